Context: an optimization exercise on an open-source flow, tuned for small area, a short achievable clock period and few clock cycles per item. The choices shown serve that exercise and are no tape-out recipe.
Function was checked by simulation only, so behaviour that the tests miss may differ from the original.
The runs stand in the order in which they began. Some may have run side by side, so a run need not build on the results above it, and the first need not be the original design.
Some runs may be left out. An edit can pass the tests and still lose a function that they never use.

### design/flow/design.v
package kfs_pkg;
  localparam int CHANNELS  = 4;
  localparam int CH_W      = 2;
  localparam int SAMPLE_W  = 8;
  localparam int FRAC_W    = 16;
  localparam int VAR_W     = 24;
  localparam int EST_W     = 25;
  localparam int K_W       = 16;
  localparam int CFG_W     = 24;
  localparam int CFG_IDX_W = 1;
  localparam int KQ_DEPTH  = 3;
  localparam int OQ_DEPTH  = 4;
  localparam logic [EST_W-1:0] EST_RESET = 25'd65536;
  localparam logic [VAR_W-1:0] VAR_RESET = 24'd1966080;
  localparam logic [CFG_W-1:0] Q_RESET   = 24'd806;
  localparam logic [CFG_W-1:0] R_RESET   = 24'd1031641;
  localparam logic [EST_W-1:0] EST_MAX = {EST_W{1'b1}};
  localparam logic [VAR_W-1:0] VAR_MAX = {VAR_W{1'b1}};
  localparam logic [CFG_IDX_W-1:0] CFG_PROCESS_NOISE     = 1'b0;
  localparam logic [CFG_IDX_W-1:0] CFG_MEASUREMENT_NOISE = 1'b1;
endpackage
module kfs_state_mem (
  input  logic       clk,
  input  logic       rst_n,
  input  logic       push,
  input  logic [9:0] push_data,
  input  logic       out_stall,
  output logic       out_valid,
  output logic [9:0] head,
  output logic [2:0] count
);
  logic [3:0][9:0] q;
  logic [2:0]      cnt;
  logic            pop;
  logic [2:0]      wpos;
  assign pop  = (cnt != 3'd0) && !out_stall;
  assign wpos = cnt - {2'b00, pop};
  always_ff @(posedge clk) begin
    if (!rst_n) begin
      cnt <= 3'd0;
    end else begin
      cnt <= cnt - {2'b00, pop} + {2'b00, push};
    end
  end
  always_ff @(posedge clk) begin
    if (pop) begin
      q[0] <= q[1];
      q[1] <= q[2];
      q[2] <= q[3];
    end
    if (push) begin
      for (int j = 0; j < 4; j++) begin
        if (wpos == j[2:0]) q[j] <= push_data;
      end
    end
  end
  assign out_valid = (cnt != 3'd0);
  assign head      = q[0];
  assign count     = cnt;
endmodule
module kfs_div (
  input  logic [24:0] rem_i,
  input  logic [24:0] den1,
  input  logic [25:0] den2,
  input  logic [26:0] den3,
  output logic [1:0]  digit,
  output logic [24:0] rem_o
);
  logic [26:0] tr;
  logic [27:0] s1, s2, s3;
  always_comb begin
    tr = {rem_i, 2'b00};
    s1 = {1'b0, tr} - {3'b000, den1};
    s2 = {1'b0, tr} - {2'b00, den2};
    s3 = {1'b0, tr} - {1'b0, den3};
    if (!s3[27]) begin
      digit = 2'd3;
      rem_o = s3[24:0];
    end else if (!s2[27]) begin
      digit = 2'd2;
      rem_o = s2[24:0];
    end else if (!s1[27]) begin
      digit = 2'd1;
      rem_o = s1[24:0];
    end else begin
      digit = 2'd0;
      rem_o = tr[24:0];
    end
  end
endmodule
module scalar_kalman_smoother (
  input  logic                            clk,
  input  logic                            rst_n,
  input  logic                            in_valid,
  output logic                            in_stall,
  input  logic [kfs_pkg::CH_W-1:0]        in_channel,
  input  logic [kfs_pkg::SAMPLE_W-1:0]    in_sample,
  input  logic [kfs_pkg::SAMPLE_W-1:0]    in_nudge,
  output logic                            out_valid,
  input  logic                            out_stall,
  output logic [kfs_pkg::CH_W-1:0]        out_channel_out,
  output logic [kfs_pkg::SAMPLE_W-1:0]    out_filtered,
  input  logic                            cfg_we,
  input  logic [kfs_pkg::CFG_IDX_W-1:0]   cfg_index,
  input  logic [kfs_pkg::CFG_W-1:0]       cfg_data
);
  localparam int KD = kfs_pkg::KQ_DEPTH;
  logic [23:0] q_r, r_r;
  always_ff @(posedge clk) begin
    if (!rst_n) begin
      q_r <= kfs_pkg::Q_RESET;
      r_r <= kfs_pkg::R_RESET;
    end else if (cfg_we) begin
      if (cfg_index == kfs_pkg::CFG_PROCESS_NOISE) q_r <= cfg_data;
      else                                         r_r <= cfg_data;
    end
  end
  logic [24:0] qr_r;      
  logic [26:0] qr3_r;     
  logic [24:0] ds_r;      
  logic [26:0] ds3_r;     
  logic [25:0] r3_r;      
  always_ff @(posedge clk) begin
    qr_r  <= {1'b0, q_r} + {1'b0, r_r};
    qr3_r <= {2'b00, q_r} + {2'b00, r_r} + {1'b0, q_r, 1'b0} + {1'b0, r_r, 1'b0};
    ds_r  <= {1'b0, kfs_pkg::VAR_MAX} + {1'b0, r_r};
    ds3_r <= 27'h2FFFFFD + {3'b000, r_r} + {2'b00, r_r, 1'b0};
    r3_r  <= {2'b00, r_r} + {1'b0, r_r, 1'b0};
  end
  logic [3:0][24:0]          xr;      
  logic [3:0]                xv;
  logic [3:0][23:0]          pcm;     
  logic [3:0]                pcv;
  logic [3:0][23:0]          pch;     
  logic [3:0][KD-1:0][15:0]  fk;      
  logic [3:0][KD-1:0][23:0]  fp;      
  logic [3:0][1:0]           fcnt;
  logic [3:0]                busy;    
  logic        flush;
  assign flush = cfg_we;
  logic        s0_v;
  logic [1:0]  s0_ch;
  logic [7:0]  s0_z, s0_u;
  logic        s1_v;
  logic [1:0]  s1_ch;
  logic [7:0]  s1_z, s1_u;
  logic [15:0] s1_k;
  logic        s2_v;
  logic [1:0]  s2_ch;
  logic [16:0] s2_kp;
  logic [23:0] s2_c;
  logic [24:0] s2_xsat;
  logic [7:0]  s2_u;
  logic        s2_corr;
  logic [24:0] s2_xs;
  logic        go;
  logic [24:0] xn;
  logic        e1_v, e2_v, e3_v, e4_v;
  logic [1:0]  e1_ch, e2_ch, e3_ch, e4_ch;
  logic [3:0]      popv, pushv, xwv;
  logic [3:0]      busy_n;
  logic [3:0][1:0] fcnt_n;
  logic [3:0]      elig_n, lvl0, lvl1;
  logic            iss_v_r;
  logic [1:0]      iss_ch_r;
  logic            iss_v_n;
  logic [1:0]      iss_ch_n;
  function automatic logic [1:0] first4(input logic [3:0] m);
    if (m[0])      first4 = 2'd0;
    else if (m[1]) first4 = 2'd1;
    else if (m[2]) first4 = 2'd2;
    else           first4 = 2'd3;
  endfunction
  always_comb begin
    for (int c = 0; c < 4; c++) begin
      popv[c]  = go && (s0_ch == c[1:0]);
      pushv[c] = e4_v && (e4_ch == c[1:0]);
      xwv[c]   = s2_v && (s2_ch == c[1:0]);
      if (flush) begin
        fcnt_n[c] = 2'd0;
        busy_n[c] = 1'b0;
      end else begin
        fcnt_n[c] = fcnt[c] + {1'b0, pushv[c]} - {1'b0, popv[c]};
        busy_n[c] = (busy[c] && !pushv[c]) || (iss_v_r && (iss_ch_r == c[1:0]));
      end
      elig_n[c] = !busy_n[c] && (fcnt_n[c] != KD[1:0]);
      lvl0[c]   = elig_n[c] && (fcnt_n[c] == 2'd0);
      lvl1[c]   = elig_n[c] && (fcnt_n[c] == 2'd1);
    end
    iss_v_n = (elig_n != 4'b0) && !cfg_we && rst_n;
    if (s0_v && lvl0[s0_ch]) iss_ch_n = s0_ch;
    else if (lvl0 != 4'b0)   iss_ch_n = first4(lvl0);
    else if (lvl1 != 4'b0)   iss_ch_n = first4(lvl1);
    else                     iss_ch_n = first4(elig_n);
  end
  always_ff @(posedge clk) begin
    iss_v_r  <= iss_v_n;
    iss_ch_r <= iss_ch_n;
  end
  logic [23:0] pst;
  logic [24:0] pq_sum;
  logic [23:0] pp1;
  logic [24:0] den1;
  logic [26:0] den3;
  logic [24:0] r7;
  logic [1:0]  d7;
  always_comb begin
    pst    = pch[iss_ch_r];
    pq_sum = {1'b0, pst} + {1'b0, q_r};
    pp1    = pq_sum[24] ? kfs_pkg::VAR_MAX : pq_sum[23:0];
    den1   = pq_sum[24] ? ds_r  : ({1'b0, pst} + qr_r);
    den3   = pq_sum[24] ? ds3_r : ({3'b000, pst} + {2'b00, pst, 1'b0} + qr3_r);
  end
  kfs_div u_s7 (.rem_i({1'b0, pp1}), .den1(den1), .den2({den1, 1'b0}), .den3(den3), .digit(d7), .rem_o(r7));
  logic [24:0] e1_d, e2_d, e3_d, e4_d;
  logic [26:0] e1_d3, e2_d3, e3_d3, e4_d3;
  logic [24:0] e1_rem, e2_rem, e3_rem, e4_rem;
  logic [1:0]  e1_k;
  logic [5:0]  e2_k;
  logic [9:0]  e3_k;
  logic [13:0] e4_k;
  always_ff @(posedge clk) begin
    e1_v   <= rst_n && !flush && iss_v_r;
    e1_ch  <= iss_ch_r;
    e1_d   <= den1;
    e1_d3  <= den3;
    e1_rem <= r7;
    e1_k   <= d7;
  end
  logic [24:0] r6, r5, r4, r3, r2, r1;
  logic [1:0]  d6, d5, d4, d3, d2, d1;
  kfs_div u_s6 (.rem_i(e1_rem), .den1(e1_d), .den2({e1_d, 1'b0}), .den3(e1_d3), .digit(d6), .rem_o(r6));
  kfs_div u_s5 (.rem_i(r6),     .den1(e1_d), .den2({e1_d, 1'b0}), .den3(e1_d3), .digit(d5), .rem_o(r5));
  kfs_div u_s4 (.rem_i(e2_rem), .den1(e2_d), .den2({e2_d, 1'b0}), .den3(e2_d3), .digit(d4), .rem_o(r4));
  kfs_div u_s3 (.rem_i(r4),     .den1(e2_d), .den2({e2_d, 1'b0}), .den3(e2_d3), .digit(d3), .rem_o(r3));
  kfs_div u_s2 (.rem_i(e3_rem), .den1(e3_d), .den2({e3_d, 1'b0}), .den3(e3_d3), .digit(d2), .rem_o(r2));
  kfs_div u_s1 (.rem_i(r2),     .den1(e3_d), .den2({e3_d, 1'b0}), .den3(e3_d3), .digit(d1), .rem_o(r1));
  always_ff @(posedge clk) begin
    e2_v   <= rst_n && !flush && e1_v;
    e2_ch  <= e1_ch;
    e2_d   <= e1_d;
    e2_d3  <= e1_d3;
    e2_rem <= r5;
    e2_k   <= {e1_k, d6, d5};
    e3_v   <= rst_n && !flush && e2_v;
    e3_ch  <= e2_ch;
    e3_d   <= e2_d;
    e3_d3  <= e2_d3;
    e3_rem <= r3;
    e3_k   <= {e2_k, d4, d3};
    e4_v   <= rst_n && !flush && e3_v;
    e4_ch  <= e3_ch;
    e4_d   <= e3_d;
    e4_d3  <= e3_d3;
    e4_rem <= r1;
    e4_k   <= {e3_k, d2, d1};
  end
  logic [24:0] r0;
  logic [1:0]  d0;
  logic [15:0] kq;
  logic [15:0] k_new;
  logic [40:0] pearly, pacc;
  logic [23:0] p_new;
  kfs_div u_s0 (.rem_i(e4_rem), .den1(e4_d), .den2({e4_d, 1'b0}), .den3(e4_d3), .digit(d0), .rem_o(r0));
  function automatic logic [25:0] rrow(input logic [1:0] d, input logic [23:0] r, input logic [25:0] r3);
    unique case (d)
      2'd0:    rrow = 26'd0;
      2'd1:    rrow = {2'b00, r};
      2'd2:    rrow = {1'b0, r, 1'b0};
      default: rrow = r3;
    endcase
  endfunction
  always_comb begin
    kq     = {e4_k, d0};
    k_new  = (e4_d == '0) ? 16'd0 : kq;
    pearly = {1'b0, rrow(e4_k[13:12], r_r, r3_r), 14'b0} + {3'b0, rrow(e4_k[11:10], r_r, r3_r), 12'b0}
           + {5'b0, rrow(e4_k[9:8], r_r, r3_r), 10'b0}   + {7'b0, rrow(e4_k[7:6], r_r, r3_r), 8'b0}
           + {9'b0, rrow(e4_k[5:4], r_r, r3_r), 6'b0}    + {11'b0, rrow(e4_k[3:2], r_r, r3_r), 4'b0}
           + {13'b0, rrow(e4_k[1:0], r_r, r3_r), 2'b0};
    pacc   = pearly + {15'b0, rrow(d0, r_r, r3_r)} + {16'b0, r0};
    p_new  = pacc[39:16];
  end
  logic        accept;
  logic        credit_ok;
  logic [2:0]  oq_cnt;
  assign credit_ok = ({1'b0, oq_cnt} + {3'b000, s1_v} + {3'b000, s2_v}) < 4'(kfs_pkg::OQ_DEPTH);
  assign go        = s0_v && (fcnt[s0_ch] != 2'd0) && credit_ok;
  assign in_stall  = s0_v && !go;
  assign accept    = in_valid && !in_stall;
  always_ff @(posedge clk) begin
    if (!rst_n) begin
      s0_v <= 1'b0;
    end else if (accept) begin
      s0_v <= 1'b1;
    end else if (go) begin
      s0_v <= 1'b0;
    end
  end
  always_ff @(posedge clk) begin
    if (accept) begin
      s0_ch <= in_channel;
      s0_z  <= in_sample;
      s0_u  <= in_nudge;
    end
  end
  always_ff @(posedge clk) begin
    s1_v  <= rst_n && go;
    s1_ch <= s0_ch;
    s1_z  <= s0_z;
    s1_u  <= s0_u;
    s1_k  <= fk[s0_ch][0];
  end
  function automatic logic above(input logic [24:0] x, input logic wneg, input logic [7:0] w);
    above = wneg || (x[24:16] > {1'b0, w}) || ((x[24:16] == {1'b0, w}) && (x[15:0] != 16'd0));
  endfunction
  logic [23:0] zk, uk;
  logic [24:0] c_pre;
  logic [24:0] xsat_pre;
  logic [8:0]  w_pre;
  logic [24:0] xcur;
  logic        fwd;
  always_comb begin
    zk       = 24'(s1_z) * 24'(s1_k);
    uk       = 24'(s1_u) * 24'(s1_k);
    c_pre    = {1'b0, s1_u, 16'b0} - {1'b0, uk} + {1'b0, zk};
    xsat_pre = (s1_k == 16'd0) ? kfs_pkg::EST_MAX : ({1'b0, zk} - {s1_k, 9'b0});
    w_pre    = {1'b0, s1_z} - {1'b0, s1_u};
    xcur     = xv[s1_ch] ? xr[s1_ch] : kfs_pkg::EST_RESET;
    fwd      = s2_v && (s2_ch == s1_ch);
  end
  always_ff @(posedge clk) begin
    s2_v    <= rst_n && s1_v;
    s2_ch   <= s1_ch;
    s2_kp   <= 17'h10000 - {1'b0, s1_k};
    s2_c    <= c_pre[23:0];
    s2_xsat <= xsat_pre;
    s2_u    <= s1_u;
    s2_corr <= fwd ? above(xn, w_pre[8], w_pre[7:0]) : above(xcur, w_pre[8], w_pre[7:0]);
    s2_xs   <= fwd ? xn : xcur;
  end
  logic [9:0]  sum9;
  logic        sat;
  logic [41:0] nfull;
  logic [7:0]  filt;
  always_comb begin
    sum9  = {1'b0, s2_xs[24:16]} + {2'b00, s2_u};
    sat   = sum9[9];
    nfull = 42'(s2_xs) * 42'(s2_kp) + {2'b00, s2_c, 16'b0} + (s2_corr ? 42'hFFFF : 42'h0);
    xn    = sat ? s2_xsat : nfull[40:16];
    filt  = xn[24] ? 8'hFF : xn[23:16];
  end
  logic [3:0][1:0] wposv;
  always_comb begin
    for (int c = 0; c < 4; c++) begin
      wposv[c] = fcnt[c] - {1'b0, popv[c]};
    end
  end
  always_ff @(posedge clk) begin
    if (!rst_n) begin
      xv   <= '0;
      pcv  <= '0;
      fcnt <= '0;
      busy <= '0;
    end else begin
      for (int c = 0; c < 4; c++) begin
        if (xwv[c]) xv[c] <= 1'b1;
        if (popv[c]) pcv[c] <= 1'b1;
      end
      fcnt <= fcnt_n;
      busy <= busy_n;
    end
  end
  always_ff @(posedge clk) begin
    for (int c = 0; c < 4; c++) begin
      if (xwv[c]) xr[c] <= xn;
      if (!rst_n)     pch[c] <= kfs_pkg::VAR_RESET;
      else if (flush) pch[c] <= pcv[c] ? pcm[c] : kfs_pkg::VAR_RESET;
      else if (pushv[c]) pch[c] <= p_new;
      if (popv[c]) begin
        pcm[c] <= fp[c][0];
        for (int j = 0; j < KD - 1; j++) begin
          fk[c][j] <= fk[c][j+1];
          fp[c][j] <= fp[c][j+1];
        end
      end
      if (pushv[c]) begin
        for (int j = 0; j < KD; j++) begin
          if (wposv[c] == j[1:0]) begin
            fk[c][j] <= k_new;
            fp[c][j] <= p_new;
          end
        end
      end
    end
  end
  logic [9:0] oq_head;
  kfs_state_mem u_oq (
    .clk       (clk),
    .rst_n     (rst_n),
    .push      (s2_v),
    .push_data ({s2_ch, filt}),
    .out_stall (out_stall),
    .out_valid (out_valid),
    .head      (oq_head),
    .count     (oq_cnt)
  );
  assign out_channel_out = oq_head[9:8];
  assign out_filtered    = oq_head[7:0];
endmodule
### design/flow/run.sh
#!/bin/bash
# synth_recipe.tcl (not shown) runs the flow's synth.tcl, then flattens the netlist and writes it again
# the make line also repeats each setting of config.mk as NAME=value (left out here)
make -C /OpenROAD-flow-scripts/flow DESIGN_CONFIG=/design/flow/config.mk WORK_HOME=/design/flow/orfs CLKGATE_MAP_FILE= SYNTH_SCRIPT=/design/flow/synth_recipe.tcl finish
### design/flow/constraint.sdc
create_clock -name core_clock -period 10.0 [get_ports {clk}]
set_input_delay 2.0000 -clock core_clock [delete_from_list [all_inputs] [get_ports {clk}]]
set_output_delay 2.0000 -clock core_clock [all_outputs]
set_load 0.01 [all_outputs]
### design/flow/config.mk
export PLATFORM = sky130hd
export DESIGN_NAME = scalar_kalman_smoother
export DESIGN_NICKNAME = scalar_kalman_smoother
export VERILOG_FILES = /design/flow/design.v
export SDC_FILE = /design/flow/constraint.sdc
export NUM_CORES = 4
export LEC_CHECK = 0
export CAP_MARGIN = 20
export CORE_MARGIN = 2
export CORE_UTILIZATION = 40
export SLEW_MARGIN = 20
==> summary.txt, run 1 <==
status no timing/DRC/antenna violations; gr usage total 23.9%; clock tree sinks 1,519; pin slew with the least headroom to its limit 1.09 ns; Compound-Gate Fraction of Synth Area 18.0%; Final Wtd Congestion 0.934; mux contribution to synthesized area 4.17%; Core Footprint 309,000 um^2; vias in the first global route 97,600; routed vias/inst 5.49; asr flop ratio synth 0%; Period minus WS final 9.49 ns; CTS buffer count 177; worst-path fanout max 17; Critical Path AT 10.16 ns; Main synth FF type dfxtp_1; unique cell type count in the Yosys netlist 111; # Max-Cap Violations 0; worst slack at placement 0.544 ns; clk slew on worst S/H paths 0.06 ns; CTS tree done; adder-cell share of the synthesized area 24.5%; routed len/inst 21.0 um; Routed WL 382 mm; number of cells on the critical path 33; simple-gate share of the synthesized area 14.1%; Syn Inst Count 14,100; final net count 15,900; first-pass GRT wire length 589 mm; EDFF count, synth 384; Post-CTS Resized 0; CP startpoint s2_kp[7]; post-synthesis cell area 124,000 um^2; hold_buf cts 0; Fmax 0.105 GHz; Top Family by Delay on Critical Path adder cells; RSZ-0062 raised after global routing true; reg2reg start s2_kp[7]; Root Buffer clkbuf_16; routed vias 100,000; row cnt 204; Die Wd 561 um; slowest CP cell dfxtp_1; Clock Path Buffers 4; final hold slack 0.281 ns; Worst Hold Class flop to flop; Initial DRT Pass Iterations 6; area delta synth->final 9.12%; endpoints failing hold 0; sequential cell area 34,300 um^2; Slew Limit Fails 0; Post-DP HPWL 296 mm; Yosys reg bits 1,519; max incr delay on CP 0.85 ns; largest family of logic cells by synthesized area adder cells; Slew HR 27.6%; most used cell, CP fa_1; initial DRC count 7,789; layout filler cell count 30,200; post-CTS setup buffers 0; syn_nets 16,100; reg2reg end s2_corr; xor/xnor share of the synthesized area 5.27%; Bufs and invs on worst path 4; crit share post-route 94.9%; grt total ovfl 0; Required @ worst endpoint 10.68 ns; CP endpoint kind flop; Final WS setup 0.514 ns; ANT nets after route 0; CP endpoint s2_corr; R2R Setup Slk 0.51 ns; I/O pin total 60; H-tree levels 4; Multi-input gate area 82,400 um^2; share of cells above drive strength 1 5.95%; startpoint types flop; Setup CP Type flop to flop; IO Port Bufs 59; Mean Syn Cell Area 8.82 um^2; YS warnings 3; Worst Reg-to-Reg Cells 33; Setup Skew 0.0755 ns; # setup viols final 0; Die H 561 um; Initial Util 40.2%; Skew-Pair Late Insertion Delay 0.87 ns; Remaining DRCs 0; sequential area share after synthesis 27.6%; Die ar. 315,000 um^2; largest net degree at the start of global routing 75; antenna violations before repair 22
worst register-to-register path, delay by kind of cell, from the launching register on:
kind | cells | cell delay, ns
adders and majority gates | 8 | 3.38
and+or+nand+nor | 13 | 2.69
AOI/OAI and AO/OA | 8 | 2.19
DFF | 1 | 0.85
buffers and inverters | 4 | 0.23
area by class of cell:
type,count,share of cell area (%)
clock inverters,81,0.631
well taps,4120,3.80
repair buffers,322,1.92
inverters,1428,3.95
diodes,13,0.0240
flip-flops and latches,1519,25.3
clock buffers,237,3.62
multi-input cells,10500,60.8
metal layers:
layer  part of all wire, %  global-route usage (%)
met1                    46                    33.7
met2                    43                    37.0
met3                   6.3                    3.01
met4                   4.7                    9.97
met5                0.0086                       0
stage by stage:
step / instances / utilization, % / instance area, um^2 / TNS (ns)
floorplan: 14100 / - / 124000 / 0
global placement: 17900 / 42.0 / 130000 / 0
detailed placement: 17900 / 42.0 / 130000 / 0
CTS: 18200 / 43.9 / 136000 / 0
global route: 18200 / 43.9 / 136000 / -0.0149
finish: 18200 / 43.9 / 136000 / 0
Yosys cell counts (105+ instances only):
library cell | instances | area, um^2
nor2b_1 | 183 | 1140
nand3_1 | 159 | 796
o21ai_0 | 929 | 4650
mux2i_1 | 303 | 3030
nand2_1 | 1677 | 6290
inv_1 | 1393 | 5230
a22oi_1 | 131 | 983
a211oi_1 | 163 | 1220
fa_1 | 817 | 16400
xnor2_1 | 501 | 4390
xor2_1 | 247 | 2160
a21o_1 | 319 | 2390
nor2_1 | 817 | 3070
and2_1 | 317 | 1980
a21oi_1 | 957 | 4790
clkbuf_1 | 517 | 1940
nor3_1 | 174 | 871
o21bai_1 | 105 | 788
dfxtp_1 | 1135 | 22700
ha_1 | 1129 | 14100
o21a_1 | 136 | 1020
a31oi_1 | 165 | 1030
nand2b_1 | 130 | 813
o211ai_1 | 114 | 856
edfxtp_1 | 384 | 11500
worst min path at each step:
stage / cells past startpoint / to / startpoint
after floorplan: 0 / e2_ch[0] / e1_ch[0]
after global placement: 0 / e4_ch[1] / e3_ch[1]
after detailed placement: 0 / e4_k[5] / e3_k[1]
after CTS: 0 / e4_k[8] / e3_k[4]
after global routing: 0 / e4_k[8] / e3_k[4]
final: 0 / e4_k[8] / e3_k[4]
layout by cell type, fill, tap and decap left out, types with 80 or more instances in the layout:
cell and count:
a21oi_1 954, xor2_1 247, nand3_1 154, and3_1 80
nand2_1 1677, dfxtp_1 1122, a21o_1 318, a31oi_1 164
a211oi_1 162, fa_1 817, nor2b_1 175, nor2_1 812
mux2i_1 303, clkbuf_16 181, o21a_1 136, o211ai_1 114
and2_1 317, buf_4 261, a22oi_1 131, o21bai_1 105
inv_1 1393, ha_1 1129, xnor2_1 499, o21ai_0 926
edfxtp_1 384, nand2b_1 129, nor3_1 170
state kept, by name, indices dropped and copies added, names as in the netlist, 26 cells and up:
signal and flops:
fp 288, fk 192, xr 100, pch 96, pcm 96, u_oq.q 40, ds3_r 27, e1_d3 27
e2_d3 27, e3_d3 27, e4_d3 27, qr3_r 27, r3_r 26
logic make-up after synthesis:
| group | after synthesis |
|---|---|
| mux | 427 |
| flops | 1519 |
| buf+inv | 2064 |
| fa+ha+maj | 1946 |
| simple gates | 3831 |
| compound gates | 3554 |
| xor+xnor | 748 |
Testbench counts, summed over its fixed seeds: cycles 3,674, items 2,048.
Power of run 1 is left out: the tool's default activity adds up to more than one toggle a clock period on the data nets, which glitch-free logic cannot reach.
==> run 2: changes to the inputs <==
--- a/design/flow/design.v
+++ b/design/flow/design.v
@@ -129,8 +129,6 @@
   end
   logic [3:0][24:0]          xr;      
   logic [3:0]                xv;
-  logic [3:0][23:0]          pcm;     
-  logic [3:0]                pcv;
   logic [3:0][23:0]          pch;     
   logic [3:0][KD-1:0][15:0]  fk;      
   logic [3:0][KD-1:0][23:0]  fp;      
@@ -143,7 +141,10 @@
   logic [7:0]  s0_z, s0_u;
   logic        s1_v;
   logic [1:0]  s1_ch;
-  logic [7:0]  s1_z, s1_u;
+  logic [7:0]  s1_u;
+  logic [7:0]  s1_wa;     
+  logic        s1_wn;     
+  logic [9:0]  s1_zc;     
   logic [15:0] s1_k;
   logic        s2_v;
   logic [1:0]  s2_ch;
@@ -219,6 +220,7 @@
   logic [5:0]  e2_k;
   logic [9:0]  e3_k;
   logic [13:0] e4_k;
+  logic [40:0] e4_pk;     
   always_ff @(posedge clk) begin
     e1_v   <= rst_n && !flush && iss_v_r;
     e1_ch  <= iss_ch_r;
@@ -227,6 +229,14 @@
     e1_rem <= r7;
     e1_k   <= d7;
   end
+  function automatic logic [25:0] rrow(input logic [1:0] d, input logic [23:0] r, input logic [25:0] r3);
+    unique case (d)
+      2'd0:    rrow = 26'd0;
+      2'd1:    rrow = {2'b00, r};
+      2'd2:    rrow = {1'b0, r, 1'b0};
+      default: rrow = r3;
+    endcase
+  endfunction
   logic [24:0] r6, r5, r4, r3, r2, r1;
   logic [1:0]  d6, d5, d4, d3, d2, d1;
   kfs_div u_s6 (.rem_i(e1_rem), .den1(e1_d), .den2({e1_d, 1'b0}), .den3(e1_d3), .digit(d6), .rem_o(r6));
@@ -254,6 +264,9 @@
     e4_d3  <= e3_d3;
     e4_rem <= r1;
     e4_k   <= {e3_k, d2, d1};
+    e4_pk  <= {1'b0, rrow(e3_k[9:8], r_r, r3_r), 14'b0} + {3'b0, rrow(e3_k[7:6], r_r, r3_r), 12'b0}
+            + {5'b0, rrow(e3_k[5:4], r_r, r3_r), 10'b0} + {7'b0, rrow(e3_k[3:2], r_r, r3_r), 8'b0}
+            + {9'b0, rrow(e3_k[1:0], r_r, r3_r), 6'b0};
   end
   logic [24:0] r0;
   logic [1:0]  d0;
@@ -262,21 +275,10 @@
   logic [40:0] pearly, pacc;
   logic [23:0] p_new;
   kfs_div u_s0 (.rem_i(e4_rem), .den1(e4_d), .den2({e4_d, 1'b0}), .den3(e4_d3), .digit(d0), .rem_o(r0));
-  function automatic logic [25:0] rrow(input logic [1:0] d, input logic [23:0] r, input logic [25:0] r3);
-    unique case (d)
-      2'd0:    rrow = 26'd0;
-      2'd1:    rrow = {2'b00, r};
-      2'd2:    rrow = {1'b0, r, 1'b0};
-      default: rrow = r3;
-    endcase
-  endfunction
   always_comb begin
     kq     = {e4_k, d0};
     k_new  = (e4_d == '0) ? 16'd0 : kq;
-    pearly = {1'b0, rrow(e4_k[13:12], r_r, r3_r), 14'b0} + {3'b0, rrow(e4_k[11:10], r_r, r3_r), 12'b0}
-           + {5'b0, rrow(e4_k[9:8], r_r, r3_r), 10'b0}   + {7'b0, rrow(e4_k[7:6], r_r, r3_r), 8'b0}
-           + {9'b0, rrow(e4_k[5:4], r_r, r3_r), 6'b0}    + {11'b0, rrow(e4_k[3:2], r_r, r3_r), 4'b0}
-           + {13'b0, rrow(e4_k[1:0], r_r, r3_r), 2'b0};
+    pearly = e4_pk + {11'b0, rrow(e4_k[3:2], r_r, r3_r), 4'b0} + {13'b0, rrow(e4_k[1:0], r_r, r3_r), 2'b0};
     pacc   = pearly + {15'b0, rrow(d0, r_r, r3_r)} + {16'b0, r0};
     p_new  = pacc[39:16];
   end
@@ -306,25 +308,28 @@
   always_ff @(posedge clk) begin
     s1_v  <= rst_n && go;
     s1_ch <= s0_ch;
-    s1_z  <= s0_z;
     s1_u  <= s0_u;
+    s1_wa <= (s0_z >= s0_u) ? (s0_z - s0_u) : (s0_u - s0_z);
+    s1_wn <= (s0_z < s0_u);
+    s1_zc <= 10'd512 - {2'b00, s0_z};
     s1_k  <= fk[s0_ch][0];
   end
   function automatic logic above(input logic [24:0] x, input logic wneg, input logic [7:0] w);
     above = wneg || (x[24:16] > {1'b0, w}) || ((x[24:16] == {1'b0, w}) && (x[15:0] != 16'd0));
   endfunction
-  logic [23:0] zk, uk;
-  logic [24:0] c_pre;
+  logic [23:0] wk;
+  logic [24:0] zck;
+  logic [25:0] c_pre;
   logic [24:0] xsat_pre;
   logic [8:0]  w_pre;
   logic [24:0] xcur;
   logic        fwd;
   always_comb begin
-    zk       = 24'(s1_z) * 24'(s1_k);
-    uk       = 24'(s1_u) * 24'(s1_k);
-    c_pre    = {1'b0, s1_u, 16'b0} - {1'b0, uk} + {1'b0, zk};
-    xsat_pre = (s1_k == 16'd0) ? kfs_pkg::EST_MAX : ({1'b0, zk} - {s1_k, 9'b0});
-    w_pre    = {1'b0, s1_z} - {1'b0, s1_u};
+    wk       = 24'(s1_wa) * 24'(s1_k);
+    zck      = 25'(s1_zc) * 25'(s1_k);
+    c_pre    = {2'b00, s1_u, 16'b0} + ({2'b00, wk} ^ {26{s1_wn}}) + {25'b0, s1_wn};
+    xsat_pre = (s1_k == 16'd0) ? kfs_pkg::EST_MAX : (25'd0 - zck);
+    w_pre    = s1_wn ? (9'd0 - {1'b0, s1_wa}) : {1'b0, s1_wa};
     xcur     = xv[s1_ch] ? xr[s1_ch] : kfs_pkg::EST_RESET;
     fwd      = s2_v && (s2_ch == s1_ch);
   end
@@ -358,13 +363,11 @@
   always_ff @(posedge clk) begin
     if (!rst_n) begin
       xv   <= '0;
-      pcv  <= '0;
       fcnt <= '0;
       busy <= '0;
     end else begin
       for (int c = 0; c < 4; c++) begin
         if (xwv[c]) xv[c] <= 1'b1;
-        if (popv[c]) pcv[c] <= 1'b1;
       end
       fcnt <= fcnt_n;
       busy <= busy_n;
@@ -373,11 +376,10 @@
   always_ff @(posedge clk) begin
     for (int c = 0; c < 4; c++) begin
       if (xwv[c]) xr[c] <= xn;
-      if (!rst_n)     pch[c] <= kfs_pkg::VAR_RESET;
-      else if (flush) pch[c] <= pcv[c] ? pcm[c] : kfs_pkg::VAR_RESET;
-      else if (pushv[c]) pch[c] <= p_new;
+      if (!rst_n)                           pch[c] <= kfs_pkg::VAR_RESET;
+      else if (flush && (fcnt[c] != 2'd0)) pch[c] <= fp[c][0];
+      else if (!flush && pushv[c])          pch[c] <= p_new;
       if (popv[c]) begin
-        pcm[c] <= fp[c][0];
         for (int j = 0; j < KD - 1; j++) begin
           fk[c][j] <= fk[c][j+1];
           fp[c][j] <= fp[c][j+1];
@@ -387,7 +389,7 @@
         for (int j = 0; j < KD; j++) begin
           if (wposv[c] == j[1:0]) begin
             fk[c][j] <= k_new;
-            fp[c][j] <= p_new;
+            fp[c][j] <= pch[c];
           end
         end
       end
--- a/design/flow/config.mk
+++ b/design/flow/config.mk
@@ -7,5 +7,6 @@
 export LEC_CHECK = 0
 export CAP_MARGIN = 20
 export CORE_MARGIN = 2
-export CORE_UTILIZATION = 40
+export CORE_UTILIZATION = 60
+export PLACE_DENSITY = 0.72
 export SLEW_MARGIN = 20
==> summary.txt, run 2 <==
most used cell, CP fa_1; grt total ovfl 0 (unchanged); routed vias 103,000 (+2.6%); post-synthesis cell area 123,000 um^2 (-1.0%); ANT nets after route 0 (unchanged); antenna violations before repair 36 (+64%); largest family of logic cells by synthesized area adder cells; slowest CP cell dfxtp_1; most common cell in the netlist nand2_1; Synth top area share 19.1% (+0.86 points); Final Wtd Congestion 0.996 (+6.7%); Remaining DRCs 0 (unchanged); # setup viols final 0 (unchanged); Initial DRT Pass Iterations 8 (+2); asr flop ratio synth 0% (unchanged); H-tree levels 4 (unchanged); Root Buffer clkbuf_16; Post-Route Setup TNS 0 ns (unchanged); initial DRC count 9,703 (+25%); Worst Hold Class flop to flop; status no timing/DRC/antenna violations; final net count 15,900 (-0.54%); Routed WL 386 mm (+1.0%); Slew HR 25.2% (-2.4 points); largest net degree at the start of global routing 81 (+8.0%); Post-Route Utilization 64.9% (+21 points); CTS buffer count 159 (-10%); Required @ worst endpoint 10.67 ns (about the same); worst-path fanout max 11 (-6); Fmax 0.107 GHz (+1.5%); Setup Skew 0.0811 ns (+0.00562 ns); IO Port Bufs 59 (unchanged); Mean Syn Cell Area 8.80 um^2 (-0.28%); Initial Util 60.3% (+20 points); commonest non-fill, non-tap cells in the layout 1,584 x nand2_1, 1,418 x inv_1, 1,168 x dfxtp_1, 1,164 x ha_1, 942 x o21ai_0; area delta synth->final 7.63%; Main synth FF type dfxtp_1; RSZ-0062 raised after global routing false; Skew-Pair Late Insertion Delay 0.84 ns (-0.03 ns); routed len/inst 23.1 um (+10%); Core Footprint 204,000 um^2 (-34%); syn_nets 16,000 (-0.54%); commonest non-fill, non-tap cell in the layout nand2_1; most area-hungry cell type in the Yosys netlist dfxtp_1; Die ar. 209,000 um^2 (-34%); Multi-input gate area 83,300 um^2 (+1.1%); unique cell type count in the Yosys netlist 107 (-3.6%); first-pass GRT wire length 595 mm (+0.91%); CTS tree done; Post-CTS Resized 0 (unchanged); pin slew with the least headroom to its limit 1.09 ns (+0.00808 ns); Largest regs fp (288), fk (192), xr (100); post-CTS setup buffers 0 (unchanged); share of cells above drive strength 1 5.84% (-0.11 points); row cnt 166 (-19%); YS warnings 3 (unchanged); Syn Inst Count 14,000 (-0.74%); startpoint types flop; xor/xnor share of the synthesized area 5.64% (+0.37 points); CP endpoint kind flop; Die Wd 457 um (-19%); clk slew on worst S/H paths 0.07 ns (about the same); clock tree sinks 1,464 (-3.6%); vias in the first global route 102,000 (+4.5%); Post-DP HPWL 297 mm (+0.52%); Die H 457 um (-19%); layout filler cell count 17,000 (-44%); sequential area share after synthesis 26.2% (-1.4 points); top cell types by occurrence after synthesis 1,585 x nand2_1, 1,418 x inv_1, 1,176 x dfxtp_1; most flop-heavy register fp; mux contribution to synthesized area 5.46% (+1.3 points); EDFF count, synth 288 (-25%); max reg flops 288 (unchanged); # Max-Cap Violations 0 (unchanged); gr usage total 36.5% (+13 points); adder-cell share of the synthesized area 24.8% (+0.32 points); hold_buf cts 0 (unchanged); simple-gate share of the synthesized area 14.3% (+0.21 points); crit share post-route 93.4% (-1.4 points); Critical Path AT 10.01 ns (-0.15 ns); sequential cell area 32,200 um^2 (-6.0%); routed vias/inst 6.15 (+12%); max incr delay on CP 0.68 ns (-0.17 ns); Compound-Gate Fraction of Synth Area 17.2% (-0.78 points); Synth area leaders dfxtp_1 19%, fa_1 13%, ha_1 12%, edfxtp_1 7.0%, nand2_1 4.8%; I/O pin total 60 (unchanged); Period minus WS final 9.34 ns (-0.141 ns); Yosys reg bits 1,464 (-3.6%); endpoints failing hold 0 (unchanged); Slew Limit Fails 0 (unchanged); Clock Path Buffers 3 (-1); R2R Setup Slk 0.66 ns (+0.14 ns); Setup CP Type flop to flop
[run 2: changes by cell type after synthesis, moves of 44 or more]
cell	delta
edfxtp_1	-96
nor2_1	-87
xnor2_1	+44
a22oi_1	+74
nand2_1	-92
mux2i_1	+159
a31oi_1	-54
a21oi_1	-123
and2_1	+65
[run 2: stage by stage]
stage	std cells	setup WS [ns]	hold WS, ns	instance area (um^2)
after global routing	16700	0.148	0.329	132000
final	16700	0.655	0.317	132000
after global placement	16400	0.558	0.311	127000
after floorplan	14000	1.33	0.310	123000
after detailed placement	16400	0.571	0.312	127000
after CTS	16700	0.492	0.314	132000
[run 2: cells by family after synthesis]
| group | Yosys count |
|---|---|
| flip-flops | 1464 |
| XOR/XNOR | 793 |
| adder cells (fa/ha/maj) | 1963 |
| AO/OA/AOI/OAI | 3357 |
| AND/OR/NAND/NOR | 3782 |
| multiplexers | 580 |
| buffers and inverters | 2046 |
[run 2: layout make-up]
cell class | instances | area share [%]
multi-input combinational | 10500 | 62.9
timing repair buffer | 315 | 1.97
inverter | 1436 | 4.07
antenna | 23 | 0.0435
clock buffer | 224 | 3.43
tap | 2688 | 2.54
clock inverter | 75 | 0.687
sequential | 1464 | 24.3
[run 2: worst paths after layout]
path,from,end,cells past startpoint
max reg2reg,s2_xs[4],s2_corr,36
min,e3_d3[23],e4_d3[23],0
min reg2reg,e3_d3[23],e4_d3[23],0
max,s2_xs[4],s2_corr,36
[run 2: worst max-delay path: cells and delay by family (launching register included)]
family	cells	cell delay (ns)
AND/OR/NAND/NOR	9	2.10
XOR/XNOR	1	0.10
AO/OA/AOI/OAI	10	2.12
adder cells (fa/ha/maj)	8	3.19
flip-flops	1	0.68
buffers and inverters	7	0.72
multiplexers	1	0.28
[run 2: layer usage]
layer	track usage, %	wire length, um
met1	48.2	160000
met3	7.50	34700
met4	18.5	21400
met2	56.7	170000
met5	0	0
Testbench counts for the RTL of run 2, summed over its fixed seeds: cycles 3,674, items 2,048.
Power of run 2 is left out for the same reason.
==> run 3: changes to the inputs <==
--- a/design/flow/design.v
+++ b/design/flow/design.v
@@ -9,6 +9,7 @@
   localparam int CFG_W     = 24;
   localparam int CFG_IDX_W = 1;
   localparam int KQ_DEPTH  = 3;
+  localparam int KQ_CNT_W  = 2;
   localparam int OQ_DEPTH  = 4;
   localparam logic [EST_W-1:0] EST_RESET = 25'd65536;
   localparam logic [VAR_W-1:0] VAR_RESET = 24'd1966080;
@@ -23,39 +24,35 @@
   input  logic       clk,
   input  logic       rst_n,
   input  logic       push,
-  input  logic [9:0] push_data,
+  input  logic [11:0] push_data,
   input  logic       out_stall,
   output logic       out_valid,
-  output logic [9:0] head,
+  output logic [11:0] head,
   output logic [2:0] count
 );
-  logic [3:0][9:0] q;
+  logic [3:0][11:0] q;
   logic [2:0]      cnt;
+  logic [1:0]      rp, wp;
   logic            pop;
-  logic [2:0]      wpos;
-  assign pop  = (cnt != 3'd0) && !out_stall;
-  assign wpos = cnt - {2'b00, pop};
+  assign pop = (cnt != 3'd0) && !out_stall;
   always_ff @(posedge clk) begin
     if (!rst_n) begin
       cnt <= 3'd0;
+      rp  <= 2'd0;
+      wp  <= 2'd0;
     end else begin
       cnt <= cnt - {2'b00, pop} + {2'b00, push};
+      if (pop)  rp <= rp + 2'd1;
+      if (push) wp <= wp + 2'd1;
     end
   end
   always_ff @(posedge clk) begin
-    if (pop) begin
-      q[0] <= q[1];
-      q[1] <= q[2];
-      q[2] <= q[3];
-    end
-    if (push) begin
-      for (int j = 0; j < 4; j++) begin
-        if (wpos == j[2:0]) q[j] <= push_data;
-      end
+    for (int j = 0; j < 4; j++) begin
+      if (push && (wp == j[1:0])) q[j] <= push_data;
     end
   end
   assign out_valid = (cnt != 3'd0);
-  assign head      = q[0];
+  assign head      = q[rp];
   assign count     = cnt;
 endmodule
 module kfs_div (
@@ -105,6 +102,7 @@
   input  logic [kfs_pkg::CFG_W-1:0]       cfg_data
 );
   localparam int KD = kfs_pkg::KQ_DEPTH;
+  localparam int KC = kfs_pkg::KQ_CNT_W;
   logic [23:0] q_r, r_r;
   always_ff @(posedge clk) begin
     if (!rst_n) begin
@@ -115,25 +113,20 @@
       else                                         r_r <= cfg_data;
     end
   end
-  logic [24:0] qr_r;      
-  logic [26:0] qr3_r;     
-  logic [24:0] ds_r;      
-  logic [26:0] ds3_r;     
-  logic [25:0] r3_r;      
-  always_ff @(posedge clk) begin
-    qr_r  <= {1'b0, q_r} + {1'b0, r_r};
-    qr3_r <= {2'b00, q_r} + {2'b00, r_r} + {1'b0, q_r, 1'b0} + {1'b0, r_r, 1'b0};
-    ds_r  <= {1'b0, kfs_pkg::VAR_MAX} + {1'b0, r_r};
-    ds3_r <= 27'h2FFFFFD + {3'b000, r_r} + {2'b00, r_r, 1'b0};
-    r3_r  <= {2'b00, r_r} + {1'b0, r_r, 1'b0};
+  logic [25:0] rx3;
+  always_ff @(posedge clk) begin
+    rx3 <= {2'b00, r_r} + {1'b0, r_r, 1'b0};
   end
   logic [3:0][24:0]          xr;      
+  logic [3:0]                xf;
   logic [3:0]                xv;
   logic [3:0][23:0]          pch;     
   logic [3:0][KD-1:0][15:0]  fk;      
   logic [3:0][KD-1:0][23:0]  fp;      
-  logic [3:0][1:0]           fcnt;
+  logic [3:0][KC-1:0]        fcnt;
   logic [3:0]                busy;    
+  logic [3:0]                psat;    
+  logic [3:0]                conv;    
   logic        flush;
   assign flush = cfg_we;
   logic        s0_v;
@@ -144,23 +137,32 @@
   logic [7:0]  s1_u;
   logic [7:0]  s1_wa;     
   logic        s1_wn;     
-  logic [9:0]  s1_zc;     
   logic [15:0] s1_k;
   logic        s2_v;
   logic [1:0]  s2_ch;
   logic [16:0] s2_kp;
+  logic [8:0]  s2_bone, s2_btwo, s2_bneg;    
   logic [23:0] s2_c;
-  logic [24:0] s2_xsat;
+  logic        s2_rp;     
   logic [7:0]  s2_u;
-  logic        s2_corr;
-  logic [24:0] s2_xs;
+  logic        s2_wneg;   
+  logic [24:0] s2_w1;     
+  logic [24:0] s2_xs;     
+  logic        s2_f;
   logic        go;
+  logic        sat;
+  logic        e1_sat;
+  logic [23:0] p_new;
   logic [24:0] xn;
+  logic        fn;
   logic        e1_v, e2_v, e3_v, e4_v;
   logic [1:0]  e1_ch, e2_ch, e3_ch, e4_ch;
   logic [3:0]      popv, pushv, xwv;
   logic [3:0]      busy_n;
-  logic [3:0][1:0] fcnt_n;
+  logic [3:0]      psat_n;
+  logic [3:0]      conv_n;
+  logic [3:0]      keep;    
+  logic [3:0][KC-1:0] fcnt_n;
   logic [3:0]      elig_n, lvl0, lvl1;
   logic            iss_v_r;
   logic [1:0]      iss_ch_r;
@@ -176,17 +178,24 @@
     for (int c = 0; c < 4; c++) begin
       popv[c]  = go && (s0_ch == c[1:0]);
       pushv[c] = e4_v && (e4_ch == c[1:0]);
-      xwv[c]   = s2_v && (s2_ch == c[1:0]);
+      xwv[c]   = s2_v && !sat && (s2_ch == c[1:0]);
+      keep[c]  = conv[c] && (fcnt[c] == KC'(1));
       if (flush) begin
-        fcnt_n[c] = 2'd0;
+        fcnt_n[c] = '0;
         busy_n[c] = 1'b0;
+        conv_n[c] = 1'b0;
+        psat_n[c] = 1'b0;
       end else begin
-        fcnt_n[c] = fcnt[c] + {1'b0, pushv[c]} - {1'b0, popv[c]};
-        busy_n[c] = (busy[c] && !pushv[c]) || (iss_v_r && (iss_ch_r == c[1:0]));
+        fcnt_n[c] = fcnt[c] + KC'(pushv[c]) - KC'(popv[c] && !keep[c]);
+        busy_n[c] = (busy[c] && !pushv[c]) || (iss_v_r && (iss_ch_r == c[1:0]) && !e1_sat);
+        psat_n[c] = !pushv[c] && (psat[c] || (iss_v_r && (iss_ch_r == c[1:0]) && e1_sat));
+        conv_n[c] = conv[c] || ((fcnt[c] == KC'(1)) && !popv[c] && (pch[c] == fp[c][0]))
+                             || ((fcnt[c] == KC'(2)) && (pch[c] == fp[c][1]))
+                             || ((fcnt[c] == KC'(3)) && (pch[c] == fp[c][2]));
       end
-      elig_n[c] = !busy_n[c] && (fcnt_n[c] != KD[1:0]);
-      lvl0[c]   = elig_n[c] && (fcnt_n[c] == 2'd0);
-      lvl1[c]   = elig_n[c] && (fcnt_n[c] == 2'd1);
+      elig_n[c] = !busy_n[c] && (!conv_n[c] || (fcnt_n[c] == KC'(0))) && (fcnt_n[c] != KC'(KD));
+      lvl0[c]   = elig_n[c] && (fcnt_n[c] == KC'(0));
+      lvl1[c]   = elig_n[c] && (fcnt_n[c] == KC'(1));
     end
     iss_v_n = (elig_n != 4'b0) && !cfg_we && rst_n;
     if (s0_v && lvl0[s0_ch]) iss_ch_n = s0_ch;
@@ -205,14 +214,32 @@
   logic [26:0] den3;
   logic [24:0] r7;
   logic [1:0]  d7;
+  logic [27:0] t1, t2, t3;
+  logic [27:0] c1, c2, c3;
+  logic [24:0] qr;
+  logic [26:0] qr3;
+  always_comb begin
+    qr  = {1'b0, q_r} + {1'b0, r_r};
+    qr3 = {2'b0, qr} + {1'b0, qr, 1'b0};
+    c1  = {4'b0, q_r} + {3'b0, q_r, 1'b0} - {4'b0, r_r};
+    c2  = {3'b0, q_r, 1'b0} - {3'b0, r_r, 1'b0};
+    c3  = {4'b0, q_r} - {4'b0, r_r} - {3'b0, r_r, 1'b0};
+  end
   always_comb begin
-    pst    = pch[iss_ch_r];
+    pst    = psat[iss_ch_r] ? ~q_r : pch[iss_ch_r];
     pq_sum = {1'b0, pst} + {1'b0, q_r};
-    pp1    = pq_sum[24] ? kfs_pkg::VAR_MAX : pq_sum[23:0];
-    den1   = pq_sum[24] ? ds_r  : ({1'b0, pst} + qr_r);
-    den3   = pq_sum[24] ? ds3_r : ({3'b000, pst} + {2'b00, pst, 1'b0} + qr3_r);
+    e1_sat = pq_sum[24];
+    pp1    = pq_sum[23:0];
+    den1   = {1'b0, pst} + qr;
+    den3   = {3'b0, pst} + {2'b0, pst, 1'b0} + qr3;
+    t1     = {4'b0, pst} + {3'b0, pst, 1'b0} + c1;
+    t2     = {3'b0, pst, 1'b0} + c2;
+    t3     = {4'b0, pst} + c3;
+    if (!t3[27])      begin d7 = 2'd3; r7 = t3[24:0]; end
+    else if (!t2[27]) begin d7 = 2'd2; r7 = t2[24:0]; end
+    else if (!t1[27]) begin d7 = 2'd1; r7 = t1[24:0]; end
+    else              begin d7 = 2'd0; r7 = {pq_sum[22:0], 2'b00}; end
   end
-  kfs_div u_s7 (.rem_i({1'b0, pp1}), .den1(den1), .den2({den1, 1'b0}), .den3(den3), .digit(d7), .rem_o(r7));
   logic [24:0] e1_d, e2_d, e3_d, e4_d;
   logic [26:0] e1_d3, e2_d3, e3_d3, e4_d3;
   logic [24:0] e1_rem, e2_rem, e3_rem, e4_rem;
@@ -222,7 +249,7 @@
   logic [13:0] e4_k;
   logic [40:0] e4_pk;     
   always_ff @(posedge clk) begin
-    e1_v   <= rst_n && !flush && iss_v_r;
+    e1_v   <= rst_n && !flush && iss_v_r && !e1_sat;
     e1_ch  <= iss_ch_r;
     e1_d   <= den1;
     e1_d3  <= den3;
@@ -264,29 +291,34 @@
     e4_d3  <= e3_d3;
     e4_rem <= r1;
     e4_k   <= {e3_k, d2, d1};
-    e4_pk  <= {1'b0, rrow(e3_k[9:8], r_r, r3_r), 14'b0} + {3'b0, rrow(e3_k[7:6], r_r, r3_r), 12'b0}
-            + {5'b0, rrow(e3_k[5:4], r_r, r3_r), 10'b0} + {7'b0, rrow(e3_k[3:2], r_r, r3_r), 8'b0}
-            + {9'b0, rrow(e3_k[1:0], r_r, r3_r), 6'b0};
+    e4_pk  <= {1'b0, rrow(e3_k[9:8], r_r, rx3), 14'b0} + {3'b0, rrow(e3_k[7:6], r_r, rx3), 12'b0}
+            + {5'b0, rrow(e3_k[5:4], r_r, rx3), 10'b0} + {7'b0, rrow(e3_k[3:2], r_r, rx3), 8'b0}
+            + {9'b0, rrow(e3_k[1:0], r_r, rx3), 6'b0};
   end
   logic [24:0] r0;
   logic [1:0]  d0;
   logic [15:0] kq;
   logic [15:0] k_new;
-  logic [40:0] pearly, pacc;
-  logic [23:0] p_new;
+  logic [40:0] pacc;
   kfs_div u_s0 (.rem_i(e4_rem), .den1(e4_d), .den2({e4_d, 1'b0}), .den3(e4_d3), .digit(d0), .rem_o(r0));
+  function automatic logic [81:0] csa(input logic [40:0] a, input logic [40:0] b, input logic [40:0] c);
+    csa = {a ^ b ^ c, ((a & b) | (a & c) | (b & c)) << 1};
+  endfunction
+  logic [40:0] e_s, e_c, l_s, l_c, f_s, f_c;
   always_comb begin
-    kq     = {e4_k, d0};
-    k_new  = (e4_d == '0) ? 16'd0 : kq;
-    pearly = e4_pk + {11'b0, rrow(e4_k[3:2], r_r, r3_r), 4'b0} + {13'b0, rrow(e4_k[1:0], r_r, r3_r), 2'b0};
-    pacc   = pearly + {15'b0, rrow(d0, r_r, r3_r)} + {16'b0, r0};
-    p_new  = pacc[39:16];
+    kq           = {e4_k, d0};
+    k_new        = (e4_d == '0) ? 16'd0 : kq;
+    {e_s, e_c}   = csa(e4_pk, {11'b0, rrow(e4_k[3:2], r_r, rx3), 4'b0}, {13'b0, rrow(e4_k[1:0], r_r, rx3), 2'b0});
+    {l_s, l_c}   = csa({15'b0, rrow(d0, r_r, rx3)}, {16'b0, r0}, e_s);
+    {f_s, f_c}   = csa(l_s, l_c, e_c);
+    pacc         = f_s + f_c;
+    p_new        = pacc[39:16];
   end
   logic        accept;
   logic        credit_ok;
   logic [2:0]  oq_cnt;
   assign credit_ok = ({1'b0, oq_cnt} + {3'b000, s1_v} + {3'b000, s2_v}) < 4'(kfs_pkg::OQ_DEPTH);
-  assign go        = s0_v && (fcnt[s0_ch] != 2'd0) && credit_ok;
+  assign go        = s0_v && (fcnt[s0_ch] != KC'(0)) && credit_ok && !s2_hold;
   assign in_stall  = s0_v && !go;
   assign accept    = in_valid && !in_stall;
   always_ff @(posedge clk) begin
@@ -305,59 +337,104 @@
       s0_u  <= in_nudge;
     end
   end
+  logic        s2_hold;
+  assign s2_hold = s2_v && sat;
+  always_ff @(posedge clk) begin
+    if (!rst_n) begin
+      s1_v <= 1'b0;
+    end else if (!s2_hold) begin
+      s1_v <= go;
+    end
+  end
   always_ff @(posedge clk) begin
-    s1_v  <= rst_n && go;
+    if (!s2_hold) begin
     s1_ch <= s0_ch;
     s1_u  <= s0_u;
     s1_wa <= (s0_z >= s0_u) ? (s0_z - s0_u) : (s0_u - s0_z);
     s1_wn <= (s0_z < s0_u);
-    s1_zc <= 10'd512 - {2'b00, s0_z};
     s1_k  <= fk[s0_ch][0];
+    end
   end
-  function automatic logic above(input logic [24:0] x, input logic wneg, input logic [7:0] w);
-    above = wneg || (x[24:16] > {1'b0, w}) || ((x[24:16] == {1'b0, w}) && (x[15:0] != 16'd0));
-  endfunction
   logic [23:0] wk;
-  logic [24:0] zck;
   logic [25:0] c_pre;
-  logic [24:0] xsat_pre;
-  logic [8:0]  w_pre;
   logic [24:0] xcur;
+  logic        xfcur;
+  logic [16:0] kp_pre;
+  logic [18:0] kpx;
+  logic [8:0]  bone_pre, btwo_pre, bneg_pre;
   logic        fwd;
   always_comb begin
     wk       = 24'(s1_wa) * 24'(s1_k);
-    zck      = 25'(s1_zc) * 25'(s1_k);
     c_pre    = {2'b00, s1_u, 16'b0} + ({2'b00, wk} ^ {26{s1_wn}}) + {25'b0, s1_wn};
-    xsat_pre = (s1_k == 16'd0) ? kfs_pkg::EST_MAX : (25'd0 - zck);
-    w_pre    = s1_wn ? (9'd0 - {1'b0, s1_wa}) : {1'b0, s1_wa};
     xcur     = xv[s1_ch] ? xr[s1_ch] : kfs_pkg::EST_RESET;
-    fwd      = s2_v && (s2_ch == s1_ch);
+    xfcur    = xv[s1_ch] && xf[s1_ch];
+    kp_pre   = 17'h10000 - {1'b0, s1_k};
+    kpx      = {1'b0, kp_pre, 1'b0};
+    for (int i = 0; i < 9; i++) begin
+      bone_pre[i] = kpx[2*i+1] ^ kpx[2*i];
+      btwo_pre[i] = (kpx[2*i+2] ^ kpx[2*i+1]) & ~(kpx[2*i+1] ^ kpx[2*i]);
+      bneg_pre[i] = kpx[2*i+2] & ~(kpx[2*i+1] & kpx[2*i]);
+    end
+    fwd      = s2_v && !sat && (s2_ch == s1_ch);
   end
   always_ff @(posedge clk) begin
-    s2_v    <= rst_n && s1_v;
-    s2_ch   <= s1_ch;
-    s2_kp   <= 17'h10000 - {1'b0, s1_k};
-    s2_c    <= c_pre[23:0];
-    s2_xsat <= xsat_pre;
-    s2_u    <= s1_u;
-    s2_corr <= fwd ? above(xn, w_pre[8], w_pre[7:0]) : above(xcur, w_pre[8], w_pre[7:0]);
-    s2_xs   <= fwd ? xn : xcur;
+    if (!rst_n) begin
+      s2_v <= 1'b0;
+    end else if (!s2_hold) begin
+      s2_v <= s1_v;
+    end
   end
+  always_ff @(posedge clk) begin
+    if (s2_hold) begin
+      s2_rp   <= 1'b1;
+      s2_xs   <= {9'h1FF - {1'b0, s2_u}, 16'hFFFF};
+      s2_f    <= 1'b0;
+    end else begin
+      s2_rp   <= 1'b0;
+      s2_ch   <= s1_ch;
+      s2_kp   <= kp_pre;
+      s2_bone <= bone_pre;
+      s2_btwo <= btwo_pre;
+      s2_bneg <= bneg_pre;
+      s2_c    <= c_pre[23:0];
+      s2_u    <= s1_u;
+      s2_wneg <= s1_wn;
+      s2_w1   <= {1'b0, s1_wa, 16'h0001};
+      s2_xs   <= fwd ? xn : xcur;
+      s2_f    <= fwd ? fn : xfcur;
+    end
+  end
+  logic        c16;
   logic [9:0]  sum9;
-  logic        sat;
+  logic        corr;
   logic [41:0] nfull;
-  logic [7:0]  filt;
+  logic [25:0] xdiff;
+  logic [8:0][26:0] brow;
+  logic [16:0] bnegbits;
   always_comb begin
-    sum9  = {1'b0, s2_xs[24:16]} + {2'b00, s2_u};
-    sat   = sum9[9];
-    nfull = 42'(s2_xs) * 42'(s2_kp) + {2'b00, s2_c, 16'b0} + (s2_corr ? 42'hFFFF : 42'h0);
-    xn    = sat ? s2_xsat : nfull[40:16];
-    filt  = xn[24] ? 8'hFF : xn[23:16];
+    c16   = s2_f && (s2_xs[15:0] == 16'hFFFF);
+    sum9  = {1'b0, s2_xs[24:16]} + {2'b00, s2_u} + {9'b0, c16};
+    sat   = sum9[9] && !s2_rp;
+    xdiff = {1'b0, s2_xs} + {25'b0, s2_f} - {1'b0, s2_w1};
+    corr  = s2_rp || s2_wneg || !xdiff[25];
+    bnegbits = '0;
+    for (int i = 0; i < 9; i++) begin
+      brow[i] = {~s2_bneg[i], ((s2_bone[i] ? {1'b0, s2_xs} : 26'd0) | (s2_btwo[i] ? {s2_xs, 1'b0} : 26'd0))
+                              ^ {26{s2_bneg[i]}}};
+      bnegbits[2*i] = s2_bneg[i];
+    end
+    nfull = {15'b0, brow[0]}       + {13'b0, brow[1], 2'b0}  + {11'b0, brow[2], 4'b0}
+          + {9'b0, brow[3], 6'b0}  + {7'b0, brow[4], 8'b0}   + {5'b0, brow[5], 10'b0}
+          + {3'b0, brow[6], 12'b0} + {1'b0, brow[7], 14'b0}  + {brow[8][25:0], 16'b0}
+          + {25'b0, bnegbits} + 42'h2AAAC000000
+          + (s2_f ? {25'b0, s2_kp} : 42'd0) + {2'b00, s2_c, 16'b0};
+    xn    = nfull[40:16];
+    fn    = !sat && corr && (nfull[15:0] != 16'd0);
   end
-  logic [3:0][1:0] wposv;
+  logic [3:0][KC-1:0] wposv;
   always_comb begin
     for (int c = 0; c < 4; c++) begin
-      wposv[c] = fcnt[c] - {1'b0, popv[c]};
+      wposv[c] = fcnt[c] - KC'(popv[c] && !keep[c]);
     end
   end
   always_ff @(posedge clk) begin
@@ -365,21 +442,28 @@
       xv   <= '0;
       fcnt <= '0;
       busy <= '0;
+      conv <= '0;
+      psat <= '0;
     end else begin
       for (int c = 0; c < 4; c++) begin
         if (xwv[c]) xv[c] <= 1'b1;
       end
       fcnt <= fcnt_n;
       busy <= busy_n;
+      conv <= conv_n;
+      psat <= psat_n;
     end
   end
   always_ff @(posedge clk) begin
     for (int c = 0; c < 4; c++) begin
-      if (xwv[c]) xr[c] <= xn;
+      if (xwv[c]) begin
+        xr[c] <= xn;
+        xf[c] <= fn;
+      end
       if (!rst_n)                           pch[c] <= kfs_pkg::VAR_RESET;
-      else if (flush && (fcnt[c] != 2'd0)) pch[c] <= fp[c][0];
+      else if (flush && (fcnt[c] != KC'(0))) pch[c] <= fp[c][0];
       else if (!flush && pushv[c])          pch[c] <= p_new;
-      if (popv[c]) begin
+      if (popv[c] && !keep[c]) begin
         for (int j = 0; j < KD - 1; j++) begin
           fk[c][j] <= fk[c][j+1];
           fp[c][j] <= fp[c][j+1];
@@ -387,7 +471,7 @@
       end
       if (pushv[c]) begin
         for (int j = 0; j < KD; j++) begin
-          if (wposv[c] == j[1:0]) begin
+          if (wposv[c] == KC'(j)) begin
             fk[c][j] <= k_new;
             fp[c][j] <= pch[c];
           end
@@ -395,17 +479,19 @@
       end
     end
   end
-  logic [9:0] oq_head;
+  logic [11:0] oq_head;
+  logic [8:0]  top9;
   kfs_state_mem u_oq (
     .clk       (clk),
     .rst_n     (rst_n),
-    .push      (s2_v),
-    .push_data ({s2_ch, filt}),
+    .push      (s2_v && !sat),
+    .push_data ({s2_ch, xn[24:16], fn && (xn[15:0] == 16'hFFFF)}),
     .out_stall (out_stall),
     .out_valid (out_valid),
     .head      (oq_head),
     .count     (oq_cnt)
   );
-  assign out_channel_out = oq_head[9:8];
-  assign out_filtered    = oq_head[7:0];
+  assign top9            = oq_head[9:1] + {8'b0, oq_head[0]};
+  assign out_channel_out = oq_head[11:10];
+  assign out_filtered    = top9[8] ? 8'hFF : top9[7:0];
 endmodule
==> design/flow/config.mk (replaced) <==
export PLATFORM = sky130hd
export DESIGN_NAME = scalar_kalman_smoother
export DESIGN_NICKNAME = scalar_kalman_smoother
export VERILOG_FILES = /design/flow/design.v
export SDC_FILE = /design/flow/constraint.sdc
export NUM_CORES = 4
export LEC_CHECK = 0
export CAP_MARGIN = 35
export CORE_MARGIN = 2
export CORE_UTILIZATION = 45
export PLACE_DENSITY = 0.62
export SETUP_SLACK_MARGIN = 3.3
export SLEW_MARGIN = 35
==> summary.txt, run 3 <==
routed vias/inst 5.86 (-4.7%); ANT nets after route 0 (unchanged); Setup CP Type flop to flop; EDFF count, synth 449 (+56%); Fmax 0.148 GHz (+38%); most used cell, CP buf_12; routed vias 102,000 (-0.40%); Post-DP HPWL 287 mm (-3.6%); Yosys reg bits 1,385 (-5.4%); Required @ worst endpoint 10.69 ns (+0.02 ns); crit share post-route 67.6% (-26 points); most flop-heavy register fp; endpoints failing hold 0 (unchanged); most area-hungry cell type in the Yosys netlist dfxtp_1; grt total ovfl 0 (unchanged); routed len/inst 22.1 um (-4.5%); slowest CP cell a2111o_2; Mean Syn Cell Area 8.81 um^2 (+0.14%); YS warnings 3 (unchanged); CTS tree done; Period minus WS final 6.76 ns (-2.58 ns); Final WS setup 3.24 ns (+2.58 ns); CP endpoint kind flop; area delta synth->final 13.8%; Largest regs fp (288), fk (192), xr (100); IO Port Bufs 59 (unchanged); Synth area leaders dfxtp_1 16%, ha_1 12%, edfxtp_1 11%, fa_1 8.9%, xnor2_1 6.2%; Post-Route Setup TNS 0 ns (unchanged); Initial Util 45.2% (-15 points); final net count 15,500 (-2.4%); Die ar. 273,000 um^2 (+31%); CTS buffer count 161 (+1.3%); Synth top area share 15.5% (-3.6 points); post-synthesis cell area 121,000 um^2 (-1.8%); row cnt 190 (+14%); sequential cell area 32,400 um^2 (+0.57%); I/O pin total 60 (unchanged); unique cell type count in the Yosys netlist 105 (-1.9%); Syn Inst Count 13,700 (-1.9%); worst-path fanout max 7 (-4); largest net degree at the start of global routing 95 (+17%); Bufs and invs on worst path 8 (+1); RSZ-0062 raised after global routing true; Die H 522 um (+14%); Core Footprint 267,000 um^2 (+31%); pin slew with the least headroom to its limit 1.10 ns (+0.00340 ns); clock tree sinks 1,385 (-5.4%); commonest non-fill, non-tap cells in the layout 1,279 x nand2_1, 1,072 x ha_1, 1,051 x inv_1, 861 x dfxtp_1, 838 x o21ai_0; max incr delay on CP 0.58 ns (-0.10 ns); # Max-Cap Violations 0 (unchanged); H-tree levels 4 (unchanged); Die Wd 522 um (+14%); startpoint types flop; worst slack at placement 1.22 ns (+0.654 ns); sequential area share after synthesis 26.7% (+0.50 points); Slew HR 26.0% (+0.89 points); Root Buffer clkbuf_16; first-pass GRT wire length 581 mm (-2.3%); Remaining DRCs 0 (unchanged); syn_nets 15,400 (-3.5%); layout filler cell count 24,600 (+45%); Final Wtd Congestion 0.956 (-4.0%); max reg flops 288 (unchanged); antenna violations before repair 12 (-67%); Clock Path Buffers 4 (+1); Post-Layout Inst Area 138,000 um^2 (+3.8%); asr flop ratio synth 0% (unchanged); Worst Hold Class flop to flop; Main synth FF type dfxtp_1; Slew Limit Fails 0 (unchanged); # setup viols final 0 (unchanged); Initial DRT Pass Iterations 9 (+1); Top Family by Delay on Critical Path compound AO/OA/AOI/OAI gates; gr usage total 27.2% (-9.3 points); initial DRC count 9,408 (-3.0%); Critical Path AT 7.45 ns (-2.56 ns); clk slew on worst S/H paths 0.06 ns (about the same); most common cell in the netlist nand2_1; Routed WL 386 mm (-0.20%); Skew-Pair Late Insertion Delay 0.88 ns (+0.04 ns); top cell types by occurrence after synthesis 1,286 x nand2_1, 1,133 x ha_1, 1,083 x inv_1; Placement Cell Area 125,000 um^2 (-1.6%); Multi-input gate area 85,500 um^2 (+2.6%); Setup Skew 0.0917 ns (+0.0106 ns); commonest non-fill, non-tap cell in the layout nand2_1; status no timing/DRC/antenna violations; share of cells above drive strength 1 11.9% (+6.0 points); vias in the first global route 96,200 (-5.6%)
[run 3: cells by family after synthesis]
| logic type | after synthesis | share of synthesized area (%) |
|---|---|---|
| compound gates | 3761 | 20.2 |
| mux | 454 | 4.60 |
| flops | 1385 | 26.7 |
| xor+xnor | 1292 | 9.37 |
| fa+ha+maj | 1672 | 20.6 |
| buf+inv | 1843 | 5.80 |
| simple gates | 3307 | 12.7 |
[run 3: metrics by stage]
step | utilization [%] | hold slack (ns) | std cells
after detailed placement | 46.7 | 0.312 | 16800
final | 51.4 | 0.314 | 17400
after floorplan | - | 0.310 | 13700
after global routing | 51.4 | 0.319 | 17400
after global placement | 46.7 | 0.310 | 16800
after CTS | 50.2 | 0.313 | 17300
[run 3: worst paths after layout]
| check | start | end | slack (ns) | cells past startpoint |
|---|---|---|---|---|
| setup / recovery | e4_d[6] | pch[67] | 3.24 | 30 |
| hold / removal | e1_ch[0] | e2_ch[0] | 0.31 | 0 |
| setup reg to reg | e4_d[6] | pch[67] | 3.24 | 30 |
| hold reg to reg | e1_ch[0] | e2_ch[0] | 0.31 | 0 |
[run 3: cell type report]
class / count / area share, %
Antenna cell: 3 / 0.00546
Clock buffer: 216 / 3.34
Clock inverter: 78 / 0.684
Inverter: 1106 / 3.06
Multi-Input combinational cell: 10500 / 62.2
Sequential cell: 1385 / 23.6
Tap cell: 3552 / 3.23
Timing Repair Buffer: 597 / 3.95
Timing Repair inverter: 2 / 0.0109
[run 3: timing repair]
action,in CTS,in global routing
pin swaps,132,220
gates cloned,27,10
endpoints found under the setup margin,338,280
setup buffers,180,138
hold buffers,0,0
gates resized for setup,446,502
[run 3: worst reg2reg max path, delay by kind of cell (launching register included)]
family          cells  cell delay, ns
compound gates     11            2.09
fa+ha+maj           4            1.56
simple gates        6            1.49
buf+inv             8            0.94
flops               1            0.41
xor+xnor            1            0.14
[run 3: routing by layer]
layer / vias up / track usage, % / share of wire (%)
li1: 48600 / - / -
met1: 49300 / 38.1 / 44
met2: 3721 / 41.9 / 44
met3: 699 / 3.96 / 7.4
met4: 10 / 10.9 / 4.6
met5: - / 0 / 0.015
Testbench counts for the RTL of run 3, summed over its fixed seeds: cycles 3,527, items 2,048.
Power of run 3 is left out for the same reason.
==> run 4: changes to the inputs <==
--- a/design/flow/config.mk
+++ b/design/flow/config.mk
@@ -5,9 +5,10 @@
 export SDC_FILE = /design/flow/constraint.sdc
 export NUM_CORES = 4
 export LEC_CHECK = 0
+export ABC_AREA = 1
 export CAP_MARGIN = 35
 export CORE_MARGIN = 2
 export CORE_UTILIZATION = 45
 export PLACE_DENSITY = 0.62
-export SETUP_SLACK_MARGIN = 3.3
+export SETUP_SLACK_MARGIN = 4.0
 export SLEW_MARGIN = 35
==> summary.txt, run 4 <==
status no timing/DRC/antenna violations; Hold Path Depth 0 (unchanged); final hold slack 0.327 ns (+0.0129 ns); max reg flops 288 (unchanged); Period minus WS final 6.09 ns (-0.673 ns); Setup Skew 0.107 ns (+0.0155 ns); pin slew with the least headroom to its limit 0.922 ns (-0.176 ns); routed vias 120,000 (+17%); commonest non-fill, non-tap cell in the layout nand2_1; Top Family by Delay on Critical Path adder cells; clock tree sinks 1,385 (unchanged); Skew-Pair Late Insertion Delay 0.89 ns (about the same); Remaining DRCs 0 (unchanged); # Max-Cap Violations 0 (unchanged); Syn Inst Count 16,700 (+21%); ANT nets after route 0 (unchanged); Die H 529 um (+1.4%); Mean Syn Cell Area 7.46 um^2 (-15%); commonest non-fill, non-tap cells in the layout 3,052 x nand2_1, 2,259 x inv_1, 1,502 x a21oi_1, 1,041 x ha_1, 1,023 x nor2_1; worst-path fanout max 4 (-3); post-synthesis cell area 124,000 um^2 (+2.8%); Post-DP HPWL 355 mm (+24%); Routed WL 466 mm (+21%); syn_nets 18,400 (+19%); routed len/inst 22.6 um (+2.1%); Initial Util 45.3% (+0.14 points); Die Wd 529 um (+1.4%); row cnt 192 (+1.1%); most flop-heavy register fp; Post-Route Setup TNS 0 ns (unchanged); Yosys reg bits 1,385 (unchanged); clk slew on worst S/H paths 0.06 ns (about the same); CP endpoint kind flop; Required @ worst endpoint 10.67 ns (-0.02 ns); number of cells on the critical path 25 (-17%); # setup viols final 0 (unchanged); area delta synth->final 13.9% (about the same); CTS buffer count 167 (+3.7%); Largest regs fp (288), fk (192), xr (100); Slew Limit Fails 0 (unchanged); asr flop ratio synth 0% (unchanged); Worst Reg-to-Reg Cells 25 (-17%); EDFF count, synth 449 (unchanged); Setup CP Type flop to flop; antenna violations before repair 13 (+1); Worst Hold Class flop to flop; vias in the first global route 112,000 (+17%); Root Buffer clkbuf_16; most used cell, CP fa_1; simple-gate share of the synthesized area 18.2% (+5.5 points); Compound-Gate Fraction of Synth Area 19.0% (-1.2 points); H-tree levels 4 (unchanged); final net count 18,600 (+20%); mux contribution to synthesized area 0.0574% (-4.5 points); CTS tree done; grt total ovfl 0 (unchanged); max incr delay on CP 0.63 ns (+0.05 ns); sequential area share after synthesis 25.9% (-0.73 points); adder-cell share of the synthesized area 20.0% (-0.59 points); Synth area leaders dfxtp_1 15%, ha_1 11%, edfxtp_1 11%, nand2_1 9.4%, fa_1 8.6%; Final Non-Filler Cells 20,700 (+18%); routed vias/inst 5.81 (-0.85%); top cell types by occurrence after synthesis 3,121 x nand2_1, 2,337 x inv_1, 1,572 x a21oi_1; largest net degree at the start of global routing 88 (-7.4%); first-pass GRT wire length 691 mm (+19%); Initial DRT Pass Iterations 9 (unchanged); RSZ-0062 raised after global routing true; endpoints failing hold 0 (unchanged); initial DRC count 13,000 (+38%); Main synth FF type dfxtp_1; Bufs and invs on worst path 4 (-4); share of cells above drive strength 1 10.1% (-1.8 points); largest family of logic cells by synthesized area adder cells; IO Port Bufs 59 (unchanged); xor/xnor share of the synthesized area 7.46% (-1.9 points); unique cell type count in the Yosys netlist 78 (-26%); slowest CP cell fa_2; hold_buf cts 0 (unchanged); gr usage total 31.9% (+4.8 points); Fmax 0.164 GHz (+11%); I/O pin total 60 (unchanged); Critical Path AT 6.76 ns (-0.69 ns); Final Wtd Congestion 1.04 (+8.3%); most common cell in the netlist nand2_1; Die ar. 280,000 um^2 (+2.8%); Core Footprint 274,000 um^2 (+2.5%); Clock Path Buffers 4 (unchanged); Slew HR 38.2% (+12 points); most area-hungry cell type in the Yosys netlist dfxtp_1; Placed Cells 20,000 (+19%); startpoint types flop; Synth top area share 15.1% (-0.42 points); crit share post-route 60.9% (-6.7 points); YS warnings 3 (unchanged)
## run 4: metal layers
layer / vias to the layer above / global-route usage (%) / share of wire (%)
met1: 57000 / 45.4 / 44
met3: 1071 / 5.05 / 9.2
li1: 56500 / - / -
met4: 6 / 13.5 / 5.1
met5: - / 0 / 0.0073
met2: 5577 / 47.7 / 42
## run 4: cell type report
cell class	count	area, um^2
clock buffer	237	4840
clock inverter	61	611
timing repair inverter	20	121
multi-input combinational	12200	84000
sequential	1385	32400
tap	3686	4610
antenna	12	30.0
fill	26700	133000
inverter	2418	9570
timing repair buffer	601	5420
## run 4: final timing paths
| path | from | slack, ns | to |
|---|---|---|---|
| worst min-delay path | e2_k[0] | 0.33 | e3_k[4] |
| worst min register to register | e2_k[0] | 0.33 | e3_k[4] |
| worst max-delay path | s2_btwo[1] | 3.91 | u_oq.q[36] |
| worst max register to register | s2_btwo[1] | 3.91 | u_oq.q[36] |
## run 4: cells by family after synthesis
group           Yosys count
buf+inv                3029
simple gates           5437
mux                       7
fa+ha+maj              1669
xor+xnor               1057
compound gates         4068
flops                  1385
## run 4: repair_timing
item                       in CTS  in global routing
gates resized for setup       482                565
pin swaps                      73                142
cloned                         15                 18
setup endpoints to repair     412                358
setup buffers                 221                145
## run 4: per-stage QoR
step | setup slack (ns) | area (um^2) | util [%]
3_3_place_gp | 1.72 | 128000 | 46.8
3_5_place_dp | 2.09 | 128000 | 46.9
6_report | 3.91 | 142000 | 51.6
2_1_floorplan | 4.01 | 124000 | -
4_1_cts | 3.97 | 138000 | 50.3
5_1_grt | 3.68 | 141000 | 51.6
Power of run 4 is left out for the same reason.
==> run 5: changes to the inputs <==
--- a/design/flow/design.v
+++ b/design/flow/design.v
@@ -137,12 +137,13 @@
   logic [7:0]  s1_u;
   logic [7:0]  s1_wa;     
   logic        s1_wn;     
+  logic [8:0]  s1_w9;     
   logic [15:0] s1_k;
   logic        s2_v;
   logic [1:0]  s2_ch;
   logic [16:0] s2_kp;
   logic [8:0]  s2_bone, s2_btwo, s2_bneg;    
-  logic [23:0] s2_c;
+  logic [25:0] s2_c;      
   logic        s2_rp;     
   logic [7:0]  s2_u;
   logic        s2_wneg;   
@@ -155,8 +156,8 @@
   logic [23:0] p_new;
   logic [24:0] xn;
   logic        fn;
-  logic        e1_v, e2_v, e3_v, e4_v;
-  logic [1:0]  e1_ch, e2_ch, e3_ch, e4_ch;
+  logic        e1_v, e2_v, e3_v;
+  logic [1:0]  e1_ch, e2_ch, e3_ch;
   logic [3:0]      popv, pushv, xwv;
   logic [3:0]      busy_n;
   logic [3:0]      psat_n;
@@ -177,7 +178,7 @@
   always_comb begin
     for (int c = 0; c < 4; c++) begin
       popv[c]  = go && (s0_ch == c[1:0]);
-      pushv[c] = e4_v && (e4_ch == c[1:0]);
+      pushv[c] = e3_v && (e3_ch == c[1:0]);
       xwv[c]   = s2_v && !sat && (s2_ch == c[1:0]);
       keep[c]  = conv[c] && (fcnt[c] == KC'(1));
       if (flush) begin
@@ -203,9 +204,11 @@
     else if (lvl1 != 4'b0)   iss_ch_n = first4(lvl1);
     else                     iss_ch_n = first4(elig_n);
   end
+  logic [23:0] pst_r;
   always_ff @(posedge clk) begin
     iss_v_r  <= iss_v_n;
     iss_ch_r <= iss_ch_n;
+    pst_r    <= pushv[iss_ch_n] ? p_new : (psat_n[iss_ch_n] ? ~q_r : pch[iss_ch_n]);
   end
   logic [23:0] pst;
   logic [24:0] pq_sum;
@@ -218,15 +221,15 @@
   logic [27:0] c1, c2, c3;
   logic [24:0] qr;
   logic [26:0] qr3;
-  always_comb begin
-    qr  = {1'b0, q_r} + {1'b0, r_r};
-    qr3 = {2'b0, qr} + {1'b0, qr, 1'b0};
-    c1  = {4'b0, q_r} + {3'b0, q_r, 1'b0} - {4'b0, r_r};
-    c2  = {3'b0, q_r, 1'b0} - {3'b0, r_r, 1'b0};
-    c3  = {4'b0, q_r} - {4'b0, r_r} - {3'b0, r_r, 1'b0};
+  always_ff @(posedge clk) begin
+    qr  <= {1'b0, q_r} + {1'b0, r_r};
+    qr3 <= {2'b0, q_r} + {2'b0, r_r} + {1'b0, q_r, 1'b0} + {1'b0, r_r, 1'b0};
+    c1  <= {4'b0, q_r} + {3'b0, q_r, 1'b0} - {4'b0, r_r};
+    c2  <= {3'b0, q_r, 1'b0} - {3'b0, r_r, 1'b0};
+    c3  <= {4'b0, q_r} - {4'b0, r_r} - {3'b0, r_r, 1'b0};
   end
   always_comb begin
-    pst    = psat[iss_ch_r] ? ~q_r : pch[iss_ch_r];
+    pst    = pst_r;
     pq_sum = {1'b0, pst} + {1'b0, q_r};
     e1_sat = pq_sum[24];
     pp1    = pq_sum[23:0];
@@ -240,21 +243,23 @@
     else if (!t1[27]) begin d7 = 2'd1; r7 = t1[24:0]; end
     else              begin d7 = 2'd0; r7 = {pq_sum[22:0], 2'b00}; end
   end
-  logic [24:0] e1_d, e2_d, e3_d, e4_d;
-  logic [26:0] e1_d3, e2_d3, e3_d3, e4_d3;
-  logic [24:0] e1_rem, e2_rem, e3_rem, e4_rem;
-  logic [1:0]  e1_k;
-  logic [5:0]  e2_k;
-  logic [9:0]  e3_k;
-  logic [13:0] e4_k;
-  logic [40:0] e4_pk;     
+  logic [24:0] e1_d, e2_d, e3_d;
+  logic [26:0] e1_d3, e2_d3, e3_d3;
+  logic [24:0] e1_rem, e2_rem, e3_rem;
+  logic [3:0]  e1_k;
+  logic [9:0]  e2_k;
+  logic [13:0] e3_k;
+  logic [40:0] e3_pk;     
+  logic [24:0] r6;
+  logic [1:0]  d6;
+  kfs_div u_s6 (.rem_i(r7), .den1(den1), .den2({den1, 1'b0}), .den3(den3), .digit(d6), .rem_o(r6));
   always_ff @(posedge clk) begin
     e1_v   <= rst_n && !flush && iss_v_r && !e1_sat;
     e1_ch  <= iss_ch_r;
     e1_d   <= den1;
     e1_d3  <= den3;
-    e1_rem <= r7;
-    e1_k   <= d7;
+    e1_rem <= r6;
+    e1_k   <= {d7, d6};
   end
   function automatic logic [25:0] rrow(input logic [1:0] d, input logic [23:0] r, input logic [25:0] r3);
     unique case (d)
@@ -264,51 +269,44 @@
       default: rrow = r3;
     endcase
   endfunction
-  logic [24:0] r6, r5, r4, r3, r2, r1;
-  logic [1:0]  d6, d5, d4, d3, d2, d1;
-  kfs_div u_s6 (.rem_i(e1_rem), .den1(e1_d), .den2({e1_d, 1'b0}), .den3(e1_d3), .digit(d6), .rem_o(r6));
-  kfs_div u_s5 (.rem_i(r6),     .den1(e1_d), .den2({e1_d, 1'b0}), .den3(e1_d3), .digit(d5), .rem_o(r5));
-  kfs_div u_s4 (.rem_i(e2_rem), .den1(e2_d), .den2({e2_d, 1'b0}), .den3(e2_d3), .digit(d4), .rem_o(r4));
-  kfs_div u_s3 (.rem_i(r4),     .den1(e2_d), .den2({e2_d, 1'b0}), .den3(e2_d3), .digit(d3), .rem_o(r3));
-  kfs_div u_s2 (.rem_i(e3_rem), .den1(e3_d), .den2({e3_d, 1'b0}), .den3(e3_d3), .digit(d2), .rem_o(r2));
-  kfs_div u_s1 (.rem_i(r2),     .den1(e3_d), .den2({e3_d, 1'b0}), .den3(e3_d3), .digit(d1), .rem_o(r1));
+  logic [24:0] r5, r4, r3, r2, r1;
+  logic [1:0]  d5, d4, d3, d2, d1;
+  kfs_div u_s5 (.rem_i(e1_rem), .den1(e1_d), .den2({e1_d, 1'b0}), .den3(e1_d3), .digit(d5), .rem_o(r5));
+  kfs_div u_s4 (.rem_i(r5),     .den1(e1_d), .den2({e1_d, 1'b0}), .den3(e1_d3), .digit(d4), .rem_o(r4));
+  kfs_div u_s3 (.rem_i(r4),     .den1(e1_d), .den2({e1_d, 1'b0}), .den3(e1_d3), .digit(d3), .rem_o(r3));
+  kfs_div u_s2 (.rem_i(e2_rem), .den1(e2_d), .den2({e2_d, 1'b0}), .den3(e2_d3), .digit(d2), .rem_o(r2));
+  kfs_div u_s1 (.rem_i(r2),     .den1(e2_d), .den2({e2_d, 1'b0}), .den3(e2_d3), .digit(d1), .rem_o(r1));
   always_ff @(posedge clk) begin
     e2_v   <= rst_n && !flush && e1_v;
     e2_ch  <= e1_ch;
     e2_d   <= e1_d;
     e2_d3  <= e1_d3;
-    e2_rem <= r5;
-    e2_k   <= {e1_k, d6, d5};
+    e2_rem <= r3;
+    e2_k   <= {e1_k, d5, d4, d3};
     e3_v   <= rst_n && !flush && e2_v;
     e3_ch  <= e2_ch;
     e3_d   <= e2_d;
     e3_d3  <= e2_d3;
-    e3_rem <= r3;
-    e3_k   <= {e2_k, d4, d3};
-    e4_v   <= rst_n && !flush && e3_v;
-    e4_ch  <= e3_ch;
-    e4_d   <= e3_d;
-    e4_d3  <= e3_d3;
-    e4_rem <= r1;
-    e4_k   <= {e3_k, d2, d1};
-    e4_pk  <= {1'b0, rrow(e3_k[9:8], r_r, rx3), 14'b0} + {3'b0, rrow(e3_k[7:6], r_r, rx3), 12'b0}
-            + {5'b0, rrow(e3_k[5:4], r_r, rx3), 10'b0} + {7'b0, rrow(e3_k[3:2], r_r, rx3), 8'b0}
-            + {9'b0, rrow(e3_k[1:0], r_r, rx3), 6'b0};
+    e3_rem <= r1;
+    e3_k   <= {e2_k, d2, d1};
+    e3_pk  <= {1'b0, rrow(e2_k[9:8], r_r, rx3), 14'b0} + {3'b0, rrow(e2_k[7:6], r_r, rx3), 12'b0}
+            + {5'b0, rrow(e2_k[5:4], r_r, rx3), 10'b0} + {7'b0, rrow(e2_k[3:2], r_r, rx3), 8'b0}
+            + {9'b0, rrow(e2_k[1:0], r_r, rx3), 6'b0};
   end
   logic [24:0] r0;
   logic [1:0]  d0;
   logic [15:0] kq;
   logic [15:0] k_new;
   logic [40:0] pacc;
-  kfs_div u_s0 (.rem_i(e4_rem), .den1(e4_d), .den2({e4_d, 1'b0}), .den3(e4_d3), .digit(d0), .rem_o(r0));
+  kfs_div u_s0 (.rem_i(e3_rem), .den1(e3_d), .den2({e3_d, 1'b0}), .den3(e3_d3), .digit(d0), .rem_o(r0));
   function automatic logic [81:0] csa(input logic [40:0] a, input logic [40:0] b, input logic [40:0] c);
     csa = {a ^ b ^ c, ((a & b) | (a & c) | (b & c)) << 1};
   endfunction
   logic [40:0] e_s, e_c, l_s, l_c, f_s, f_c;
   always_comb begin
-    kq           = {e4_k, d0};
-    k_new        = (e4_d == '0) ? 16'd0 : kq;
-    {e_s, e_c}   = csa(e4_pk, {11'b0, rrow(e4_k[3:2], r_r, rx3), 4'b0}, {13'b0, rrow(e4_k[1:0], r_r, rx3), 2'b0});
+    kq           = {e3_k, d0};
+    k_new        = (e3_d == '0) ? 16'd0 : kq;
+    {e_s, e_c}   = csa(e3_pk, {11'b0, rrow(e3_k[3:2], r_r, rx3), 4'b0}, {13'b0, rrow(e3_k[1:0], r_r, rx3), 2'b0});
     {l_s, l_c}   = csa({15'b0, rrow(d0, r_r, rx3)}, {16'b0, r0}, e_s);
     {f_s, f_c}   = csa(l_s, l_c, e_c);
     pacc         = f_s + f_c;
@@ -352,11 +350,13 @@
     s1_u  <= s0_u;
     s1_wa <= (s0_z >= s0_u) ? (s0_z - s0_u) : (s0_u - s0_z);
     s1_wn <= (s0_z < s0_u);
+    s1_w9 <= {1'b0, s0_z} - {1'b0, s0_u};
     s1_k  <= fk[s0_ch][0];
     end
   end
-  logic [23:0] wk;
   logic [25:0] c_pre;
+  logic [41:0] aux_pre;
+  logic [16:0] bneg_bits_pre;
   logic [24:0] xcur;
   logic        xfcur;
   logic [16:0] kp_pre;
@@ -364,8 +364,7 @@
   logic [8:0]  bone_pre, btwo_pre, bneg_pre;
   logic        fwd;
   always_comb begin
-    wk       = 24'(s1_wa) * 24'(s1_k);
-    c_pre    = {2'b00, s1_u, 16'b0} + ({2'b00, wk} ^ {26{s1_wn}}) + {25'b0, s1_wn};
+    c_pre    = {2'b00, s1_u, 16'b0} + 26'(s1_w9) * 26'(s1_k) - (s1_w9[8] ? {1'b0, s1_k, 9'b0} : 26'd0);
     xcur     = xv[s1_ch] ? xr[s1_ch] : kfs_pkg::EST_RESET;
     xfcur    = xv[s1_ch] && xf[s1_ch];
     kp_pre   = 17'h10000 - {1'b0, s1_k};
@@ -376,6 +375,9 @@
       bneg_pre[i] = kpx[2*i+2] & ~(kpx[2*i+1] & kpx[2*i]);
     end
     fwd      = s2_v && !sat && (s2_ch == s1_ch);
+    bneg_bits_pre = '0;
+    for (int i = 0; i < 9; i++) bneg_bits_pre[2*i] = bneg_pre[i];
+    aux_pre  = {2'b00, c_pre[23:0], 16'b0} + 42'h2AAAC000000 + {25'b0, bneg_bits_pre};
   end
   always_ff @(posedge clk) begin
     if (!rst_n) begin
@@ -396,7 +398,7 @@
       s2_bone <= bone_pre;
       s2_btwo <= btwo_pre;
       s2_bneg <= bneg_pre;
-      s2_c    <= c_pre[23:0];
+      s2_c    <= aux_pre[41:16];
       s2_u    <= s1_u;
       s2_wneg <= s1_wn;
       s2_w1   <= {1'b0, s1_wa, 16'h0001};
@@ -426,8 +428,7 @@
     nfull = {15'b0, brow[0]}       + {13'b0, brow[1], 2'b0}  + {11'b0, brow[2], 4'b0}
           + {9'b0, brow[3], 6'b0}  + {7'b0, brow[4], 8'b0}   + {5'b0, brow[5], 10'b0}
           + {3'b0, brow[6], 12'b0} + {1'b0, brow[7], 14'b0}  + {brow[8][25:0], 16'b0}
-          + {25'b0, bnegbits} + 42'h2AAAC000000
-          + (s2_f ? {25'b0, s2_kp} : 42'd0) + {2'b00, s2_c, 16'b0};
+          + {s2_c, bnegbits[15:0]} + (s2_f ? {25'b0, s2_kp} : 42'd0);
     xn    = nfull[40:16];
     fn    = !sat && corr && (nfull[15:0] != 16'd0);
   end
--- a/design/flow/config.mk
+++ b/design/flow/config.mk
@@ -10,5 +10,5 @@
 export CORE_MARGIN = 2
 export CORE_UTILIZATION = 45
 export PLACE_DENSITY = 0.62
-export SETUP_SLACK_MARGIN = 4.0
+export SETUP_SLACK_MARGIN = 3.7
 export SLEW_MARGIN = 35
==> summary.txt, run 5 <==
row cnt 195 (+1.6%); CP endpoint kind flop; clk slew on worst S/H paths 0.06 ns (about the same); crit share post-route 73.7% (+13 points); Core Footprint 282,000 um^2 (+2.7%); status no timing/DRC/antenna violations; Bufs and invs on worst path 26 (+22); routed vias 122,000 (+1.8%); worst-path fanout max 6 (+2); sequential cell area 34,000 um^2 (+5.1%); Period minus WS final 7.37 ns (+1.28 ns); initial DRC count 14,200 (+9.7%); post-synthesis cell area 127,000 um^2 (+2.2%); ANT nets after route 0 (unchanged); Post-DP HPWL 366 mm (+3.1%); syn_nets 18,700 (+1.8%); Setup Skew 0.129 ns (+0.0215 ns); routed len/inst 23.2 um (+2.7%); Slew HR 31.3% (-6.9 points); commonest non-fill, non-tap cells in the layout 3,236 x nand2_1, 2,112 x inv_1, 1,538 x a21oi_1, 1,036 x nor2_1, 984 x ha_1; CTS tree done; top cell types by occurrence after synthesis 3,388 x nand2_1, 2,234 x inv_1, 1,685 x a21oi_1; share of cells above drive strength 1 13.1% (+3.1 points); layout filler cell count 27,000 (+0.94%); unique cell type count in the Yosys netlist 67 (-14%); Setup CP Type flop to flop; Required @ worst endpoint 10.76 ns (+0.09 ns); # Max-Cap Violations 0 (unchanged); Worst Hold Class flop to flop; pin slew with the least headroom to its limit 1.02 ns (+0.102 ns); EDFF count, synth 458 (+2.0%); worst hold start e1_k[0]; Post-Route Setup TNS 0 ns (unchanged); most flop-heavy register fp; CP startpoint e1_d[6]; Routed WL 491 mm (+5.3%); Slew Limit Fails 0 (unchanged); I/O pin total 60 (unchanged); Top Family by Delay on Critical Path buffers and inverters; grt total ovfl 0 (unchanged); vias in the first global route 114,000 (+1.5%); Multi-input gate area 88,400 um^2 (+5.3%); max reg flops 288 (unchanged); Die ar. 286,000 um^2 (+2.2%); largest net degree at the start of global routing 81 (-8.0%); Root Buffer clkbuf_16; Die Wd 535 um (+1.1%); H-tree levels 4 (unchanged); Die H 535 um (+1.1%); startpoint types flop; Post-Layout Inst Area 150,000 um^2 (+5.9%); final net count 19,100 (+2.9%); commonest non-fill, non-tap cell in the layout nand2_1; CTS buffer count 176 (+5.4%); max incr delay on CP 0.35 ns (-0.28 ns); sequential area share after synthesis 26.7% (+0.72 points); Final WS setup 2.63 ns (-1.28 ns); first-pass GRT wire length 716 mm (+3.7%); gr usage total 32.8% (+0.84 points); slowest CP cell dfxtp_2; RSZ-0062 raised after global routing true; clock tree sinks 1,462 (+5.6%); Fmax 0.136 GHz (-17%); Synth top area share 15.8% (+0.75 points); most area-hungry cell type in the Yosys netlist dfxtp_1; routed vias/inst 5.77 (-0.70%); Synth area leaders dfxtp_1 16%, ha_1 11%, edfxtp_1 11%, nand2_1 10%, fa_1 9.4%; most used cell, CP buf_4; Placement Cell Area 132,000 um^2 (+2.8%); asr flop ratio synth 0% (unchanged); antenna violations before repair 30 (+17); Initial Util 45.1% (-0.22 points); endpoints failing hold 0 (unchanged); Main synth FF type dfxtp_1; worst slack at placement 1.42 ns (-0.673 ns); area delta synth->final 18.0%; Final Wtd Congestion 1.01 (-2.6%); Critical Path AT 8.14 ns (+1.38 ns); Yosys reg bits 1,462 (+5.6%); Clock Path Buffers 4 (unchanged); reg2reg start e1_d[6]; most common cell in the netlist nand2_1; # setup viols final 0 (unchanged); IO Port Bufs 59 (unchanged); Syn Inst Count 16,900 (+1.5%); YS warnings 3 (unchanged); Initial DRT Pass Iterations 6 (-3); Mean Syn Cell Area 7.51 um^2 (+0.68%); Largest regs fp (288), fk (192), xr (100); Skew-Pair Late Insertion Delay 0.92 ns (+0.03 ns); Post-Route Utilization 53.2% (+1.6 points); Remaining DRCs 0 (unchanged)
## run 5: final timing paths
kind	endpoint	slack (ns)	cells past startpoint
setup reg to reg	e2_rem[6]	2.63	51
hold / removal	e2_k[6]	0.32	0
hold reg to reg	e2_k[6]	0.32	0
setup / recovery	e2_rem[6]	2.63	51
## run 5: timing repair
| action | 4_1_cts | 5_1_grt |
|---|---|---|
| cloned | 29 | 12 |
| pin swaps | 188 | 241 |
| hold buffers | 0 | 0 |
| gates resized for setup | 998 | 622 |
| setup endpoints to repair | 359 | 315 |
| setup buffers | 318 | 215 |
## run 5: per-layer routing
layer | wire [um] | GRT usage [%] | vias to the layer above
met3 | 48600 | 6.70 | 1152
met2 | 213000 | 50.3 | 5811
met5 | 189 | 0.300 | -
li1 | - | - | 57300
met1 | 206000 | 44.6 | 58100
met4 | 23800 | 13.9 | 10
## run 5: per-stage QoR
stage	std cells	hold WS (ns)
5_1_grt	21200	0.314
4_1_cts	21000	0.319
6_report	21200	0.317
3_3_place_gp	20300	0.310
3_5_place_dp	20300	0.312
2_1_floorplan	16900	0.310
## run 5: final cells by class
class                   instances  area share [%]
well taps                    3743            3.13
inverters                    2300            6.02
clock inverters                84           0.709
flip-flops and latches       1462            22.7
multi-input cells           12500            59.0
diodes                         11          0.0184
repair buffers                823            5.09
repair inverters               19          0.0902
clock buffers                 237            3.28
## run 5: worst register-to-register path: cells and delay by family (launching register included)
family          cells  cell delay [ns]
buf+inv            26             3.56
compound gates      7             1.13
flops               1             0.35
fa+ha+maj           2             0.48
simple gates       16             1.72
## run 5: cell families (layout without fill, tap and decap cells)
family,count (synthesis),in the layout,synth area share (%)
DFF,1462,1462,26.7
buffers and inverters,2935,3463,8.82
xor gates and xnor gates,1053,1054,7.26
other,0,11,0
AOI/OAI and AO/OA,3961,3961,17.8
and+or+nand+nor,5741,5742,18.6
adders and majority gates,1754,1754,20.8
Testbench counts for the RTL of run 5, summed over its fixed seeds: cycles 2,946, items 2,048.
Power of run 5 is left out for the same reason.
==> run 6: changes to the inputs <==
--- a/design/flow/design.v
+++ b/design/flow/design.v
@@ -8,8 +8,8 @@
   localparam int K_W       = 16;
   localparam int CFG_W     = 24;
   localparam int CFG_IDX_W = 1;
-  localparam int KQ_DEPTH  = 3;
-  localparam int KQ_CNT_W  = 2;
+  localparam int KQ_DEPTH  = 4;
+  localparam int KQ_CNT_W  = 3;
   localparam int OQ_DEPTH  = 4;
   localparam logic [EST_W-1:0] EST_RESET = 25'd65536;
   localparam logic [VAR_W-1:0] VAR_RESET = 24'd1966080;
@@ -192,7 +192,8 @@
         psat_n[c] = !pushv[c] && (psat[c] || (iss_v_r && (iss_ch_r == c[1:0]) && e1_sat));
         conv_n[c] = conv[c] || ((fcnt[c] == KC'(1)) && !popv[c] && (pch[c] == fp[c][0]))
                              || ((fcnt[c] == KC'(2)) && (pch[c] == fp[c][1]))
-                             || ((fcnt[c] == KC'(3)) && (pch[c] == fp[c][2]));
+                             || ((fcnt[c] == KC'(3)) && (pch[c] == fp[c][2]))
+                             || ((fcnt[c] == KC'(4)) && (pch[c] == fp[c][3]));
       end
       elig_n[c] = !busy_n[c] && (!conv_n[c] || (fcnt_n[c] == KC'(0))) && (fcnt_n[c] != KC'(KD));
       lvl0[c]   = elig_n[c] && (fcnt_n[c] == KC'(0));
--- a/design/flow/config.mk
+++ b/design/flow/config.mk
@@ -8,7 +8,7 @@
 export ABC_AREA = 1
 export CAP_MARGIN = 35
 export CORE_MARGIN = 2
-export CORE_UTILIZATION = 45
-export PLACE_DENSITY = 0.62
-export SETUP_SLACK_MARGIN = 3.7
+export CORE_UTILIZATION = 40
+export PLACE_DENSITY = 0.6
+export SETUP_SLACK_MARGIN = 3.2
 export SLEW_MARGIN = 35
==> summary.txt, run 6 <==
slowest CP cell ha_1; Fmax 0.138 GHz (+1.8%); post-synthesis cell area 134,000 um^2 (+5.8%); sequential area share after synthesis 27.6% (+0.99 points); vias in the first global route 119,000 (+4.0%); first-pass GRT wire length 744 mm (+3.9%); Post-Route Utilization 46.3% (-7.0 points); IO Port Bufs 59 (unchanged); largest net degree at the start of global routing 84 (+3.7%); grt total ovfl 0 (unchanged); asr flop ratio synth 0% (unchanged); routed vias/inst 5.62 (-2.7%); max incr delay on CP 0.38 ns (+0.03 ns); Clock Path Buffers 4 (unchanged); Largest regs fp (384), fk (256), xr (100); hold_buf cts 0 (unchanged); share of cells above drive strength 1 10.4% (-2.8 points); RSZ-0062 raised after global routing true; Period minus WS final 7.24 ns (-0.134 ns); area delta synth->final 15.0%; unique cell type count in the Yosys netlist 71 (+6.0%); # Max-Cap Violations 0 (unchanged); Die H 583 um (+9.0%); Die Wd 583 um (+9.0%); routed len/inst 22.5 um (-3.0%); most area-hungry cell type in the Yosys netlist dfxtp_1; commonest non-fill, non-tap cells in the layout 3,526 x nand2_1, 2,085 x inv_1, 1,620 x a21oi_1, 1,116 x dfxtp_1, 1,043 x ha_1; Setup Skew 0.127 ns (-0.00164 ns); crit share post-route 72.4% (-1.3 points); H-tree levels 4 (unchanged); worst-path fanout max 6 (unchanged); endpoints failing hold 0 (unchanged); initial DRC count 12,700 (-11%); CTS tree done; Initial Util 40.2% (-4.9 points); R2R Setup Slk 2.76 ns (+0.13 ns); CTS buffer count 195 (+11%); Slew Limit Fails 0 (unchanged); ANT nets after route 0 (unchanged); Root Buffer clkbuf_16; I/O pin total 60 (unchanged); top cell types by occurrence after synthesis 3,596 x nand2_1, 2,181 x inv_1, 1,742 x a21oi_1; Post-Route Setup TNS 0 ns (unchanged); syn_nets 19,500 (+4.0%); Worst Hold Class flop to flop; max reg flops 384 (+33%); clk slew on worst S/H paths 0.07 ns (about the same); Synth area leaders dfxtp_1 17%, ha_1 11%, edfxtp_1 10%, nand2_1 10%, fa_1 9.0%; Setup CP Type flop to flop; routed vias 126,000 (+2.6%); Critical Path AT 8.04 ns (-0.10 ns); # setup viols final 0 (unchanged); Required @ worst endpoint 10.80 ns (+0.04 ns); Skew-Pair Late Insertion Delay 0.97 ns (+0.05 ns); YS warnings 3 (unchanged); final net count 19,600 (+2.7%); Synth top area share 17.4% (+1.6 points); gr usage total 28.5% (-4.3 points); pin slew with the least headroom to its limit 0.997 ns (-0.0269 ns); most used cell, CP nand2_1; row cnt 212 (+8.7%); Routed WL 503 mm (+2.3%); most flop-heavy register fp; Remaining DRCs 0 (unchanged); EDFF count, synth 458 (unchanged); Mean Syn Cell Area 7.61 um^2 (+1.3%); Main synth FF type dfxtp_1; CP endpoint kind flop; commonest non-fill, non-tap cell in the layout nand2_1; Syn Inst Count 17,600 (+4.4%); startpoint types flop; Yosys reg bits 1,626 (+11%); Initial DRT Pass Iterations 18 (+12); Core Footprint 334,000 um^2 (+19%); Final Wtd Congestion 0.977 (-3.1%); antenna violations before repair 30 (unchanged); Die ar. 340,000 um^2 (+19%); most common cell in the netlist nand2_1; status no timing/DRC/antenna violations; clock tree sinks 1,626 (+11%); Post-DP HPWL 380 mm (+4.0%); Slew HR 33.5% (+2.2 points)
==> run 6: cell types whose count changed after synthesis, sizes merged, moves of 54 or more <==
cell / delta
a22oi: +195
clkbuf: +60
nor2: -153
dfxtp: +164
xnor2: +114
inv: -54
nand2: +210
==> run 6: area by class of cell <==
class,instances,area (um^2)
antenna,11,27.5
clock buffer,257,5430
clock inverter,106,1190
fill,33300,179000
inverter,2254,8790
multi-input combinational,13000,90000
sequential,1626,37200
tap,4387,5490
timing repair buffer,689,6290
timing repair inverter,6,45.0
==> run 6: path summary, 6_finish.rpt <==
check                              start  depth (start not counted)         end
worst min-delay path             e1_d[8]                          0     e2_d[8]
worst max-delay path            e1_d[10]                         50  e2_rem[23]
worst max register to register  e1_d[10]                         50  e2_rem[23]
worst min register to register   e1_d[8]                          0     e2_d[8]
==> run 6: kinds of logic (layout without fill, tap and decap cells) <==
family          Yosys count  count (layout)  synth area share [%]
compound gates         4235            4235                  18.3
mux                      14              14                 0.104
simple gates           5797            5801                  17.8
flops                  1626            1626                  27.6
buf+inv                3001            3312                  8.53
other cells               0              11                     0
fa+ha+maj              1762            1762                  19.8
xor+xnor               1211            1211                  7.90
==> run 6: layer usage <==
layer  GRT usage [%]  routed length (um)
met1            40.1              222000
met2            44.1              218000
met3            4.65               42700
met4            9.78               19600
met5               0                  75
==> run 6: stage by stage <==
stage | hold slack (ns) | area (um^2) | cells | setup slack [ns]
after detailed placement | 0.313 | 140000 | 21600 | 1.29
after global routing | 0.334 | 154000 | 22300 | 2.45
final | 0.329 | 154000 | 22400 | 2.76
after floorplan | 0.310 | 134000 | 17600 | 3.20
after CTS | 0.327 | 152000 | 22200 | 2.69
after global placement | 0.310 | 140000 | 21600 | 1.33
==> run 6: critical path, delay by kind of cell, from the launching register on <==
kind | cells | cell delay (ns)
buffers and inverters | 11 | 1.65
DFF | 1 | 0.36
xor gates and xnor gates | 1 | 0.23
and+or+nand+nor | 21 | 1.95
adders and majority gates | 3 | 0.94
AOI/OAI and AO/OA | 14 | 1.90
==> run 6: timing repair <==
item / CTS / global route
setup endpoints to repair: 312 / 263
setup buffers: 206 / 114
gates cloned: 14 / 7
resized for setup: 683 / 421
pin swaps: 126 / 139
Testbench counts for the RTL of run 6, summed over its fixed seeds: cycles 2,730, items 2,048.
Power of run 6 is left out for the same reason.

what the ideal ports hide:
In the flow no input, the clock included, has a driving cell. The finished layouts below were timed again as built, in two steps.
Step 1, drivers: a clkbuf_16 drives clk and a buf_2 each remaining input, both assumed.
Step 2 adds t to the input delays and takes it off the output delays; t is the mean of the earliest and latest rising clock arrival at the registers after step 1. Input paths then give back, and output paths get back, about the clock's delay inside the block.
Three values: ideal ports, drivers, drivers and shift; two values: the first two.
| run | t, ns | setup WS [ns] | slew at the worst register clock pin (ns) | worst slew at a driven data input, ns | cell pins on the clock port's net |
|---|---|---|---|---|---|
| run 1 | 0.928 | 0.514 / 0.514 / 0.514 | 0.08 / 0.08 | 0.17 | 1 |
| run 2 | 0.900 | 0.655 / 0.655 / 0.655 | 0.07 / 0.07 | 0.22 | 1 |
| run 3 | 0.932 | 3.237 / 3.237 / 3.237 | 0.07 / 0.07 | 0.05 | 1 |
| run 4 | 0.939 | 3.910 / 3.910 / 3.910 | 0.08 / 0.08 | 0.06 | 1 |
| run 5 | 0.954 | 2.629 / 2.629 / 2.629 | 0.08 / 0.08 | 0.12 | 1 |
| run 6 | 1.015 | 2.762 / 2.762 / 2.762 | 0.07 / 0.07 | 0.10 | 1 |
After both steps every run listed still meets setup and hold.
